Source: an optimization exercise on an open RTL-to-GDS flow (aim: a short achievable clock period and few clock cycles). Production flows keep margins and buffers that such runs may drop. Only simulation tests tie the RTL to the original design; equivalence was not proved. Order is by start time. A run may have started before the one above it ended, and the first run may already hold edits. Not every run is shown, and edits may drop behaviour that the tests do not exercise. Power figures rest on the tool's default switching activity, not on a simulated workload.

<file path="flow/design.v">
package mipsPkg;
	localparam int dataWidth = 32;
	localparam int addrWidth = 30;	 
	localparam int regAddrWidth = 5;
	localparam int regCount = 32;
	localparam int immWidth = 16;
	typedef enum logic [5:0] {
		opRtype = 6'd0,
		opJ     = 6'd2,
		opBeq   = 6'd4,
		opAddi  = 6'd8,
		opSlti  = 6'd10,
		opAndi  = 6'd12,
		opOri   = 6'd13,
		opLw    = 6'd35,
		opSw    = 6'd43
	} opcodeE;
	typedef enum logic [5:0] {
		fnAdd = 6'd32,
		fnSub = 6'd34,
		fnAnd = 6'd36,
		fnOr  = 6'd37,
		fnXor = 6'd38,
		fnNor = 6'd39,
		fnSlt = 6'd42
	} functE;
	typedef enum logic [3:0] {
		aluAdd,
		aluSub,
		aluAnd,
		aluOr,
		aluXor,
		aluNor,
		aluSlt
	} aluOpE;
	typedef enum logic [1:0] {
		srcReg,
		srcSext,
		srcZext
	} srcBE;
	localparam logic [addrWidth-1:0] resetPc = '0;
	localparam logic [dataWidth-1:0] nopInstr = '0;	 
endpackage
import mipsPkg::*;
module fetchStage (
	input  logic DCACHE_stall,
	input  logic rst_n,
	input  logic stall,
	input  logic hazard,
	input  logic redirect,
	input  logic [mipsPkg::addrWidth-1:0] target,
	input  logic [mipsPkg::dataWidth-1:0] icacheRdata,
	output logic [mipsPkg::addrWidth-1:0] icacheAddr,
	output logic icacheRen,
	output logic [mipsPkg::dataWidth-1:0] instr
);
	logic [addrWidth-1:0] pc;
	assign icacheAddr = pc;
	assign icacheRen = 1'b1;	 
	always_ff @(posedge DCACHE_stall or negedge rst_n) begin
		if (!rst_n) begin
			pc <= resetPc;
			instr <= nopInstr;
		end else begin
			if (!stall) begin
				if (redirect) begin
					pc <= target;
					instr <= nopInstr;	 
				end else if (!hazard) begin
					pc <= pc + 1'b1;
					instr <= icacheRdata;
				end
			end
		end
	end
endmodule
import mipsPkg::*;
module regFile (
	input  logic DCACHE_stall,
	input  logic rst_n,
	input  logic [mipsPkg::regAddrWidth-1:0] rsIdx,
	input  logic [mipsPkg::regAddrWidth-1:0] rtIdx,
	input  logic wbWrite,
	input  logic [mipsPkg::regAddrWidth-1:0] wbIdx,
	input  logic [mipsPkg::dataWidth-1:0] wbData,
	output logic [mipsPkg::dataWidth-1:0] rsData,
	output logic [mipsPkg::dataWidth-1:0] rtData
);
	logic [dataWidth-1:0] regs [regCount];
	always_ff @(posedge DCACHE_stall or negedge rst_n) begin
		if (!rst_n) begin
			for (int i = 0; i < regCount; i++)
				regs[i] <= '0;
		end else if (wbWrite && wbIdx != '0) begin
			regs[wbIdx] <= wbData;
		end
	end
	assign rsData = (rsIdx == '0) ? '0 : (wbWrite && wbIdx == rsIdx) ? wbData : regs[rsIdx];
	assign rtData = (rtIdx == '0) ? '0 : (wbWrite && wbIdx == rtIdx) ? wbData : regs[rtIdx];
endmodule
import mipsPkg::*;
module decodeStage (
	input  logic DCACHE_stall,
	input  logic rst_n,
	input  logic stall,
	input  logic [mipsPkg::dataWidth-1:0] instr,
	input  logic [mipsPkg::addrWidth-1:0] pcWord,
	input  logic [mipsPkg::dataWidth-1:0] rsData,
	input  logic [mipsPkg::dataWidth-1:0] rtData,
	output logic [3:0] exAluOp,
	output logic [1:0] exSrcB,
	output logic exMemRead,
	output logic exMemWrite,
	output logic exRegWrite,
	output logic exMemToReg,
	output logic [mipsPkg::regAddrWidth-1:0] exRsIdx,
	output logic [mipsPkg::regAddrWidth-1:0] exRtIdx,
	output logic [mipsPkg::regAddrWidth-1:0] exDestIdx,
	output logic [mipsPkg::dataWidth-1:0] exRsData,
	output logic [mipsPkg::dataWidth-1:0] exRtData,
	output logic [mipsPkg::immWidth-1:0] exImm,
	input  logic memRegWrite,
	input  logic [mipsPkg::regAddrWidth-1:0] memDestIdx,
	output logic [mipsPkg::regAddrWidth-1:0] rsIdx,
	output logic [mipsPkg::regAddrWidth-1:0] rtIdx,
	output logic hazard,
	output logic redirect,
	output logic [mipsPkg::addrWidth-1:0] target
);
	logic [5:0] op;
	logic [5:0] fn;
	logic [3:0] aluOpDec;
	logic [1:0] srcBDec;
	logic memReadDec, memWriteDec, regWriteDec, memToRegDec;
	logic [regAddrWidth-1:0] destDec;
	logic usesRs, usesRt, isBeq, isJump;
	logic exHit, memHit;
	logic [addrWidth-1:0] branchTarget, jumpTarget;
	assign op = instr[31:26];
	assign fn = instr[5:0];
	assign rsIdx = instr[25:21];
	assign rtIdx = instr[20:16];
	always_comb begin
		aluOpDec = aluAdd;
		srcBDec = srcReg;
		memReadDec = 1'b0;
		memWriteDec = 1'b0;
		regWriteDec = 1'b0;
		memToRegDec = 1'b0;
		destDec = '0;
		usesRs = 1'b0;
		usesRt = 1'b0;
		isBeq = 1'b0;
		isJump = 1'b0;
		case (op)
			opRtype: begin
				usesRs = 1'b1;
				usesRt = 1'b1;
				destDec = instr[15:11];
				regWriteDec = 1'b1;
				case (fn)
					fnAdd: aluOpDec = aluAdd;
					fnSub: aluOpDec = aluSub;
					fnAnd: aluOpDec = aluAnd;
					fnOr:  aluOpDec = aluOr;
					fnXor: aluOpDec = aluXor;
					fnNor: aluOpDec = aluNor;
					fnSlt: aluOpDec = aluSlt;
					default: regWriteDec = 1'b0;	 
				endcase
			end
			opLw: begin
				usesRs = 1'b1;
				srcBDec = srcSext;
				memReadDec = 1'b1;
				memToRegDec = 1'b1;
				regWriteDec = 1'b1;
				destDec = instr[20:16];
			end
			opSw: begin
				usesRs = 1'b1;
				usesRt = 1'b1;	 
				srcBDec = srcSext;
				memWriteDec = 1'b1;
			end
			opBeq: begin
				usesRs = 1'b1;
				usesRt = 1'b1;
				isBeq = 1'b1;
			end
			opAddi, opSlti, opAndi, opOri: begin
				usesRs = 1'b1;
				regWriteDec = 1'b1;
				destDec = instr[20:16];
				srcBDec = (op == opAndi || op == opOri) ? srcZext : srcSext;
				aluOpDec = (op == opSlti) ? aluSlt : (op == opAndi) ? aluAnd
					: (op == opOri) ? aluOr : aluAdd;
			end
			opJ: isJump = 1'b1;
			default: ;
		endcase
	end
	assign exHit = exRegWrite && exDestIdx != '0
		&& (exDestIdx == rsIdx || exDestIdx == rtIdx);
	assign memHit = memRegWrite && memDestIdx != '0
		&& (memDestIdx == rsIdx || memDestIdx == rtIdx);
	assign hazard = isBeq && (exHit || memHit);	 
	assign branchTarget = pcWord + {{(addrWidth-immWidth){instr[15]}}, instr[15:0]};
	assign jumpTarget = {pcWord[addrWidth-1:26], instr[25:0]};
	assign redirect = !hazard && (isJump || (isBeq && rsData == rtData));
	assign target = isJump ? jumpTarget : branchTarget;
	always_ff @(posedge DCACHE_stall or negedge rst_n) begin
		if (!rst_n) begin
			exAluOp <= aluAdd;
			exSrcB <= srcReg;
			exMemRead <= 1'b0;
			exMemWrite <= 1'b0;
			exRegWrite <= 1'b0;
			exMemToReg <= 1'b0;
		end else if (!stall) begin
			exAluOp <= hazard ? aluAdd : aluOpDec;	 
			exSrcB <= hazard ? srcReg : srcBDec;
			exMemRead <= !hazard && memReadDec;
			exMemWrite <= !hazard && memWriteDec;
			exRegWrite <= !hazard && regWriteDec;
			exMemToReg <= !hazard && memToRegDec;
		end
	end
	always_ff @(posedge DCACHE_stall) begin
		if (!stall) begin
			exRsIdx <= rsIdx;
			exRtIdx <= rtIdx;
			exDestIdx <= destDec;
			exRsData <= rsData;
			exRtData <= rtData;
			exImm <= instr[15:0];
		end
	end
endmodule
import mipsPkg::*;
module executeStage (
	input  logic DCACHE_stall,
	input  logic rst_n,
	input  logic stall,
	input  logic [3:0] exAluOp,
	input  logic [1:0] exSrcB,
	input  logic exMemRead,
	input  logic exMemWrite,
	input  logic exRegWrite,
	input  logic exMemToReg,
	input  logic [mipsPkg::regAddrWidth-1:0] exRsIdx,
	input  logic [mipsPkg::regAddrWidth-1:0] exRtIdx,
	input  logic [mipsPkg::regAddrWidth-1:0] exDestIdx,
	input  logic [mipsPkg::dataWidth-1:0] exRsData,
	input  logic [mipsPkg::dataWidth-1:0] exRtData,
	input  logic [mipsPkg::immWidth-1:0] exImm,
	output logic mMemRead,
	output logic mMemWrite,
	output logic mRegWrite,
	output logic mMemToReg,
	output logic [mipsPkg::regAddrWidth-1:0] mDestIdx,
	output logic [mipsPkg::dataWidth-1:0] mAluResult,
	output logic [mipsPkg::dataWidth-1:0] mStoreData,
	input  logic [mipsPkg::dataWidth-1:0] memFwd,
	input  logic memRegWrite,
	input  logic [mipsPkg::regAddrWidth-1:0] memDestIdx,
	input  logic wbWrite,
	input  logic [mipsPkg::regAddrWidth-1:0] wbIdx,
	input  logic [mipsPkg::dataWidth-1:0] wbData
);
	logic [dataWidth-1:0] opA, regB, opB, aluOut;
	logic [dataWidth-1:0] immSext, immZext;
	always_comb begin
		if (memRegWrite && memDestIdx != '0 && memDestIdx == exRsIdx)
			opA = memFwd;
		else if (wbWrite && wbIdx != '0 && wbIdx == exRsIdx)
			opA = wbData;
		else
			opA = exRsData;
		if (memRegWrite && memDestIdx != '0 && memDestIdx == exRtIdx)
			regB = memFwd;
		else if (wbWrite && wbIdx != '0 && wbIdx == exRtIdx)
			regB = wbData;
		else
			regB = exRtData;
	end
	assign immSext = {{(dataWidth-immWidth){exImm[immWidth-1]}}, exImm};
	assign immZext = {{(dataWidth-immWidth){1'b0}}, exImm};
	always_comb begin
		case (exSrcB)
			srcSext: opB = immSext;
			srcZext: opB = immZext;
			default: opB = regB;
		endcase
	end
	always_comb begin
		case (exAluOp)
			aluAdd: aluOut = opA + opB;
			aluSub: aluOut = opA - opB;
			aluAnd: aluOut = opA & opB;
			aluOr:  aluOut = opA | opB;
			aluXor: aluOut = opA ^ opB;
			aluNor: aluOut = ~(opA | opB);
			aluSlt: aluOut = {{(dataWidth-1){1'b0}}, opA < opB};	 
			default: aluOut = '0;
		endcase
	end
	always_ff @(posedge DCACHE_stall or negedge rst_n) begin
		if (!rst_n) begin
			mMemRead <= 1'b0;
			mMemWrite <= 1'b0;
			mRegWrite <= 1'b0;
			mMemToReg <= 1'b0;
		end else if (!stall) begin
			mMemRead <= exMemRead;
			mMemWrite <= exMemWrite;
			mRegWrite <= exRegWrite;
			mMemToReg <= exMemToReg;
		end
	end
	always_ff @(posedge DCACHE_stall) begin
		if (!stall) begin
			mDestIdx <= exDestIdx;
			mAluResult <= aluOut;
			mStoreData <= regB;	 
		end
	end
endmodule
import mipsPkg::*;
module memoryStage (
	input  logic DCACHE_stall,
	input  logic rst_n,
	input  logic stall,
	input  logic mMemRead,
	input  logic mMemWrite,
	input  logic mRegWrite,
	input  logic mMemToReg,
	input  logic [mipsPkg::regAddrWidth-1:0] mDestIdx,
	input  logic [mipsPkg::dataWidth-1:0] mAluResult,
	input  logic [mipsPkg::dataWidth-1:0] mStoreData,
	input  logic [mipsPkg::dataWidth-1:0] dcacheRdata,
	output logic dcacheRen,
	output logic dcacheWen,
	output logic [mipsPkg::addrWidth-1:0] dcacheAddr,
	output logic [mipsPkg::dataWidth-1:0] dcacheWdata,
	output logic [mipsPkg::dataWidth-1:0] memFwd,
	output logic memRegWrite,
	output logic [mipsPkg::regAddrWidth-1:0] memDestIdx,
	output logic wbWrite,
	output logic [mipsPkg::regAddrWidth-1:0] wbIdx,
	output logic [mipsPkg::dataWidth-1:0] wbData
);
	assign dcacheRen = mMemRead;
	assign dcacheWen = mMemWrite;
	assign dcacheAddr = mAluResult[dataWidth-1:2];	 
	assign dcacheWdata = mStoreData;
	assign memFwd = mMemToReg ? dcacheRdata : mAluResult;
	assign memRegWrite = mRegWrite;
	assign memDestIdx = mDestIdx;
	always_ff @(posedge DCACHE_stall or negedge rst_n) begin
		if (!rst_n)
			wbWrite <= 1'b0;
		else if (!stall)
			wbWrite <= mRegWrite;
	end
	always_ff @(posedge DCACHE_stall) begin
		if (!stall) begin
			wbIdx <= mDestIdx;
			wbData <= memFwd;	 
		end
	end
endmodule
import mipsPkg::*;
module mipsPipeline (
	input  logic DCACHE_stall,
	input  logic rst_n,
	output logic icacheRen,
	output logic [mipsPkg::addrWidth-1:0] icacheAddr,
	input  logic [mipsPkg::dataWidth-1:0] icacheRdata,
	input  logic icacheStall,
	output logic dcacheRen,
	output logic dcacheWen,
	output logic [mipsPkg::addrWidth-1:0] dcacheAddr,
	output logic [mipsPkg::dataWidth-1:0] dcacheWdata,
	input  logic [mipsPkg::dataWidth-1:0] dcacheRdata,
	input  logic dcacheHold
);
	logic stall;
	logic hazard, redirect;
	logic [addrWidth-1:0] target;
	logic [dataWidth-1:0] instr;
	logic [regAddrWidth-1:0] rsIdx, rtIdx;
	logic [dataWidth-1:0] rsData, rtData;
	logic [dataWidth-1:0] memFwd;
	logic memRegWrite;
	logic [regAddrWidth-1:0] memDestIdx;
	logic wbWrite;
	logic [regAddrWidth-1:0] wbIdx;
	logic [dataWidth-1:0] wbData;
	assign stall = icacheStall || dcacheHold;	 
	logic [3:0] exAluOp;
	logic [1:0] exSrcB;
	logic exMemRead, exMemWrite, exRegWrite, exMemToReg;
	logic [regAddrWidth-1:0] exRsIdx, exRtIdx, exDestIdx;
	logic [dataWidth-1:0] exRsData, exRtData;
	logic [immWidth-1:0] exImm;
	logic mMemRead, mMemWrite, mRegWrite, mMemToReg;
	logic [regAddrWidth-1:0] mDestIdx;
	logic [dataWidth-1:0] mAluResult, mStoreData;
	fetchStage uFetch (
		.DCACHE_stall(DCACHE_stall), .rst_n(rst_n), .stall(stall), .hazard(hazard),
		.redirect(redirect), .target(target), .icacheRdata(icacheRdata),
		.icacheAddr(icacheAddr), .icacheRen(icacheRen), .instr(instr)
	);
	regFile uRegFile (
		.DCACHE_stall(DCACHE_stall), .rst_n(rst_n), .rsIdx(rsIdx), .rtIdx(rtIdx),
		.wbWrite(wbWrite), .wbIdx(wbIdx), .wbData(wbData),
		.rsData(rsData), .rtData(rtData)
	);
	decodeStage uDecode (
		.DCACHE_stall(DCACHE_stall), .rst_n(rst_n), .stall(stall), .instr(instr),
		.pcWord(icacheAddr), .rsData(rsData), .rtData(rtData), 
		.exAluOp(exAluOp), .exSrcB(exSrcB), .exMemRead(exMemRead), .exMemWrite(exMemWrite),
		.exRegWrite(exRegWrite), .exMemToReg(exMemToReg), .exRsIdx(exRsIdx), .exRtIdx(exRtIdx),
		.exDestIdx(exDestIdx), .exRsData(exRsData), .exRtData(exRtData), .exImm(exImm),
		.memRegWrite(memRegWrite), .memDestIdx(memDestIdx), .rsIdx(rsIdx), .rtIdx(rtIdx),
		.hazard(hazard), .redirect(redirect), .target(target)
	);
	executeStage uExecute (
		.DCACHE_stall(DCACHE_stall), .rst_n(rst_n), .stall(stall),
		.exAluOp(exAluOp), .exSrcB(exSrcB), .exMemRead(exMemRead), .exMemWrite(exMemWrite),
		.exRegWrite(exRegWrite), .exMemToReg(exMemToReg), .exRsIdx(exRsIdx), .exRtIdx(exRtIdx),
		.exDestIdx(exDestIdx), .exRsData(exRsData), .exRtData(exRtData), .exImm(exImm),
		.mMemRead(mMemRead), .mMemWrite(mMemWrite), .mRegWrite(mRegWrite),
		.mMemToReg(mMemToReg), .mDestIdx(mDestIdx), .mAluResult(mAluResult),
		.mStoreData(mStoreData),
		.memFwd(memFwd),
		.memRegWrite(memRegWrite), .memDestIdx(memDestIdx),
		.wbWrite(wbWrite), .wbIdx(wbIdx), .wbData(wbData)
	);
	memoryStage uMemory (
		.DCACHE_stall(DCACHE_stall), .rst_n(rst_n), .stall(stall),
		.mMemRead(mMemRead), .mMemWrite(mMemWrite), .mRegWrite(mRegWrite),
		.mMemToReg(mMemToReg), .mDestIdx(mDestIdx), .mAluResult(mAluResult),
		.mStoreData(mStoreData), .dcacheRdata(dcacheRdata),
		.dcacheRen(dcacheRen), .dcacheWen(dcacheWen),
		.dcacheAddr(dcacheAddr), .dcacheWdata(dcacheWdata),
		.memFwd(memFwd), .memRegWrite(memRegWrite), .memDestIdx(memDestIdx),
		.wbWrite(wbWrite), .wbIdx(wbIdx), .wbData(wbData)
	);
endmodule
</file>
<file path="flow/run.sh">
#!/bin/bash
# synth_recipe.tcl (not shown) runs the flow's synth.tcl, then flattens the netlist and writes it again
# the make line also repeats each setting of config.mk as NAME=value (left out here)
make -C /OpenROAD-flow-scripts/flow DESIGN_CONFIG=/design/flow/config.mk WORK_HOME=/design/flow/orfs CLKGATE_MAP_FILE= SYNTH_SCRIPT=/design/flow/synth_recipe.tcl finish
</file>
<file path="flow/config.mk">
export PLATFORM = sky130hd
export DESIGN_NAME = mipsPipeline
export DESIGN_NICKNAME = mipsPipeline
export VERILOG_FILES = /design/flow/design.v
export SDC_FILE = /design/flow/constraint.sdc
export NUM_CORES = 4
export LEC_CHECK = 0
export CAP_MARGIN = 20
export CORE_MARGIN = 2
export CORE_UTILIZATION = 30
export PLACE_DENSITY = 0.55
export SLEW_MARGIN = 20
</file>
<file path="flow/constraint.sdc">
create_clock -name core_clock -period 8.0 [get_ports {DCACHE_stall}]
set_input_delay 1.6000 -clock core_clock [delete_from_list [all_inputs] [get_ports {DCACHE_stall}]]
set_output_delay 1.6000 -clock core_clock [all_outputs]
set_load 0.01 [all_outputs]
</file>
==> flow_summary.toml, run 1 <==
[sta]
skew_ns = 0.04384
tightest_slew_ns = 1.346
min_period_ns = 7.202
slew_headroom = 0.1002
finalCritPeriodShare = 0.9003
tns_ns = 0
hold_viol_final = 0
finalSetupViolations = 0
slew_violations = 0
rsz0062_at_grt = "no"
fmax_mhz = 138.8

[drt]
drtPass1Iterations = 10
via_count = 64410
drtAntennaViolNets = 0
routed_via_density = 6.557
routed_wl_um = 363500
avgRoutedWirePerCell_um = 37.01
drtIter0Drc = 11890
drc = 0

[setup_path]
cp_cell_sequence = "or2_2, o41ai_1, nor4_2, buf_4, mux2i_1, o21ai_0, a22o_1, ha_1, fa_1, a21oi_1, o21bai_1, a21oi_1, o41ai_1, a2111oi_0, buf_4, o41ai_1, a21oi_1, o21ai_0, a221o_1, a2111oi_0, a211oi_1, xnor2_1, o211ai_1"
path_class = "flop to flop"
critPathTopFamily = "compound AO/OA/AOI/OAI gates"
slowest_delay_ns = 0.65
cp.buffers_inverters = 2
crit_end = "uExecute.mAluResult[30]$_DFFE_PN_"
startpoint_type = "flop"
cp.arrival_ns = 7.78
startpoint = "uMemory.wbIdx[3]$_DFFE_PN_"
reg2reg_to = "uExecute.mAluResult[30]$_DFFE_PN_"
required_ns = 8.58
r2r-start = "uMemory.wbIdx[3]$_DFFE_PN_"
cp-end-kind = "flop"
worstPathMaxFanout = 32
rrSetupSlack_ns = 0.80
worst_path_max_delay_cell = "edfxtp_1"
r2r_cells = 23
cp.depth = 23

[clock_network]
clock_sinks = 1267
htree_levels = 4
cts_max_path_buffers = 3
cts_resized = 0
cts_inserted_buffers = 139
cts-root-buf = "clkbuf_16"
clk_latency_ns = 0.84
clk_pin_slew_worst_paths_ns = 0.07
hold_buffers = 0
post_cts_buffers = 0
cts_tree = "built"

[layout]
fillers = 23390
layoutNonFillerInstCount = 9822
mostFrequentLayoutCells = "dfrtp_1 (1,055), mux2_2 (1,031), a22oi_1 (592)"
area_delta_synth_final_pct = 15.55
drive_above_1_share = 0.2587
layout_commonest_cell = "dfrtp_1"
layout.nets = 6744

[grt]
grt_pass1_vias = 60120
track_usage = 0.2900
grt.overflow.total = 0
antenna_found_initial = 49
grt_max_degree = 174
grt_first_pass_wirelength_um = 496400

[synth]
synth_area_leader_cell = "dfrtp_1"
synthTopCellsByArea = "dfrtp_1 (38%), mux2_2 (16%), edfxtp_1 (8.5%), a22oi_1 (6.3%), and3_1 (3.6%)"
synthArstFlopShare = 0.8414
synth_top_area_frac = 0.3756
synth-main-ff-cell = "dfrtp_1"
yosysWarnings = 6
syn_inst = 6583
synth_edf_count = 201
netlist_area_um2 = 71020
synth_seq_cells = 1267
yosysSeqAreaShare = 0.4606
syn-num-nets = 6792
syn_area_per_cell_um2 = 10.79
synthDistinctLibCells = 95

[floorplanning]
die_area_um2 = 240600
io_pins = 163
rows = 178
die_x_um = 490.6
start_util = 0.3017
core_area_um2 = 235400
chipHeight_um = 490.6

[flow_run]
drv_cap = 0

[worst_hold_path]
hp-class = "flop to flop"
hold_depth = 1

[placement]
gp_congestion = 0.9711
dp_hpwl_um = 224400
io_buffers = 161
dp_cells = 9535

[run_status]
outcome = "no timing/DRC/antenna violations"

[power]
leakagePower_uw = 0.03672
p_per_area_nw_per_um2 = 250.0
peakVddDrop_mv = 0.2028
## registers in the layout, indices dropped and copies added, names as in the netlist, 16 cells and up
signal               count
uMemory.wbData          32
uExecute.mStoreData     32
uExecute.mAluResult     32
uDecode.exRsData        32
uRegFile.regs          992
uFetch.pc               30
uFetch.instr            32
uDecode.exImm           16
uDecode.exRtData        32
## per-stage QoR
stage | setup slack, ns | util | instance area (µm²) | hold slack [ns] | total power (µW)
after floorplan | 1.881 | - | 71020 | 0.4196 | 11090
after global placement | 0.8468 | 0.3269 | 76950 | 0.4554 | 13390
after detailed placement | 0.8420 | 0.3273 | 77060 | 0.4610 | 13480
after CTS | 0.8255 | 0.3473 | 81750 | 0.4682 | 20220
after global routing | 0.2228 | 0.3484 | 82000 | 0.4948 | 21080
final | 0.7978 | 0.3486 | 82070 | 0.4688 | 20510
## worst min path at each step
| stage | from | slack, ns | end |
|---|---|---|---|
| detailed placement | uFetch.pc[29]$_DFFE_PN0P_ | 0.46 | uFetch.pc[29]$_DFFE_PN0P_ |
| global placement | uDecode.exMemToReg$_DFFE_PN0N_ | 0.46 | uExecute.mMemRead$_DFFE_PN0N_ |
| finish | uFetch.pc[29]$_DFFE_PN0P_ | 0.47 | uFetch.pc[29]$_DFFE_PN0P_ |
| CTS | uFetch.pc[29]$_DFFE_PN0P_ | 0.47 | uFetch.pc[29]$_DFFE_PN0P_ |
| floorplan | uFetch.instr[22]$_DFFE_PN0P_ | 0.42 | uDecode.exRsIdx[1]$_DFFE_PN_ |
| global route | uFetch.pc[29]$_DFFE_PN0P_ | 0.49 | uFetch.pc[29]$_DFFE_PN0P_ |
## cell type report
type                            count  area, µm²  area share
Inverter                          147      559.3    0.006815
Tap cell                         3150       3941     0.04803
Clock inverter                     56      669.4    0.008157
Antenna cell                       28      70.07   0.0008538
Multi-Input combinational cell   4540      36000      0.4387
Timing Repair Buffer              440       4069     0.04958
Sequential cell                  1267      32730      0.3988
Clock buffer                      194       4029     0.04909
## report_power, final
part / leakage, µW / total (µW) / switching [µW] / internal (µW)
Clock: 0.00231 / 6810 / 2970 / 3840
Combinational: 0.0181 / 5190 / 3260 / 1940
Sequential: 0.0164 / 8520 / 1010 / 7500
Total: 0.0367 / 20500 / 7240 / 13300
## synthesized netlist by cell type, types with 28 or more instances
cell type and number:
dfrtp_1 1066, mux2_2 1031, a22oi_1 592, clkbuf_1 445, and3_1 412, nand2_1 270, nor2_1 266, o21ai_0 244
edfxtp_1 201, a21oi_1 173, nand3_1 160, inv_1 146, ha_1 138, a2111oi_0 131, nand4_1 126, mux2i_1 90
a22o_1 82, buf_1 73, xnor2_1 68, buf_2 67, xor2_1 58, nor4_1 56, nor3_1 55, a21o_1 53
buf_4 40, a221oi_1 32, o21a_1 29, a31oi_1 28
## cell families after synthesis
logic type / share of synthesized area
compound gates: 0.1596
simple gates: 0.1182
flops: 0.4606
mux: 0.1762
buf+inv: 0.04478
fa+ha+maj: 0.02516
xor+xnor: 0.01554
other cells: 0.00005280
## layer usage
metal | wire [µm] | up-vias | global-route usage | share of wire
met5 | 270 | - | 0.005357 | 0.00074
met3 | 55610 | 1671 | 0.1402 | 0.15
li1 | - | 24800 | - | -
met1 | 140100 | 32340 | 0.3716 | 0.39
met2 | 142400 | 5559 | 0.3959 | 0.39
met4 | 25180 | 36 | 0.1569 | 0.069
Testbench counts, summed over its fixed seeds: cycles 44,864.
==> inputs of run 2 (changes only) <==
==> flow/design.v (replaced) <==
package mipsPkg;
	localparam int dataWidth = 32;
	localparam int addrWidth = 30;	 
	localparam int regAddrWidth = 5;
	localparam int regCount = 32;
	localparam int immWidth = 16;
	typedef enum logic [5:0] {
		opRtype = 6'd0,
		opJ     = 6'd2,
		opBeq   = 6'd4,
		opAddi  = 6'd8,
		opSlti  = 6'd10,
		opAndi  = 6'd12,
		opOri   = 6'd13,
		opLw    = 6'd35,
		opSw    = 6'd43
	} opcodeE;
	typedef enum logic [5:0] {
		fnAdd = 6'd32,
		fnSub = 6'd34,
		fnAnd = 6'd36,
		fnOr  = 6'd37,
		fnXor = 6'd38,
		fnNor = 6'd39,
		fnSlt = 6'd42
	} functE;
	typedef enum logic [3:0] {
		aluAdd,
		aluSub,
		aluAnd,
		aluOr,
		aluXor,
		aluNor,
		aluSlt
	} aluOpE;
	typedef enum logic [1:0] {
		srcReg,
		srcSext,
		srcZext
	} srcBE;
	localparam logic [addrWidth-1:0] resetPc = '0;
	localparam logic [dataWidth-1:0] nopInstr = '0;	 
endpackage
import mipsPkg::*;
module regFile (
	input  logic DCACHE_stall,
	input  logic rst_n,
	input  logic [mipsPkg::regAddrWidth-1:0] rsIdx,
	input  logic [mipsPkg::regAddrWidth-1:0] rtIdx,
	input  logic wbWrite,
	input  logic [mipsPkg::regAddrWidth-1:0] wbIdx,
	input  logic [mipsPkg::dataWidth-1:0] wbData,
	output logic [mipsPkg::dataWidth-1:0] rsData,
	output logic [mipsPkg::dataWidth-1:0] rtData
);
	logic [dataWidth-1:0] regs [regCount];
	always_ff @(posedge DCACHE_stall or negedge rst_n) begin
		if (!rst_n) begin
			for (int i = 0; i < regCount; i++)
				regs[i] <= '0;
		end else if (wbWrite && wbIdx != '0) begin
			regs[wbIdx] <= wbData;
		end
	end
	assign rsData = (rsIdx == '0) ? '0 : regs[rsIdx];
	assign rtData = (rtIdx == '0) ? '0 : regs[rtIdx];
endmodule
import mipsPkg::*;
module mipsPipeline (
	input  logic DCACHE_stall,
	input  logic rst_n,
	output logic icacheRen,
	output logic [mipsPkg::addrWidth-1:0] icacheAddr,
	input  logic [mipsPkg::dataWidth-1:0] icacheRdata,
	input  logic icacheStall,
	output logic dcacheRen,
	output logic dcacheWen,
	output logic [mipsPkg::addrWidth-1:0] dcacheAddr,
	output logic [mipsPkg::dataWidth-1:0] dcacheWdata,
	input  logic [mipsPkg::dataWidth-1:0] dcacheRdata,
	input  logic dcacheHold
);
	logic stall;
	assign stall = icacheStall || dcacheHold;	 
	logic [addrWidth-1:0] pc;		 
	logic dValid;				 
	logic [dataWidth-1:0] ir;
	logic [addrWidth-1:0] dPcp1;
	logic exRegWr, exLoad, exStore, exBeq;	 
	logic [regAddrWidth-1:0] exDest;
	logic [dataWidth-1:0] exA, exB, exSt;
	logic exFwdA, exFwdB, exFwdSt;
	logic exSub, exSlt;			 
	logic [2:0] exSel;			 
	logic [addrWidth-1:0] exTarget;
	logic mRegWr, mLoad, mStore;		 
	logic [regAddrWidth-1:0] mDest;
	logic [dataWidth-1:0] mRes, mSt;
	logic wWr;				 
	logic [regAddrWidth-1:0] wDest;
	logic [dataWidth-1:0] wVal;
	logic [addrWidth-1:0] pcp1, jTarget;
	logic fIsJ, taken, luStall;
	assign icacheRen = 1'b1;
	assign icacheAddr = pc;
	assign pcp1 = pc + 1'b1;
	assign fIsJ = icacheRdata[31:26] == opJ;
	assign jTarget = {pcp1[addrWidth-1:26], icacheRdata[25:0]};
	always_ff @(posedge DCACHE_stall or negedge rst_n) begin
		if (!rst_n) begin
			pc <= resetPc;
			dValid <= 1'b0;
		end else if (!stall) begin
			if (taken) begin
				pc <= exTarget;
				dValid <= 1'b0;
			end else if (!luStall) begin
				pc <= fIsJ ? jTarget : pcp1;
				dValid <= 1'b1;
			end
		end
	end
	always_ff @(posedge DCACHE_stall) begin
		if (!stall && !taken && !luStall) begin
			ir <= icacheRdata;
			dPcp1 <= pcp1;
		end
	end
	logic [5:0] op, fn;
	logic [regAddrWidth-1:0] rs, rt, rd;
	logic isAlu, isImm, isLw, isSw, isBeq;
	logic regWrDec, useImm, zextImm, subDec, sltDec;
	logic [2:0] selDec;
	logic [regAddrWidth-1:0] destDec;
	logic [dataWidth-1:0] rfRs, rfRt, rsVal, rtVal, immVal;
	logic eHitRs, eHitRt, useRs, useRt;
	assign op = ir[31:26];
	assign fn = ir[5:0];
	assign rs = ir[25:21];
	assign rt = ir[20:16];
	assign rd = ir[15:11];
	always_comb begin
		isAlu = 1'b0;
		isImm = 1'b0;
		isLw = 1'b0;
		isSw = 1'b0;
		isBeq = 1'b0;
		subDec = 1'b0;
		sltDec = 1'b0;
		selDec = 3'd0;
		zextImm = 1'b0;
		case (op)
			opRtype: begin
				isAlu = 1'b1;
				case (fn)
					fnAdd: ;
					fnSub: subDec = 1'b1;
					fnAnd: selDec = 3'd1;
					fnOr:  selDec = 3'd2;
					fnXor: selDec = 3'd3;
					fnNor: selDec = 3'd4;
					fnSlt: begin subDec = 1'b1; sltDec = 1'b1; selDec = 3'd5; end
					default: isAlu = 1'b0;
				endcase
			end
			opAddi: isImm = 1'b1;
			opSlti: begin isImm = 1'b1; subDec = 1'b1; sltDec = 1'b1; selDec = 3'd5; end
			opAndi: begin isImm = 1'b1; zextImm = 1'b1; selDec = 3'd1; end
			opOri:  begin isImm = 1'b1; zextImm = 1'b1; selDec = 3'd2; end
			opLw: isLw = 1'b1;
			opSw: isSw = 1'b1;
			opBeq: isBeq = 1'b1;
			default: ;
		endcase
	end
	assign destDec = isAlu ? rd : rt;
	assign regWrDec = dValid && (isAlu || isImm || isLw) && destDec != '0;
	assign useImm = isImm || isLw || isSw;
	assign useRs = isAlu || isImm || isLw || isSw || isBeq;
	assign useRt = isAlu || isSw || isBeq;
	assign immVal = zextImm ? {16'd0, ir[15:0]} : {{16{ir[15]}}, ir[15:0]};
	regFile uRegFile (
		.DCACHE_stall(DCACHE_stall), .rst_n(rst_n), .rsIdx(rs), .rtIdx(rt),
		.wbWrite(wWr), .wbIdx(wDest), .wbData(wVal),
		.rsData(rfRs), .rtData(rfRt)
	);
	function automatic logic [dataWidth-1:0] bypass(input logic [regAddrWidth-1:0] idx,
			input logic [dataWidth-1:0] rf, input logic mWr, input logic [regAddrWidth-1:0] mD,
			input logic mLd, input logic [dataWidth-1:0] mR, input logic [dataWidth-1:0] ld,
			input logic wW, input logic [regAddrWidth-1:0] wD, input logic [dataWidth-1:0] wV);
		if (mWr && mD == idx)
			bypass = mLd ? ld : mR;
		else if (wW && wD == idx)
			bypass = wV;
		else
			bypass = rf;
	endfunction
	assign rsVal = bypass(rs, rfRs, mRegWr, mDest, mLoad, mRes, dcacheRdata, wWr, wDest, wVal);
	assign rtVal = bypass(rt, rfRt, mRegWr, mDest, mLoad, mRes, dcacheRdata, wWr, wDest, wVal);
	assign eHitRs = exRegWr && exDest == rs;
	assign eHitRt = exRegWr && exDest == rt;
	assign luStall = dValid && exLoad && ((useRs && eHitRs) || (useRt && eHitRt));
	always_ff @(posedge DCACHE_stall or negedge rst_n) begin
		if (!rst_n) begin
			exRegWr <= 1'b0;
			exLoad <= 1'b0;
			exStore <= 1'b0;
			exBeq <= 1'b0;
		end else if (!stall) begin
			if (taken || luStall || !dValid) begin
				exRegWr <= 1'b0;
				exLoad <= 1'b0;
				exStore <= 1'b0;
				exBeq <= 1'b0;
			end else begin
				exRegWr <= regWrDec;
				exLoad <= isLw;
				exStore <= isSw;
				exBeq <= isBeq;
			end
		end
	end
	always_ff @(posedge DCACHE_stall) begin
		if (!stall) begin
			exDest <= destDec;
			exA <= rsVal;
			exB <= useImm ? immVal : rtVal;
			exSt <= rtVal;
			exFwdA <= eHitRs;
			exFwdB <= eHitRt && !useImm;
			exFwdSt <= eHitRt;
			exSub <= subDec;
			exSlt <= sltDec;
			exSel <= selDec;
			exTarget <= dPcp1 + {{(addrWidth-immWidth){ir[15]}}, ir[15:0]};
		end
	end
	logic [dataWidth-1:0] opA, opB, opSt, aluOut;
	logic [dataWidth:0] sum;
	assign opA = exFwdA ? mRes : exA;
	assign opB = exFwdB ? mRes : exB;
	assign opSt = exFwdSt ? mRes : exSt;
	assign sum = {1'b0, opA} + {1'b0, opB ^ {dataWidth{exSub}}} + exSub;
	always_comb begin
		case (exSel)
			3'd1: aluOut = opA & opB;
			3'd2: aluOut = opA | opB;
			3'd3: aluOut = opA ^ opB;
			3'd4: aluOut = ~(opA | opB);
			3'd5: aluOut = {{(dataWidth-1){1'b0}}, !sum[dataWidth]};	 
			default: aluOut = sum[dataWidth-1:0];
		endcase
	end
	assign taken = exBeq && opA == opB;
	always_ff @(posedge DCACHE_stall or negedge rst_n) begin
		if (!rst_n) begin
			mRegWr <= 1'b0;
			mLoad <= 1'b0;
			mStore <= 1'b0;
		end else if (!stall) begin
			mRegWr <= exRegWr;
			mLoad <= exLoad;
			mStore <= exStore;
		end
	end
	always_ff @(posedge DCACHE_stall) begin
		if (!stall) begin
			mDest <= exDest;
			mRes <= aluOut;
			mSt <= opSt;
		end
	end
	assign dcacheRen = mLoad;
	assign dcacheWen = mStore;
	assign dcacheAddr = mRes[dataWidth-1:2];	 
	assign dcacheWdata = mSt;
	always_ff @(posedge DCACHE_stall or negedge rst_n) begin
		if (!rst_n)
			wWr <= 1'b0;
		else if (!stall)
			wWr <= mRegWr;
	end
	always_ff @(posedge DCACHE_stall) begin
		if (!stall) begin
			wDest <= mDest;
			wVal <= mLoad ? dcacheRdata : mRes;
		end
	end
endmodule
--- a/flow/config.mk
+++ b/flow/config.mk
@@ -6,7 +6,9 @@
 export NUM_CORES = 4
 export LEC_CHECK = 0
+export ABC_CLOCK_PERIOD_IN_PS = 2500
 export CAP_MARGIN = 20
 export CORE_MARGIN = 2
 export CORE_UTILIZATION = 30
 export PLACE_DENSITY = 0.55
+export SETUP_SLACK_MARGIN = 5
 export SLEW_MARGIN = 20
==> flow_summary.toml, run 2 <==
[clock_network]
clock_sinks = 1337
clk_latency_ns = 0.84
hold_buffers = 0
cts-root-buf = "clkbuf_16"
cts_inserted_buffers = 147
htree_levels = 4
clk_pin_slew_worst_paths_ns = 0.06
cts_max_path_buffers = 3
cts_tree = "built"

[floorplanning]
die_x_um = 484.8
core_area_um2 = 229900
rows = 176
start_util = 0.3016
chipHeight_um = 484.8
io_pins = 163
die_area_um2 = 235000

[synth]
syn-num-nets = 6048
synth_edf_count = 306
synth_top_cells_by_count = "mux2_2 (1,056), dfrtp_1 (1,031), a22oi_1 (555), clkbuf_1 (340), edfxtp_1 (306)"
synthDistinctLibCells = 90
synth_seq_cells = 1337
synth_top_area_frac = 0.3721
yosysSeqAreaShare = 0.5046
yosysWarnings = 3
synth-main-ff-cell = "dfrtp_1"
syn_area_per_cell_um2 = 11.85
synthArstFlopShare = 0.7711
synthTopCellsByArea = "dfrtp_1 (37%), mux2_2 (17%), edfxtp_1 (13%), a22oi_1 (6.0%), ha_1 (2.3%)"
netlist_area_um2 = 69340
synth_area_leader_cell = "dfrtp_1"
synth.most_common_cell = "mux2_2"
syn_inst = 5853

[grt]
grt_pass1_vias = 60890
grt.overflow.total = 0
antenna_found_initial = 32
grt_max_degree = 157
grt_first_pass_wirelength_um = 491400
track_usage = 0.2953

[sta]
fmax_mhz = 261.4
tightest_slew_ns = 1.218
finalSetupViolations = 0
skew_ns = 0.04374
slew_headroom = 0.1880
rsz0062_at_grt = "yes"
min_period_ns = 3.825
slew_violations = 0
tns_ns = 0
finalCritPeriodShare = 0.4782
hold_viol_final = 0
hold_ws_ns = 0.4803

[setup_path]
path_class = "flop to flop"
worstPathMaxFanout = 6
slowest_delay_ns = 0.43
cp.arrival_ns = 4.51
cp-end-kind = "flop"
worst_path_max_delay_cell = "nor4_4"
required_ns = 8.69
cp_cell_sequence = "buf_6, buf_12, buf_12, mux2i_4, ha_4, nor4_4, nand4_1, nor3_4, buf_6, buf_12, clkinvlp_4, a21oi_4, buf_6, buf_12, mux2_4"
crit_top_cell = "buf_12"
startpoint_type = "flop"

[layout]
mostFrequentLayoutCells = "mux2_2 (1,034), dfrtp_1 (1,003), buf_4 (503)"
fillers = 21220
multi_input_area_um2 = 36450
layout.nets = 6790
layout_commonest_cell = "mux2_2"
layoutNonFillerInstCount = 9760
regMostFlops = "uRegFile.regs"
largest_register_ffs = 992
seq_area_um2 = 35020
area_delta_synth_final_pct = 35.20
drive_above_1_share = 0.4617
utilization = 0.4078

[power]
peakVddDrop_mv = 0.2739
total_power_uw = 17810
p_per_area_nw_per_um2 = 189.9
leakagePower_uw = 0.04079

[worst_hold_path]
hp-class = "flop to flop"

[placement]
dp_hpwl_um = 187700
io_buffers = 161
dp_cells = 8687
gp_congestion = 0.9601

[drt]
drtPass1Iterations = 13
avgRoutedWirePerCell_um = 37.95
routed_via_density = 6.632
routed_wl_um = 370400
drtIter0Drc = 12980
via_count = 64730
drtAntennaViolNets = 0
drc = 0

[run_status]
outcome = "no timing/DRC/antenna violations"

[flow_run]
drv_cap = 0
==> run 2: cell count changes after synthesis, moves of 40 or more <==
cell / previous run / this run
a222oi_1: 5 / 54
nand4_1: 126 / 166
a21oi_1: 173 / 238
buf_2: 67 / 110
a211oi_1: 24 / 70
clkbuf_1: 445 / 340
a22o_1: 82 / 152
nand3_1: 160 / 86
nand2_1: 270 / 173
and3_1: 412 / 16
o21ai_0: 244 / 121
a221oi_1: 32 / 144
a2111oi_0: 131 / 5
edfxtp_1: 201 / 306
==> run 2: path summary, 6_finish.rpt <==
| path | end | slack, ns | cells past startpoint | start |
|---|---|---|---|---|
| min | mStore$_DFFE_PN0N_ | 0.48 | 2 | exStore$_DFFE_PN0N_ |
| max reg2reg | pc[29]$_DFFE_PN0P_ | 4.17 | 15 | exFwdB$_DFFE_PN_ |
| min in group asynchronous | uRegFile.regs[8][6]$_DFFE_PN0P_ | 0.88 | 1 | rst_n |
| max | pc[29]$_DFFE_PN0P_ | 4.17 | 15 | exFwdB$_DFFE_PN_ |
| max in group asynchronous | uRegFile.regs[6][25]$_DFFE_PN0P_ | 5.21 | 3 | rst_n |
| min reg2reg | mStore$_DFFE_PN0N_ | 0.48 | 2 | exStore$_DFFE_PN0N_ |
==> run 2: where the power goes <==
| group | switching, µW | total (µW) | internal, µW | leakage [µW] |
|---|---|---|---|---|
| Combinational | 1690 | 3000 | 1320 | 0.0213 |
| Sequential | 394 | 7820 | 7420 | 0.0171 |
| Clock | 3040 | 6990 | 3950 | 0.00236 |
| Total | 5120 | 17800 | 12700 | 0.0408 |
==> run 2: final cells by class <==
| cell class | instances | share of cell area |
|---|---|---|
| inverter | 124 | 0.005085 |
| tap | 3026 | 0.04039 |
| antenna | 22 | 0.0005873 |
| multi-input combinational | 3860 | 0.3888 |
| sequential | 1337 | 0.3736 |
| timing repair inverter | 1 | 0.00005339 |
| clock buffer | 213 | 0.04550 |
| timing repair buffer | 1124 | 0.1402 |
| clock inverter | 53 | 0.005779 |
==> run 2: timing repair <==
action,CTS,global route
setup endpoints to repair,787,801
pin swaps,326,356
gates cloned,53,23
setup buffers,497,200
gates resized for setup,1305,479
==> run 2: stage by stage <==
step	cell area, µm²	setup slack, ns
2_1_floorplan	69570	2.105
3_3_place_gp	74720	2.467
3_5_place_dp	74770	2.422
4_1_cts	89080	4.360
5_1_grt	93700	4.173
6_report	93740	4.175
==> run 2: worst max-delay path, delay by kind of cell, from the launching register on <==
family                   cells  cell delay, ns
adder cells (fa/ha/maj)      1            0.26
AND/OR/NAND/NOR              3            1.04
multiplexers                 2            0.54
AO/OA/AOI/OAI                1            0.27
buffers and inverters        8            1.12
flip-flops                   1            0.42
==> run 2: cells by family (layout without fill, tap and decap cells) <==
| logic type | after synthesis | after routing | synth area share |
|---|---|---|---|
| XOR/XNOR | 142 | 142 | 0.01794 |
| multiplexers | 1187 | 1187 | 0.1907 |
| AO/OA/AOI/OAI | 1501 | 1501 | 0.1586 |
| buffers and inverters | 661 | 1515 | 0.04026 |
| adder cells (fa/ha/maj) | 127 | 127 | 0.02313 |
| other | 1 | 23 | 0.00005408 |
| AND/OR/NAND/NOR | 897 | 902 | 0.06475 |
| flip-flops | 1337 | 1337 | 0.5046 |
==> run 2: routing by layer <==
layer | GRT usage | share of wire | up-vias
li1 | - | - | 23970
met1 | 0.3711 | 0.36 | 32360
met2 | 0.3900 | 0.38 | 6283
met3 | 0.1496 | 0.17 | 2084
met4 | 0.1954 | 0.090 | 41
met5 | 0.01408 | 0.0028 | -
Testbench counts for the RTL of run 2, summed over its fixed seeds: cycles 38,515.
==> inputs of run 3 (changes only) <==
--- a/flow/design.v
+++ b/flow/design.v
@@ -46,6 +46,6 @@
 	input  logic DCACHE_stall,
 	input  logic rst_n,
-	input  logic [mipsPkg::regAddrWidth-1:0] rsIdx,
-	input  logic [mipsPkg::regAddrWidth-1:0] rtIdx,
+	input  logic [mipsPkg::regCount-1:0] rsSel,
+	input  logic [mipsPkg::regCount-1:0] rtSel,
 	input  logic wbWrite,
 	input  logic [mipsPkg::regAddrWidth-1:0] wbIdx,
@@ -63,6 +63,12 @@
 		end
 	end
-	assign rsData = (rsIdx == '0) ? '0 : regs[rsIdx];
-	assign rtData = (rtIdx == '0) ? '0 : regs[rtIdx];
+	always_comb begin
+		rsData = '0;
+		rtData = '0;
+		for (int i = 1; i < regCount; i++) begin
+			rsData = rsData | (regs[i] & {dataWidth{rsSel[i]}});
+			rtData = rtData | (regs[i] & {dataWidth{rtSel[i]}});
+		end
+	end
 endmodule
 import mipsPkg::*;
@@ -82,14 +88,14 @@
 );
 	logic stall;
-	assign stall = icacheStall || dcacheHold;	 
 	logic [addrWidth-1:0] pc;		 
 	logic dValid;				 
 	logic [dataWidth-1:0] ir;
 	logic [addrWidth-1:0] dPcp1;
+	logic [regCount-1:0] dRsSel, dRtSel;	 
 	logic exRegWr, exLoad, exStore, exBeq;	 
 	logic [regAddrWidth-1:0] exDest;
 	logic [dataWidth-1:0] exA, exB, exSt;
-	logic exFwdA, exFwdB, exFwdSt;
-	logic exSub, exSlt;			 
+	logic exSub, exSlt;
+	logic [dataWidth-1:0] aluOut;			 
 	logic [2:0] exSel;			 
 	logic [addrWidth-1:0] exTarget;
@@ -100,4 +106,5 @@
 	logic [regAddrWidth-1:0] wDest;
 	logic [dataWidth-1:0] wVal;
+	assign stall = dcacheHold && (mLoad || mStore);
 	logic [addrWidth-1:0] pcp1, jTarget;
 	logic fIsJ, taken, luStall;
@@ -116,13 +123,18 @@
 				dValid <= 1'b0;
 			end else if (!luStall) begin
-				pc <= fIsJ ? jTarget : pcp1;
-				dValid <= 1'b1;
+				if (!icacheStall)
+					pc <= fIsJ ? jTarget : pcp1;
+				dValid <= !icacheStall;
 			end
 		end
 	end
 	always_ff @(posedge DCACHE_stall) begin
-		if (!stall && !taken && !luStall) begin
+		if (!stall && !luStall) begin
 			ir <= icacheRdata;
 			dPcp1 <= pcp1;
+			for (int i = 0; i < regCount; i++) begin
+				dRsSel[i] <= icacheRdata[25:21] == 5'(i);
+				dRtSel[i] <= icacheRdata[20:16] == 5'(i);
+			end
 		end
 	end
@@ -181,5 +193,5 @@
 	assign immVal = zextImm ? {16'd0, ir[15:0]} : {{16{ir[15]}}, ir[15:0]};
 	regFile uRegFile (
-		.DCACHE_stall(DCACHE_stall), .rst_n(rst_n), .rsIdx(rs), .rtIdx(rt),
+		.DCACHE_stall(DCACHE_stall), .rst_n(rst_n), .rsSel(dRsSel), .rtSel(dRtSel),
 		.wbWrite(wWr), .wbIdx(wDest), .wbData(wVal),
 		.rsData(rfRs), .rtData(rfRt)
@@ -221,13 +233,12 @@
 		end
 	end
+	logic [dataWidth-1:0] bNext;
+	assign bNext = useImm ? immVal : rtVal;
 	always_ff @(posedge DCACHE_stall) begin
 		if (!stall) begin
 			exDest <= destDec;
-			exA <= rsVal;
-			exB <= useImm ? immVal : rtVal;
-			exSt <= rtVal;
-			exFwdA <= eHitRs;
-			exFwdB <= eHitRt && !useImm;
-			exFwdSt <= eHitRt;
+			exA <= eHitRs ? aluOut : rsVal;
+			exB <= (eHitRt && !useImm ? aluOut : bNext) ^ {dataWidth{subDec}};
+			exSt <= eHitRt ? aluOut : rtVal;
 			exSub <= subDec;
 			exSlt <= sltDec;
@@ -236,10 +247,30 @@
 		end
 	end
-	logic [dataWidth-1:0] opA, opB, opSt, aluOut;
+	logic [dataWidth-1:0] opA, opB;
 	logic [dataWidth:0] sum;
-	assign opA = exFwdA ? mRes : exA;
-	assign opB = exFwdB ? mRes : exB;
-	assign opSt = exFwdSt ? mRes : exSt;
-	assign sum = {1'b0, opA} + {1'b0, opB ^ {dataWidth{exSub}}} + exSub;
+	assign opA = exA;
+	assign opB = exB;	 
+	logic [dataWidth-1:0] gen [0:5];
+	logic [dataWidth-1:0] prop [0:5];
+	always_comb begin
+		gen[0] = opA & opB;
+		prop[0] = opA ^ opB;
+		gen[0][0] = gen[0][0] | (prop[0][0] & exSub);
+		for (int l = 1; l <= 5; l++) begin
+			for (int i = 0; i < dataWidth; i++) begin
+				if (i >= (1 << (l - 1))) begin
+					gen[l][i] = gen[l-1][i] | (prop[l-1][i] & gen[l-1][i - (1 << (l - 1))]);
+					prop[l][i] = prop[l-1][i] & prop[l-1][i - (1 << (l - 1))];
+				end else begin
+					gen[l][i] = gen[l-1][i];
+					prop[l][i] = prop[l-1][i];
+				end
+			end
+		end
+		sum[0] = prop[0][0] ^ exSub;
+		for (int i = 1; i < dataWidth; i++)
+			sum[i] = prop[0][i] ^ gen[5][i-1];
+		sum[dataWidth] = gen[5][dataWidth-1];
+	end
 	always_comb begin
 		case (exSel)
@@ -268,5 +299,5 @@
 			mDest <= exDest;
 			mRes <= aluOut;
-			mSt <= opSt;
+			mSt <= exSt;
 		end
 	end
@@ -278,12 +309,10 @@
 		if (!rst_n)
 			wWr <= 1'b0;
-		else if (!stall)
-			wWr <= mRegWr;
+		else
+			wWr <= mRegWr && !stall;
 	end
 	always_ff @(posedge DCACHE_stall) begin
-		if (!stall) begin
-			wDest <= mDest;
-			wVal <= mLoad ? dcacheRdata : mRes;
-		end
+		wDest <= mDest;
+		wVal <= mLoad ? dcacheRdata : mRes;
 	end
 endmodule
==> flow_summary.toml, run 3 <==
[floorplanning]
die_x_um = 486.6
chipHeight_um = 486.6
rows = 177
io_pins = 163
core_area_um2 = 232100
start_util = 0.3011
die_area_um2 = 236800

[drt]
drtPass1Iterations = 10
routed_via_density = 6.500
drtIter0Drc = 9836
drc = 0
drtAntennaViolNets = 0
avgRoutedWirePerCell_um = 36.27
via_count = 59490
routed_wl_um = 332000

[worst_hold_path]
hp-class = "flop to flop"

[setup_path]
r2r-start = "exB[0]$_DFFE_PN_"
worstPathMaxFanout = 3
r2r_cells = 15
crit_end = "exB[10]$_DFFE_PN_"
required_ns = 8.57
rrSetupSlack_ns = 4.47
startpoint = "exB[0]$_DFFE_PN_"
path_class = "flop to flop"
startpoint_type = "flop"
cp-end-kind = "flop"
cp.arrival_ns = 4.09
reg2reg_to = "exB[10]$_DFFE_PN_"

[grt]
use_met2 = 0.3813
antenna_found_initial = 18
grtUsageMet3 = 0.09711
grt_max_degree = 169
grt_pass1_vias = 56590
track_usage = 0.2684
grt_first_pass_wirelength_um = 452700
use_met1 = 0.3451
grt.overflow.total = 0
grt.busiest_layer = "met2"

[synth]
synth_top_area_frac = 0.3692
synthDistinctLibCells = 92
synth_area_leader_cell = "dfrtp_1"
synth_top_cells_by_count = "mux2_2 (1,044), dfrtp_1 (1,031), clkbuf_1 (394), a22oi_1 (355), edfxtp_1 (328)"
syn_inst = 5782
synthAdderAreaFrac = 0.01769
netlist_area_um2 = 69880
synthSimpleGateAreaFrac = 0.06228
synth_comb_area_leader = "multiplexers"
synth_edf_count = 328
synth-main-ff-cell = "dfrtp_1"
yosysWarnings = 5
syn_area_per_cell_um2 = 12.09
muxShareOfSynthArea = 0.1740
syn-num-nets = 5947
synth_seq_cells = 1396
yosysSeqAreaShare = 0.5208
synthArstFlopShare = 0.7385
synth.most_common_cell = "mux2_2"
synthXorXnorAreaFrac = 0.01680
synthTopCellsByArea = "dfrtp_1 (37%), mux2_2 (17%), edfxtp_1 (14%), a22oi_1 (3.8%), a22o_1 (3.5%)"
synth_compound_area_frac = 0.1710

[sta]
rsz0062_at_grt = "yes"
slew_violations = 0
slew_headroom = 0.1319
skew_ns = 0.04692
min_period_ns = 3.526
hold_viol_final = 0
finalSetupViolations = 0
hold_ws_ns = 0.4092
tns_ns = 0
tightest_slew_ns = 1.302
finalCritPeriodShare = 0.4408
fmax_mhz = 283.6

[layout]
area_delta_synth_final_pct = 20.24
drive_above_1_share = 0.3479
layout_commonest_cell = "mux2_2"
fillers = 22530
regMostFlops = "uRegFile.regs"
layout.nets = 6129
utilization = 0.3620
largest_register_ffs = 992
mostFrequentLayoutCells = "mux2_2 (1,040), dfrtp_1 (1,012), a22oi_1 (355)"

[power]
peakVddDrop_mv = 0.2398
pwr-share-seq = 0.452
swShare = 0.2847
p_int_uw = 12890
switchingPower_uw = 5129
pwr-share-comb = 0.135
p_per_area_nw_per_um2 = 214.4
leakagePower_uw = 0.03717
power_frac_clock = 0.412

[flow_run]
drv_cap = 0

[clock_network]
cts_tree = "built"
htree_levels = 4
cts_inserted_buffers = 155
clk_latency_ns = 0.84
cts-root-buf = "clkbuf_16"
clk_pin_slew_worst_paths_ns = 0.06
clock_sinks = 1396
cts_max_path_buffers = 3

[run_status]
outcome = "no timing/DRC/antenna violations"

[placement]
io_buffers = 161
dp_hpwl_um = 182000
gp_congestion = 0.9251
[run 3: worst min-delay path by stage]
stage,start,to,slack [ns],cells after the start
floorplan,exSt[0]$_DFFE_PN_,mSt[0]$_DFFE_PN_,0.40,0
global placement,exSt[30]$_DFFE_PN_,mSt[30]$_DFFE_PN_,0.41,0
detailed placement,exSt[24]$_DFFE_PN_,mSt[24]$_DFFE_PN_,0.41,0
CTS,exSt[2]$_DFFE_PN_,mSt[2]$_DFFE_PN_,0.41,0
global route,exSt[31]$_DFFE_PN_,mSt[31]$_DFFE_PN_,0.43,0
finish,exSt[31]$_DFFE_PN_,mSt[31]$_DFFE_PN_,0.41,0
[run 3: repair_timing]
item | CTS | global route
hold buffers | 0 | 0
hold endpoints to repair | 0 | 0
gates cloned | 7 | 8
endpoints found under the setup margin | 623 | 205
gates resized for setup | 765 | 217
setup buffers | 125 | 49
pin swaps | 76 | 85
[run 3: cell type report]
| type | instances | area [µm²] | share of cell area |
|---|---|---|---|
| Sequential cell | 1396 | 36430 | 0.4336 |
| Multi-Input combinational cell | 3742 | 32660 | 0.3887 |
| Timing Repair Buffer | 556 | 5451 | 0.06488 |
| Clock buffer | 230 | 4534 | 0.05397 |
| Tap cell | 3043 | 3807 | 0.04532 |
| Clock inverter | 59 | 655.6 | 0.007803 |
| Inverter | 112 | 431.7 | 0.005138 |
| Antenna cell | 14 | 35.03 | 0.0004170 |
| Timing Repair inverter | 1 | 7.507 | 0.00008935 |
[run 3: kinds of logic (layout without fill, tap and decap cells)]
family | after synthesis | after routing
AOI/OAI and AO/OA | 1539 | 1539
xor gates and xnor gates | 134 | 134
adders and majority gates | 97 | 97
buffers and inverters | 648 | 958
DFF | 1396 | 1396
muxes | 1084 | 1084
other | 1 | 15
and+or+nand+nor | 883 | 887
[run 3: critical path: stages, from the launching register on]
cell and delay (ns):
edfxtp_1 0.46, fa_2 0.42, inv_2 0.07, fa_2 0.23, nor2b_4 0.06, o31a_1 0.30, buf_4 0.17, o31a_1 0.26
o21ai_2 0.19, buf_4 0.15, a21oi_2 0.06, o21a_1 0.18, o21ai_2 0.22, a21oi_2 0.10, o31ai_1 0.29, xnor2_1 0.10
[run 3: routing by layer]
layer  wire length, µm  part of all wire
met1            124800              0.38
met2            135600              0.41
met3             45470              0.14
met4             25930             0.078
met5               236           0.00071
[run 3: power by group through the flow]
| stage | registers [µW] | logic [µW] | clock network [µW] |
|---|---|---|---|
| floorplan | 8110 | 1140 | 0 |
| global placement | 8300 | 2000 | 0 |
| detailed placement | 8300 | 2020 | 0 |
| CTS | 8130 | 2260 | 7460 |
| global route | 8180 | 2550 | 7770 |
| finish | 8150 | 2440 | 7430 |
[run 3: per-stage QoR]
| stage | setup WS, ns | area [µm²] | cells | total power (µW) |
|---|---|---|---|---|
| after floorplan | 2.338 | 69950 | 5782 | 9247 |
| after global routing | 4.367 | 83980 | 9139 | 18500 |
| final | 4.474 | 84020 | 9153 | 18010 |
| after CTS | 4.505 | 82450 | 9082 | 17850 |
| after global placement | 3.053 | 75030 | 8660 | 10290 |
| after detailed placement | 2.977 | 75050 | 8661 | 10320 |
Testbench counts for the RTL of run 3, summed over its fixed seeds: cycles 38,508.
==> inputs of run 4 (changes only) <==
--- a/flow/design.v
+++ b/flow/design.v
@@ -95,5 +95,5 @@
 	logic exRegWr, exLoad, exStore, exBeq;	 
 	logic [regAddrWidth-1:0] exDest;
-	logic [dataWidth-1:0] exA, exB, exSt;
+	logic [dataWidth-1:0] exT, exG, exSt;	 
 	logic exSub, exSlt;
 	logic [dataWidth-1:0] aluOut;			 
@@ -110,8 +110,12 @@
 	logic fIsJ, taken, luStall;
 	assign icacheRen = 1'b1;
-	assign icacheAddr = pc;
+	assign icacheAddr = fetchPc;
 	assign pcp1 = pc + 1'b1;
 	assign fIsJ = icacheRdata[31:26] == opJ;
 	assign jTarget = {pcp1[addrWidth-1:26], icacheRdata[25:0]};
+	logic pcHold;
+	logic [addrWidth-1:0] pcNew, fetchPc;
+	assign pcHold = stall || (!taken && (luStall || icacheStall));
+	assign pcNew = taken ? exTarget : fIsJ ? jTarget : pcp1;
 	always_ff @(posedge DCACHE_stall or negedge rst_n) begin
 		if (!rst_n) begin
@@ -119,14 +123,18 @@
 			dValid <= 1'b0;
 		end else if (!stall) begin
-			if (taken) begin
-				pc <= exTarget;
+			if (!pcHold)
+				pc <= pcNew;
+			if (taken)
 				dValid <= 1'b0;
-			end else if (!luStall) begin
-				if (!icacheStall)
-					pc <= fIsJ ? jTarget : pcp1;
+			else if (!luStall)
 				dValid <= !icacheStall;
-			end
 		end
 	end
+	always_ff @(posedge DCACHE_stall or negedge rst_n) begin
+		if (!rst_n)
+			fetchPc <= resetPc;
+		else
+			fetchPc <= pcHold ? pc : pcNew;
+	end
 	always_ff @(posedge DCACHE_stall) begin
 		if (!stall && !luStall) begin
@@ -201,10 +209,7 @@
 			input logic mLd, input logic [dataWidth-1:0] mR, input logic [dataWidth-1:0] ld,
 			input logic wW, input logic [regAddrWidth-1:0] wD, input logic [dataWidth-1:0] wV);
-		if (mWr && mD == idx)
-			bypass = mLd ? ld : mR;
-		else if (wW && wD == idx)
-			bypass = wV;
-		else
-			bypass = rf;
+		logic [dataWidth-1:0] early;
+		early = mWr && mD == idx ? (mLd ? ld : mR) : wV;
+		bypass = (mWr && mD == idx) || (wW && wD == idx) ? early : rf;
 	endfunction
 	assign rsVal = bypass(rs, rfRs, mRegWr, mDest, mLoad, mRes, dcacheRdata, wWr, wDest, wVal);
@@ -235,9 +240,21 @@
 	logic [dataWidth-1:0] bNext;
 	assign bNext = useImm ? immVal : rtVal;
-	always_ff @(posedge DCACHE_stall) begin
-		if (!stall) begin
+	logic [dataWidth-1:0] aNext, bEff;
+	assign aNext = eHitRs ? aluOut : rsVal;
+	assign bEff = (eHitRt && !useImm ? aluOut : bNext) ^ {dataWidth{subDec}};
+	always_ff @(posedge DCACHE_stall or negedge rst_n) begin
+		if (!rst_n) begin
+			exDest <= '0;
+			exT <= '0;
+			exG <= '0;
+			exSt <= '0;
+			exSub <= 1'b0;
+			exSlt <= 1'b0;
+			exSel <= '0;
+			exTarget <= '0;
+		end else if (!stall) begin
 			exDest <= destDec;
-			exA <= eHitRs ? aluOut : rsVal;
-			exB <= (eHitRt && !useImm ? aluOut : bNext) ^ {dataWidth{subDec}};
+			exT <= aNext | bEff;
+			exG <= aNext & bEff;
 			exSt <= eHitRt ? aluOut : rtVal;
 			exSub <= subDec;
@@ -247,13 +264,10 @@
 		end
 	end
-	logic [dataWidth-1:0] opA, opB;
 	logic [dataWidth:0] sum;
-	assign opA = exA;
-	assign opB = exB;	 
 	logic [dataWidth-1:0] gen [0:5];
 	logic [dataWidth-1:0] prop [0:5];
 	always_comb begin
-		gen[0] = opA & opB;
-		prop[0] = opA ^ opB;
+		gen[0] = exG;
+		prop[0] = exT;	 
 		gen[0][0] = gen[0][0] | (prop[0][0] & exSub);
 		for (int l = 1; l <= 5; l++) begin
@@ -268,20 +282,20 @@
 			end
 		end
-		sum[0] = prop[0][0] ^ exSub;
+		sum[0] = exT[0] & ~exG[0] ^ exSub;
 		for (int i = 1; i < dataWidth; i++)
-			sum[i] = prop[0][i] ^ gen[5][i-1];
+			sum[i] = (exT[i] & ~exG[i]) ^ gen[5][i-1];
 		sum[dataWidth] = gen[5][dataWidth-1];
 	end
 	always_comb begin
 		case (exSel)
-			3'd1: aluOut = opA & opB;
-			3'd2: aluOut = opA | opB;
-			3'd3: aluOut = opA ^ opB;
-			3'd4: aluOut = ~(opA | opB);
+			3'd1: aluOut = exG;
+			3'd2: aluOut = exT;
+			3'd3: aluOut = exT & ~exG;
+			3'd4: aluOut = ~exT;
 			3'd5: aluOut = {{(dataWidth-1){1'b0}}, !sum[dataWidth]};	 
 			default: aluOut = sum[dataWidth-1:0];
 		endcase
 	end
-	assign taken = exBeq && opA == opB;
+	assign taken = exBeq && exT == exG;
 	always_ff @(posedge DCACHE_stall or negedge rst_n) begin
 		if (!rst_n) begin
@@ -295,6 +309,10 @@
 		end
 	end
-	always_ff @(posedge DCACHE_stall) begin
-		if (!stall) begin
+	always_ff @(posedge DCACHE_stall or negedge rst_n) begin
+		if (!rst_n) begin
+			mDest <= '0;
+			mRes <= '0;
+			mSt <= '0;
+		end else if (!stall) begin
 			mDest <= exDest;
 			mRes <= aluOut;
@@ -302,8 +320,24 @@
 		end
 	end
-	assign dcacheRen = mLoad;
-	assign dcacheWen = mStore;
-	assign dcacheAddr = mRes[dataWidth-1:2];	 
-	assign dcacheWdata = mSt;
+	logic oRen, oWen;
+	logic [addrWidth-1:0] oAddr;
+	logic [dataWidth-1:0] oWdata;
+	always_ff @(posedge DCACHE_stall or negedge rst_n) begin
+		if (!rst_n) begin
+			oRen <= 1'b0;
+			oWen <= 1'b0;
+		end else if (!(dcacheHold && (oRen || oWen))) begin	 
+			oRen <= exLoad;
+			oWen <= exStore;
+		end
+	end
+	always_ff @(posedge DCACHE_stall) begin
+		oAddr <= stall ? mRes[dataWidth-1:2] : aluOut[dataWidth-1:2];	 
+		oWdata <= stall ? mSt : exSt;
+	end
+	assign dcacheRen = oRen;
+	assign dcacheWen = oWen;
+	assign dcacheAddr = oAddr;
+	assign dcacheWdata = oWdata;
 	always_ff @(posedge DCACHE_stall or negedge rst_n) begin
 		if (!rst_n)
--- a/flow/config.mk
+++ b/flow/config.mk
@@ -9,6 +9,6 @@
 export CAP_MARGIN = 20
 export CORE_MARGIN = 2
-export CORE_UTILIZATION = 30
-export PLACE_DENSITY = 0.55
+export CORE_UTILIZATION = 55
+export PLACE_DENSITY = 0.7
 export SETUP_SLACK_MARGIN = 5
 export SLEW_MARGIN = 20
==> flow_summary.toml, run 4 <==
[layout]
area_delta_synth_final_pct = 18.90
multi_input_area_um2 = 34680
layout.nets = 6619
largest_register_ffs = 992
mostFrequentLayoutCells = "dfrtp_1 (1,258), mux2_2 (1,031), nand2_1 (448)"
fillers = 9696
drive_above_1_share = 0.3139
layout_commonest_cell = "dfrtp_1"
seq_area_um2 = 37450
regMostFlops = "uRegFile.regs"

[floorplanning]
core_area_um2 = 131100
rows = 133
die_area_um2 = 134800
chipHeight_um = 367.2
io_pins = 163
die_x_um = 367.2
start_util = 0.5533

[grt]
antenna_found_initial = 15
track_usage = 0.4427
grt_pass1_vias = 60470
grt_max_degree = 172
grt_first_pass_wirelength_um = 431500
grt.overflow.total = 0

[clock_network]
clock_sinks = 1490
clk_pin_slew_worst_paths_ns = 0.06
hold_buffers = 0
cts_tree = "built"
cts_inserted_buffers = 157
clk_latency_ns = 0.83
htree_levels = 4
cts_max_path_buffers = 3
cts-root-buf = "clkbuf_16"

[synth]
synth_top_cells_by_count = "dfrtp_1 (1,267), mux2_2 (1,031), nand2_1 (461), clkbuf_1 (445), a221oi_1 (372)"
yosysSeqAreaShare = 0.5156
synth_edf_count = 124
synth.most_common_cell = "dfrtp_1"
synth_top_area_frac = 0.4370
synth_seq_cells = 1490
synth-main-ff-cell = "dfrtp_1"
syn_area_per_cell_um2 = 11.47
synthArstFlopShare = 0.8503
syn_inst = 6327
synthTopCellsByArea = "dfrtp_1 (44%), mux2_2 (16%), edfxtp_1 (5.1%), a221oi_1 (4.5%), a22o_1 (4.5%)"
syn-num-nets = 6458
yosysWarnings = 5
synthDistinctLibCells = 82
netlist_area_um2 = 72560
synth_area_leader_cell = "dfrtp_1"

[power]
peakVddDrop_mv = 0.2278
leakagePower_uw = 0.03931
total_power_uw = 18310
p_per_area_nw_per_um2 = 212.2

[sta]
hold_ws_ns = 0.4538
finalSetupViolations = 0
min_period_ns = 3.227
skew_ns = 0.03584
finalCritPeriodShare = 0.4034
slew_violations = 0
tns_ns = 0
fmax_mhz = 309.9
hold_viol_final = 0
tightest_slew_ns = 1.233
slew_headroom = 0.1781
rsz0062_at_grt = "yes"

[setup_path]
worst_path_max_delay_cell = "nor3_2"
cp_cell_sequence = "buf_4, buf_6, a22o_1, a221oi_1, nand3_1, nor3_2, a211oi_1, a211oi_1, a21oi_1, o21ai_0, nand2_1"
crit_top_cell = "a211oi_1"
reg2reg_to = "exT[17]$_DFFE_PN0N_"
cp-end-kind = "flop"
required_ns = 8.69
path_class = "flop to flop"
r2r-start = "dRsSel[16]$_DFFE_PP_"
startpoint_type = "flop"
worstPathMaxFanout = 19
rrSetupSlack_ns = 4.77
crit_end = "exT[17]$_DFFE_PN0N_"
cp.arrival_ns = 3.92
r2r_cells = 11
slowest_delay_ns = 0.62
startpoint = "dRsSel[16]$_DFFE_PP_"

[worst_hold_path]
hp-class = "flop to flop"

[drt]
drtPass1Iterations = 14
routed_wl_um = 317000
via_count = 64950
routed_via_density = 7.740
drtAntennaViolNets = 0
avgRoutedWirePerCell_um = 37.78
drtIter0Drc = 14820
drc = 0

[placement]
gp_congestion = 0.9956
dp_hpwl_um = 165300
io_buffers = 161

[run_status]
outcome = "no timing/DRC/antenna violations"

[flow_run]
drv_cap = 0
## run 4: power by group
part	leakage, µW	internal, µW	switching [µW]
Clock	0.00258	4380	3170
Sequential	0.0196	8060	515
Combinational	0.0171	815	1370
## run 4: layout make-up
| cell class | count | area share |
|---|---|---|
| Antenna cell | 20 | 0.0005801 |
| Clock buffer | 240 | 0.05507 |
| Clock inverter | 47 | 0.006149 |
| Inverter | 58 | 0.002582 |
| Multi-Input combinational cell | 4215 | 0.4020 |
| Sequential cell | 1490 | 0.4341 |
| Tap cell | 1755 | 0.02545 |
| Timing Repair Buffer | 566 | 0.07404 |
## run 4: worst min-delay path by stage
stage                              start                 end  slack [ns]  cells after the start
floorplan           mDest[0]$_DFFE_PN0N_    wDest[0]$_DFF_P_        0.42                      0
global placement        mSt[5]$_DFF_PN0_   oWdata[5]$_DFF_P_        0.44                      2
CTS                 mDest[3]$_DFFE_PN0N_    wDest[3]$_DFF_P_        0.46                      0
finish              mDest[1]$_DFFE_PN0N_    wDest[1]$_DFF_P_        0.45                      0
detailed placement     mSt[12]$_DFF_PN0_  oWdata[12]$_DFF_P_        0.44                      2
global route           mSt[27]$_DFF_PN0_  oWdata[27]$_DFF_P_        0.48                      2
## run 4: worst max-delay path: cells and delay by family (launching register included)
family                 cells  cell delay (ns)
buffers and inverters      2             0.66
flip-flops                 1             0.39
AND/OR/NAND/NOR            3             0.86
AO/OA/AOI/OAI              6             1.17
## run 4: repair_timing
item,in CTS,in global routing
gates cloned,6,22
setup buffers,45,146
gates resized for setup,502,432
endpoints found under the setup margin,430,322
endpoints found under the hold margin,0,0
pin swaps,38,147
## run 4: cell families after synthesis
kind of cell	synth area share
multiplexers	0.1694
adder cells (fa/ha/maj)	0.01097
buffers and inverters	0.03306
AO/OA/AOI/OAI	0.1764
XOR/XNOR	0.01617
other	0.00005168
flip-flops	0.5156
AND/OR/NAND/NOR	0.07843
## run 4: routing by layer
layer | up-vias | GRT usage | wire (µm)
met1 | 31720 | 0.5556 | 106800
li1 | 24560 | - | -
met4 | 20 | 0.3178 | 32310
met5 | - | 0.01175 | 363
met3 | 2250 | 0.2135 | 55410
met2 | 6392 | 0.5901 | 122200
## run 4: per-stage QoR
step | instance area, µm² | std cells | utilization | setup slack (ns)
2_1_floorplan | 72600 | 6327 | - | 3.388
3_3_place_gp | 75910 | 7865 | 0.5789 | 3.647
3_5_place_dp | 75910 | 7865 | 0.5789 | 3.589
4_1_cts | 82690 | 8203 | 0.6306 | 4.965
5_1_grt | 86220 | 8371 | 0.6575 | 4.814
6_report | 86270 | 8391 | 0.6579 | 4.773
Testbench counts for the RTL of run 4, summed over its fixed seeds: cycles 38,508.
==> inputs of run 5 (changes only) <==
--- a/flow/design.v
+++ b/flow/design.v
@@ -92,4 +92,5 @@
 	logic [dataWidth-1:0] ir;
 	logic [addrWidth-1:0] dPcp1;
+	logic [addrWidth-immWidth-1:0] dHiInc, dHiDec;	 
 	logic [regCount-1:0] dRsSel, dRtSel;	 
 	logic exRegWr, exLoad, exStore, exBeq;	 
@@ -137,8 +138,24 @@
 			fetchPc <= pcHold ? pc : pcNew;
 	end
-	always_ff @(posedge DCACHE_stall) begin
-		if (!stall && !luStall) begin
+	always_ff @(posedge DCACHE_stall or negedge rst_n) begin
+		if (!rst_n) begin
+			ir <= nopInstr;
+			dPcp1 <= '0;
+			dHiInc <= '0;
+			dHiDec <= '0;
+		end else if (!stall && !luStall) begin
 			ir <= icacheRdata;
 			dPcp1 <= pcp1;
+			dHiInc <= &pc[immWidth-1:0] ? pc[addrWidth-1:immWidth] + 2'd2
+				: pc[addrWidth-1:immWidth] + 2'd1;
+			dHiDec <= &pc[immWidth-1:0] ? pc[addrWidth-1:immWidth]
+				: pc[addrWidth-1:immWidth] - 1'b1;
+		end
+	end
+	always_ff @(posedge DCACHE_stall or negedge rst_n) begin
+		if (!rst_n) begin
+			dRsSel <= '0;
+			dRtSel <= '0;
+		end else if (!stall && !luStall) begin
 			for (int i = 0; i < regCount; i++) begin
 				dRsSel[i] <= icacheRdata[25:21] == 5'(i);
@@ -217,5 +234,31 @@
 	assign eHitRs = exRegWr && exDest == rs;
 	assign eHitRt = exRegWr && exDest == rt;
-	assign luStall = dValid && exLoad && ((useRs && eHitRs) || (useRt && eHitRt));
+	logic luStallReg, fUseRs, fUseRt, fHitNext;
+	logic [5:0] fOp, fFn;
+	assign fOp = icacheRdata[31:26];
+	assign fFn = icacheRdata[5:0];
+	always_comb begin
+		fUseRs = 1'b0;
+		fUseRt = 1'b0;
+		case (fOp)
+			opRtype: begin
+				fUseRs = fFn == fnAdd || fFn == fnSub || fFn == fnAnd || fFn == fnOr
+					|| fFn == fnXor || fFn == fnNor || fFn == fnSlt;
+				fUseRt = fUseRs;
+			end
+			opAddi, opSlti, opAndi, opOri, opLw: fUseRs = 1'b1;
+			opSw, opBeq: begin fUseRs = 1'b1; fUseRt = 1'b1; end
+			default: ;
+		endcase
+	end
+	assign fHitNext = (fUseRs && icacheRdata[25:21] == destDec)
+		|| (fUseRt && icacheRdata[20:16] == destDec);
+	always_ff @(posedge DCACHE_stall or negedge rst_n) begin
+		if (!rst_n)
+			luStallReg <= 1'b0;
+		else if (!stall)
+			luStallReg <= !taken && !luStall && isLw && regWrDec && !icacheStall && fHitNext;
+	end
+	assign luStall = luStallReg;
 	always_ff @(posedge DCACHE_stall or negedge rst_n) begin
 		if (!rst_n) begin
@@ -243,4 +286,10 @@
 	assign aNext = eHitRs ? aluOut : rsVal;
 	assign bEff = (eHitRt && !useImm ? aluOut : bNext) ^ {dataWidth{subDec}};
+	logic [immWidth:0] loSum;
+	logic [addrWidth-1:0] dTarget;
+	assign loSum = {1'b0, dPcp1[immWidth-1:0]} + {1'b0, ir[15:0]};
+	assign dTarget[immWidth-1:0] = loSum[immWidth-1:0];
+	assign dTarget[addrWidth-1:immWidth] = ir[15] == loSum[immWidth]
+		? dPcp1[addrWidth-1:immWidth] : ir[15] ? dHiDec : dHiInc;
 	always_ff @(posedge DCACHE_stall or negedge rst_n) begin
 		if (!rst_n) begin
@@ -261,5 +310,5 @@
 			exSlt <= sltDec;
 			exSel <= selDec;
-			exTarget <= dPcp1 + {{(addrWidth-immWidth){ir[15]}}, ir[15:0]};
+			exTarget <= dTarget;
 		end
 	end
@@ -287,13 +336,16 @@
 		sum[dataWidth] = gen[5][dataWidth-1];
 	end
+	logic [dataWidth-1:0] logicOut;
 	always_comb begin
 		case (exSel)
-			3'd1: aluOut = exG;
-			3'd2: aluOut = exT;
-			3'd3: aluOut = exT & ~exG;
-			3'd4: aluOut = ~exT;
-			3'd5: aluOut = {{(dataWidth-1){1'b0}}, !sum[dataWidth]};	 
-			default: aluOut = sum[dataWidth-1:0];
+			3'd1: logicOut = exG;
+			3'd2: logicOut = exT;
+			3'd3: logicOut = exT & ~exG;
+			3'd4: logicOut = ~exT;
+			default: logicOut = '0;
 		endcase
+		aluOut = exSel == 3'd0 ? sum[dataWidth-1:0] : logicOut;
+		if (exSel == 3'd5)
+			aluOut[0] = !sum[dataWidth];	 
 	end
 	assign taken = exBeq && exT == exG;
--- a/flow/config.mk
+++ b/flow/config.mk
@@ -9,6 +9,6 @@
 export CAP_MARGIN = 20
 export CORE_MARGIN = 2
-export CORE_UTILIZATION = 55
-export PLACE_DENSITY = 0.7
+export CORE_UTILIZATION = 40
+export PLACE_DENSITY = 0.6
 export SETUP_SLACK_MARGIN = 5
 export SLEW_MARGIN = 20
==> flow_summary.toml, run 5 <==
[run_status]
outcome = "no timing/DRC/antenna violations"

[layout]
utilization = 0.4832
multi_input_area_um2 = 36930
drive_above_1_share = 0.3268
area_delta_synth_final_pct = 19.96
seq_area_um2 = 37740
layout.nets = 6995
regMostFlops = "uRegFile.regs"
mostFrequentLayoutCells = "dfrtp_1 (1,329), mux2_2 (1,029), nand2_1 (580)"
fillers = 16570
largest_register_ffs = 992
layout_commonest_cell = "dfrtp_1"

[synth]
synthArstFlopShare = 0.9348
yosysSeqAreaShare = 0.5014
synth.most_common_cell = "dfrtp_1"
synth_edf_count = 0
netlist_area_um2 = 74770
synth_area_leader_cell = "dfrtp_1"
syn-num-nets = 6884
synth_seq_cells = 1518
synthDistinctLibCells = 100
synth-main-ff-cell = "dfrtp_1"
synth_top_cells_by_count = "dfrtp_1 (1,419), mux2_2 (1,030), nand2_1 (600), clkbuf_1 (482), a22o_1 (359)"
synth_top_area_frac = 0.4749
yosysWarnings = 5
syn_inst = 6761
syn_area_per_cell_um2 = 11.06
synthTopCellsByArea = "dfrtp_1 (47%), mux2_2 (16%), a22o_1 (4.2%), a221oi_1 (4.1%), nand2_1 (3.0%)"

[power]
p_per_area_nw_per_um2 = 208.7
leakagePower_uw = 0.04021
peakVddDrop_mv = 0.1816

[drt]
drc = 0
drtAntennaViolNets = 0
routed_via_density = 7.056
avgRoutedWirePerCell_um = 37.48
routed_wl_um = 356100
drtPass1Iterations = 12
via_count = 67050
drtIter0Drc = 11570

[setup_path]
crit_top_cell = "a22o_1"
r2r-start = "dRtSel[27]$_DFFE_PN0P_"
startpoint_type = "flop"
crit_end = "exG[7]$_DFFE_PN0N_"
rrSetupSlack_ns = 4.76
cp_cell_sequence = "buf_8, a22o_1, a221oi_1, nand4_1, nor3_2, nor3_4, a211oi_2, a21oi_2, mux2i_1, xor2_1, a22o_1"
path_class = "flop to flop"
slowest_delay_ns = 0.53
worstPathMaxFanout = 19
required_ns = 8.73
cp-end-kind = "flop"
startpoint = "dRtSel[27]$_DFFE_PN0P_"
r2r_cells = 11
cp.arrival_ns = 3.97
worst_path_max_delay_cell = "nand4_1"
reg2reg_to = "exG[7]$_DFFE_PN0N_"

[floorplanning]
io_pins = 163
core_area_um2 = 185600
die_x_um = 436.3
rows = 158
chipHeight_um = 436.3
die_area_um2 = 190400
start_util = 0.4028

[sta]
slew_violations = 0
tightest_slew_ns = 1.264
finalCritPeriodShare = 0.4054
min_period_ns = 3.243
hold_viol_final = 0
rsz0062_at_grt = "yes"
skew_ns = 0.05538
fmax_mhz = 308.3
tns_ns = 0
slew_headroom = 0.1571
finalSetupViolations = 0

[clock_network]
hold_buffers = 0
cts_tree = "built"
clk_pin_slew_worst_paths_ns = 0.06
clk_latency_ns = 0.88
cts-root-buf = "clkbuf_16"
cts_max_path_buffers = 3
cts_inserted_buffers = 166
htree_levels = 4
clock_sinks = 1518

[grt]
grt_first_pass_wirelength_um = 491700
grt_max_degree = 179
grt.overflow.total = 0
grt_pass1_vias = 64000
track_usage = 0.3601
antenna_found_initial = 16

[placement]
io_buffers = 161
gp_congestion = 0.9663
dp_hpwl_um = 201600

[flow_run]
drv_cap = 0

[worst_hold_path]
min_from = "mSt[26]$_DFF_PN0_"
hp-class = "flop to flop"
run 5: critical path, delay by kind of cell, from the launching register on:
| kind | cells | cell delay, ns |
|---|---|---|
| buffers and inverters | 1 | 0.21 |
| muxes | 1 | 0.19 |
| DFF | 1 | 0.43 |
| AOI/OAI and AO/OA | 5 | 1.04 |
| xor gates and xnor gates | 1 | 0.11 |
| and+or+nand+nor | 3 | 1.08 |
run 5: worst min-delay path by stage:
stage / to / slack [ns] / depth (start not counted)
after floorplan: wDest[2]$_DFF_P_ / 0.42 / 0
after global placement: wDest[1]$_DFF_P_ / 0.44 / 0
after detailed placement: wDest[2]$_DFF_P_ / 0.44 / 0
after CTS: wDest[2]$_DFF_P_ / 0.46 / 0
after global routing: wDest[1]$_DFF_P_ / 0.47 / 0
final: mSt[26]$_DFF_PN0_ / 0.46 / 2
run 5: area by class of cell:
cell class / count / area share
flip-flops and latches: 1518 / 0.4207
multi-input cells: 4558 / 0.4118
repair buffers: 557 / 0.06505
clock buffers: 243 / 0.05439
well taps: 2480 / 0.03460
clock inverters: 67 / 0.01029
inverters: 71 / 0.002971
diodes: 8 / 0.0002232
run 5: routing by layer:
layer  GRT usage  part of all wire  up-vias  wire length, µm
li1            -                 -    25840                -
met1      0.4464              0.36    33540           127400
met2      0.5004              0.40     5668           143000
met3      0.1463              0.14     1972            50440
met4      0.2661             0.098       22            34890
met5    0.004284            0.0010        -              358
run 5: report_power, final:
| part | switching (µW) | internal (µW) | leakage [µW] |
|---|---|---|---|
| clock network | 3450 | 4780 | 0.00285 |
| logic | 1170 | 694 | 0.0173 |
| registers | 572 | 8050 | 0.0201 |
| total | 5190 | 13500 | 0.0402 |
run 5: kinds of logic after synthesis:
logic type | count (synthesis) | synth area share
AO/OA/AOI/OAI | 1839 | 0.1848
buffers and inverters | 691 | 0.03553
flip-flops | 1518 | 0.5014
adder cells (fa/ha/maj) | 55 | 0.009305
AND/OR/NAND/NOR | 1395 | 0.08449
XOR/XNOR | 153 | 0.01792
other | 1 | 0.00005016
multiplexers | 1109 | 0.1664
run 5: timing repair:
item | CTS | global route
pin swaps | 56 | 170
resized for setup | 760 | 365
cloned | 7 | 10
setup buffers | 103 | 100
setup endpoints to repair | 543 | 393
run 5: stage by stage:
step                      hold slack [ns]  std cells  total power, µW  area (µm²)  worst slack (ns)
after floorplan                    0.4211       6761             9432       74770             5.007
after global placement             0.4419       8960            10330       78880             3.575
after detailed placement           0.4427       8964            10360       78970             3.583
after CTS                          0.4556       9384            18550       87110             4.874
after global routing               0.4735       9496            19210       89680             4.706
final                              0.4589       9502            18720       89690             4.757
Testbench counts for the RTL of run 5, summed over its fixed seeds: cycles 38,508.
==> inputs of run 6 (changes only) <==
--- a/flow/design.v
+++ b/flow/design.v
@@ -48,6 +48,5 @@
 	input  logic [mipsPkg::regCount-1:0] rsSel,
 	input  logic [mipsPkg::regCount-1:0] rtSel,
-	input  logic wbWrite,
-	input  logic [mipsPkg::regAddrWidth-1:0] wbIdx,
+	input  logic [mipsPkg::regCount-1:0] wbWe,	 
 	input  logic [mipsPkg::dataWidth-1:0] wbData,
 	output logic [mipsPkg::dataWidth-1:0] rsData,
@@ -59,6 +58,8 @@
 			for (int i = 0; i < regCount; i++)
 				regs[i] <= '0;
-		end else if (wbWrite && wbIdx != '0) begin
-			regs[wbIdx] <= wbData;
+		end else begin
+			for (int i = 1; i < regCount; i++)
+				if (wbWe[i])
+					regs[i] <= wbData;
 		end
 	end
@@ -219,5 +220,5 @@
 	regFile uRegFile (
 		.DCACHE_stall(DCACHE_stall), .rst_n(rst_n), .rsSel(dRsSel), .rtSel(dRtSel),
-		.wbWrite(wWr), .wbIdx(wDest), .wbData(wVal),
+		.wbWe(wWe), .wbData(wVal),
 		.rsData(rfRs), .rtData(rfRt)
 	);
@@ -232,6 +233,16 @@
 	assign rsVal = bypass(rs, rfRs, mRegWr, mDest, mLoad, mRes, dcacheRdata, wWr, wDest, wVal);
 	assign rtVal = bypass(rt, rfRt, mRegWr, mDest, mLoad, mRes, dcacheRdata, wWr, wDest, wVal);
-	assign eHitRs = exRegWr && exDest == rs;
-	assign eHitRt = exRegWr && exDest == rt;
+	logic eHitRsReg, eHitRtReg;
+	always_ff @(posedge DCACHE_stall or negedge rst_n) begin
+		if (!rst_n) begin
+			eHitRsReg <= 1'b0;
+			eHitRtReg <= 1'b0;
+		end else if (!stall) begin
+			eHitRsReg <= !taken && !luStall && regWrDec && icacheRdata[25:21] == destDec;
+			eHitRtReg <= !taken && !luStall && regWrDec && icacheRdata[20:16] == destDec;
+		end
+	end
+	assign eHitRs = eHitRsReg;
+	assign eHitRt = eHitRtReg;
 	logic luStallReg, fUseRs, fUseRt, fHitNext;
 	logic [5:0] fOp, fFn;
@@ -392,9 +403,14 @@
 	assign dcacheAddr = oAddr;
 	assign dcacheWdata = oWdata;
+	logic [regCount-1:0] wWe;	 
 	always_ff @(posedge DCACHE_stall or negedge rst_n) begin
-		if (!rst_n)
+		if (!rst_n) begin
 			wWr <= 1'b0;
-		else
+			wWe <= '0;
+		end else begin
 			wWr <= mRegWr && !stall;
+			for (int i = 0; i < regCount; i++)
+				wWe[i] <= mRegWr && !stall && mDest == 5'(i) && i != 0;
+		end
 	end
 	always_ff @(posedge DCACHE_stall) begin
==> flow_summary.toml, run 6 <==
[floorplanning]
die_area_um2 = 192100
chipHeight_um = 438.3
io_pins = 163
core_area_um2 = 187600
start_util = 0.4022
rows = 159
die_x_um = 438.3

[clock_network]
htree_levels = 4
cts_max_path_buffers = 3
cts_tree = "built"
cts-root-buf = "clkbuf_16"
hold_buffers = 0
clk_pin_slew_worst_paths_ns = 0.06
cts_inserted_buffers = 163
clk_latency_ns = 0.84
clock_sinks = 1551

[setup_path]
worstPathMaxFanout = 10
cp.arrival_ns = 4.07
required_ns = 8.68
cp-end-kind = "flop"
startpoint_type = "flop"
path_class = "flop to flop"

[sta]
hold_viol_final = 0
min_period_ns = 3.396
tns_ns = 0
fin_ws_ns = 4.604
slew_violations = 0
finalSetupViolations = 0
finalCritPeriodShare = 0.4245
fmax_mhz = 294.5
rsz0062_at_grt = "yes"
slew_headroom = 0.1833
tightest_slew_ns = 1.225
skew_ns = 0.04519

[synth]
synth_edf_count = 0
synth_seq_cells = 1551
synth-main-ff-cell = "dfrtp_1"
netlist_area_um2 = 75450
synthSimpleGateAreaFrac = 0.08227
yosysWarnings = 5
synthAdderAreaFrac = 0.009220
synthXorXnorAreaFrac = 0.01718
synth_compound_area_frac = 0.1832
synth_comb_area_leader = "compound AO/OA/AOI/OAI gates"
syn_inst = 6783
synthArstFlopShare = 0.9362
muxShareOfSynthArea = 0.1641
synth_top_cells_by_count = "dfrtp_1 (1,452), mux2_2 (1,051), nand2_1 (600), clkbuf_1 (471), a22o_1 (354)"
synthDistinctLibCells = 93
synth_top_area_frac = 0.4816
synth.most_common_cell = "dfrtp_1"
syn_area_per_cell_um2 = 11.12
synth_area_leader_cell = "dfrtp_1"
syn-num-nets = 6906
yosysSeqAreaShare = 0.5078
synthTopCellsByArea = "dfrtp_1 (48%), mux2_2 (16%), a22o_1 (4.1%), a221oi_1 (4.0%), nand2_1 (3.0%)"

[power]
peakVddDrop_mv = 0.2273
p_per_area_nw_per_um2 = 214.9
leakagePower_uw = 0.03967

[layout]
layout.nets = 6970
multi_input_area_um2 = 36160
layout_commonest_cell = "dfrtp_1"
seq_area_um2 = 38570
drive_above_1_share = 0.3168
regMostFlops = "uRegFile.regs"
mostFrequentLayoutCells = "dfrtp_1 (1,340), mux2_2 (1,051), nand2_1 (595)"
largest_register_ffs = 992
area_delta_synth_final_pct = 18.42
fillers = 16750

[run_status]
outcome = "no timing/DRC/antenna violations"

[drt]
via_count = 67070
avgRoutedWirePerCell_um = 37.06
routed_via_density = 7.060
routed_wl_um = 352100
drtIter0Drc = 13180
drc = 0
drtAntennaViolNets = 0
drtPass1Iterations = 13

[grt]
grt_pass1_vias = 63430
antenna_found_initial = 18
grt_first_pass_wirelength_um = 488500
grt_max_degree = 191
grt.overflow.total = 0
track_usage = 0.3555

[placement]
dp_hpwl_um = 193200
io_buffers = 161
place_ws_ns = 3.523
gp_congestion = 0.9604

[flow_run]
drv_cap = 0

[worst_hold_path]
hp-class = "flop to flop"
==> run 6: changes by cell type in the layout (fill, tap and decap cells not counted), moves of 12 or more <==
cell             delta
a21oi_1            +16
a221oi_2           -14
buf_2              -16
buf_4              -23
clkdlybuf4s15_2    +16
dfrtp_2            +26
mux2_2             +22
mux2i_1            -19
nand2_1            +15
nor2_4             -12
o21ai_0            +19
o21ai_1            -13
xor2_1             -12
==> run 6: what timing repair did <==
action,4_1_cts,5_1_grt
endpoints found under the setup margin,516,282
pin swaps,72,124
setup buffers,111,80
hold endpoints to repair,0,0
gates cloned,16,5
gates resized for setup,684,260
==> run 6: cell type report <==
type                            instances  share of cell area
Clock inverter                         55            0.007296
Sequential cell                      1551              0.4317
Inverter                               65            0.002773
Antenna cell                           19           0.0005321
Tap cell                             2495             0.03494
Clock buffer                          249             0.05400
Timing Repair Buffer                  537             0.06405
Multi-Input combinational cell       4529              0.4047
==> run 6: final timing paths <==
check / startpoint / end / slack, ns / depth (start not counted)
worst max-delay path: dRtSel[12]$_DFFE_PN0P_ / exT[0]$_DFFE_PN0N_ / 4.60 / 12
worst min-delay path: mSt[14]$_DFF_PN0_ / oWdata[14]$_DFF_P_ / 0.45 / 2
worst max register to register: dRtSel[12]$_DFFE_PN0P_ / exT[0]$_DFFE_PN0N_ / 4.60 / 12
worst min register to register: mSt[14]$_DFF_PN0_ / oWdata[14]$_DFF_P_ / 0.45 / 2
max in group asynchronous: rst_n / exT[25]$_DFFE_PN0N_ / 5.35 / 3
min in group asynchronous: rst_n / uRegFile.regs[22][30]$_DFFE_PN0P_ / 0.81 / 1
==> run 6: routing by layer <==
layer / track usage / routed length [µm] / up-vias
met5: 0.007940 / 558 / -
met4: 0.2245 / 30150 / 29
met3: 0.1543 / 55280 / 1844
met2: 0.4844 / 139000 / 6071
met1: 0.4577 / 127100 / 33370
li1: - / - / 25760
==> run 6: metrics by stage <==
stage / area (µm²) / utilization / hold slack [ns] / total power, µW / std cells
6_report: 89350 / 0.4763 / 0.4521 / 19200 / 9500
5_1_grt: 89310 / 0.4761 / 0.4751 / 19740 / 9484
2_1_floorplan: 75500 / - / 0.3422 / 10100 / 6783
3_5_place_dp: 79390 / 0.4232 / 0.4431 / 11170 / 8965
3_3_place_gp: 79360 / 0.4230 / 0.4393 / 11130 / 8965
4_1_cts: 87370 / 0.4657 / 0.4504 / 19030 / 9396
==> run 6: worst max-delay path: stages, from the launching register on <==
cell	delay (ns)
dfrtp_4	0.51
buf_12	0.17
buf_16	0.17
a22o_1	0.26
a221oi_2	0.19
nand4_1	0.72
nor3_2	0.34
nor3_1	0.09
a211oi_1	0.19
a31oi_1	0.09
mux2i_1	0.23
xnor2_1	0.17
a31oi_1	0.12
==> run 6: cell families (layout without fill, tap and decap cells) <==
| kind of cell | count (synthesis) | count (layout) |
|---|---|---|
| and+or+nand+nor | 1371 | 1379 |
| adders and majority gates | 55 | 55 |
| AOI/OAI and AO/OA | 1841 | 1842 |
| DFF | 1551 | 1551 |
| buffers and inverters | 712 | 906 |
| xor gates and xnor gates | 148 | 148 |
| muxes | 1104 | 1104 |
| other | 1 | 20 |
==> run 6: power breakdown <==
part	internal (µW)	switching, µW	leakage (µW)
sequential	8380	773	0.0204
combinational	835	1330	0.0165
clock	4450	3430	0.00271
total	13700	5530	0.0397
Testbench counts for the RTL of run 6, summed over its fixed seeds: cycles 38,508.
==> inputs of run 7 (changes only) <==
--- a/flow/config.mk
+++ b/flow/config.mk
@@ -9,6 +9,6 @@
 export CAP_MARGIN = 20
 export CORE_MARGIN = 2
-export CORE_UTILIZATION = 40
-export PLACE_DENSITY = 0.6
+export CORE_UTILIZATION = 30
+export PLACE_DENSITY = 0.55
 export SETUP_SLACK_MARGIN = 5
 export SLEW_MARGIN = 20
==> flow_summary.toml, run 7 <==
[run_status]
outcome = "no timing/DRC/antenna violations"

[clock_network]
htree_levels = 4
clk_pin_slew_worst_paths_ns = 0.06
hold_buffers = 0
clock_sinks = 1551
cts_tree = "built"
cts-root-buf = "clkbuf_16"
cts_inserted_buffers = 168
clk_latency_ns = 0.87
cts_max_path_buffers = 3

[floorplanning]
rows = 184
start_util = 0.3010
die_area_um2 = 255500
core_area_um2 = 250700
chipHeight_um = 505.5
io_pins = 163
die_x_um = 505.5

[sta]
finalCritPeriodShare = 0.4131
skew_ns = 0.06780
fmax_mhz = 302.6
finalSetupViolations = 0
tightest_slew_ns = 1.258
hold_viol_final = 0
rsz0062_at_grt = "yes"
slew_headroom = 0.1616
tns_ns = 0
hold_ws_ns = 0.4542
slew_violations = 0
min_period_ns = 3.305

[synth]
yosysSeqAreaShare = 0.5078
synthTopCellsByArea = "dfrtp_1 (48%), mux2_2 (16%), a22o_1 (4.1%), a221oi_1 (4.0%), nand2_1 (3.0%)"
synth_top_area_frac = 0.4816
syn-num-nets = 6906
synth-main-ff-cell = "dfrtp_1"
netlist_area_um2 = 75450
yosysWarnings = 5
synth_edf_count = 0
synthArstFlopShare = 0.9362
syn_area_per_cell_um2 = 11.12
synth_area_leader_cell = "dfrtp_1"
syn_inst = 6783
synth_seq_cells = 1551
synth_top_cells_by_count = "dfrtp_1 (1,452), mux2_2 (1,051), nand2_1 (600), clkbuf_1 (471), a22o_1 (354)"
synthDistinctLibCells = 93
synth.most_common_cell = "dfrtp_1"

[flow_run]
drv_cap = 0

[drt]
drc = 0
drtPass1Iterations = 11
avgRoutedWirePerCell_um = 35.90
drtAntennaViolNets = 0
routed_via_density = 6.475
via_count = 67010
drtIter0Drc = 12350
routed_wl_um = 371500

[layout]
fillers = 24420
utilization = 0.3629
seq_area_um2 = 38580
largest_register_ffs = 992
multi_input_area_um2 = 36500
layout_commonest_cell = "dfrtp_1"
mostFrequentLayoutCells = "dfrtp_1 (1,332), mux2_2 (1,051), nand2_1 (591)"
layout.nets = 6972
area_delta_synth_final_pct = 20.58
regMostFlops = "uRegFile.regs"
drive_above_1_share = 0.3272

[setup_path]
r2r-start = "dRtSel[24]$_DFFE_PN0P_"
required_ns = 8.76
startpoint = "dRtSel[24]$_DFFE_PN0P_"
r2r_cells = 12
path_class = "flop to flop"
cp-end-kind = "flop"
worstPathMaxFanout = 8
startpoint_type = "flop"
cp.arrival_ns = 4.07

[grt]
grt_first_pass_wirelength_um = 505600
grt_pass1_vias = 63460
grt.overflow.total = 0
antenna_found_initial = 13
track_usage = 0.2765
grt_max_degree = 169

[placement]
io_buffers = 161
dp_hpwl_um = 202300
gp_congestion = 0.9403

[worst_hold_path]
min_from = "mSt[22]$_DFF_PN0_"
hp-class = "flop to flop"
hold_depth = 2

[power]
leakagePower_uw = 0.03997
peakVddDrop_mv = 0.2390
p_per_area_nw_per_um2 = 215.7
## run 7: cell counts after synthesis
Identical to the previous run, type by type.
## run 7: power breakdown
| group | internal [µW] | total, µW | switching (µW) |
|---|---|---|---|
| Combinational | 861 | 2240 | 1380 |
| Sequential | 8380 | 9160 | 781 |
| Clock | 4740 | 8230 | 3480 |
## run 7: cells by family after synthesis
| kind of cell | after synthesis | share of synthesized area |
|---|---|---|
| XOR/XNOR | 148 | 0.01718 |
| AO/OA/AOI/OAI | 1841 | 0.1832 |
| other | 1 | 0.00004970 |
| AND/OR/NAND/NOR | 1371 | 0.08227 |
| multiplexers | 1104 | 0.1641 |
| flip-flops | 1551 | 0.5078 |
| buffers and inverters | 712 | 0.03617 |
| adder cells (fa/ha/maj) | 55 | 0.009220 |
## run 7: layout make-up
class | instances | share of cell area
multi-input combinational | 4532 | 0.4012
tap | 3348 | 0.04604
timing repair buffer | 531 | 0.06248
clock buffer | 261 | 0.05595
sequential | 1551 | 0.4241
antenna | 15 | 0.0004126
clock inverter | 46 | 0.007179
inverter | 65 | 0.002696
## run 7: per-layer routing
| metal | wire length, µm | up-vias | GRT usage |
|---|---|---|---|
| met5 | 303 | - | 0.001877 |
| met4 | 29600 | 15 | 0.1754 |
| met3 | 56130 | 1610 | 0.1148 |
| met2 | 146800 | 5854 | 0.3766 |
| met1 | 138700 | 33810 | 0.3578 |
| li1 | - | 25720 | - |
## run 7: worst paths after layout
| kind | slack, ns | end |
|---|---|---|
| setup / recovery | 4.70 | exG[14]$_DFFE_PN0N_ |
| hold / removal | 0.45 | oWdata[22]$_DFF_P_ |
| setup reg to reg | 4.70 | exG[14]$_DFFE_PN0N_ |
| hold reg to reg | 0.45 | oWdata[22]$_DFF_P_ |
| max in group asynchronous | 5.27 | fetchPc[13]$_DFF_PN0_ |
| min in group asynchronous | 0.73 | exSt[26]$_DFFE_PN0N_ |
## run 7: stage by stage
stage | instance area (µm²) | setup WS (ns) | cells | power [µW]
2_1_floorplan | 75500 | 4.667 | 6783 | 10100
3_3_place_gp | 80390 | 3.301 | 9813 | 11170
3_5_place_dp | 80420 | 3.291 | 9814 | 11220
4_1_cts | 88820 | 4.878 | 10250 | 19450
5_1_grt | 90940 | 4.775 | 10340 | 20180
6_report | 90980 | 4.695 | 10350 | 19620
## run 7: timing repair
action,in CTS,in global routing
cloned,19,10
setup buffers,113,71
endpoints found under the setup margin,575,262
pin swaps,85,154
gates resized for setup,742,315
## run 7: worst max-delay path, stage by stage (launching register included)
cell	delay, ns
dfrtp_4	0.55
buf_12	0.18
buf_16	0.16
a22o_1	0.19
a221oi_2	0.18
nand4_1	0.60
nor3_1	0.33
nor3_1	0.10
a211oi_2	0.30
a21oi_2	0.11
o31ai_2	0.11
xnor2_2	0.12
o31ai_2	0.28
==> inputs of run 8 (changes only) <==
--- a/flow/design.v
+++ b/flow/design.v
@@ -48,4 +48,6 @@
 	input  logic [mipsPkg::regCount-1:0] rsSel,
 	input  logic [mipsPkg::regCount-1:0] rtSel,
+	input  logic [mipsPkg::regCount-1:0] rsSelHi,	 
+	input  logic [mipsPkg::regCount-1:0] rtSelHi,
 	input  logic [mipsPkg::regCount-1:0] wbWe,	 
 	input  logic [mipsPkg::dataWidth-1:0] wbData,
@@ -68,6 +70,6 @@
 		rtData = '0;
 		for (int i = 1; i < regCount; i++) begin
-			rsData = rsData | (regs[i] & {dataWidth{rsSel[i]}});
-			rtData = rtData | (regs[i] & {dataWidth{rtSel[i]}});
+			rsData = rsData | (regs[i] & {{(dataWidth/2){rsSelHi[i]}}, {(dataWidth/2){rsSel[i]}}});
+			rtData = rtData | (regs[i] & {{(dataWidth/2){rtSelHi[i]}}, {(dataWidth/2){rtSel[i]}}});
 		end
 	end
@@ -95,4 +97,5 @@
 	logic [addrWidth-immWidth-1:0] dHiInc, dHiDec;	 
 	logic [regCount-1:0] dRsSel, dRtSel;	 
+	logic [regCount-1:0] dRsSelHi, dRtSelHi;	 
 	logic exRegWr, exLoad, exStore, exBeq;	 
 	logic [regAddrWidth-1:0] exDest;
@@ -158,8 +161,12 @@
 			dRsSel <= '0;
 			dRtSel <= '0;
+			dRsSelHi <= '1;	 
+			dRtSelHi <= '1;
 		end else if (!stall && !luStall) begin
 			for (int i = 0; i < regCount; i++) begin
 				dRsSel[i] <= icacheRdata[25:21] == 5'(i);
 				dRtSel[i] <= icacheRdata[20:16] == 5'(i);
+				dRsSelHi[i] <= icacheRdata[25:21] == 5'(i);
+				dRtSelHi[i] <= icacheRdata[20:16] == 5'(i);
 			end
 		end
@@ -220,4 +227,5 @@
 	regFile uRegFile (
 		.DCACHE_stall(DCACHE_stall), .rst_n(rst_n), .rsSel(dRsSel), .rtSel(dRtSel),
+		.rsSelHi(dRsSelHi), .rtSelHi(dRtSelHi),
 		.wbWe(wWe), .wbData(wVal),
 		.rsData(rfRs), .rtData(rfRt)
--- a/flow/config.mk
+++ b/flow/config.mk
@@ -9,6 +9,6 @@
 export CAP_MARGIN = 20
 export CORE_MARGIN = 2
-export CORE_UTILIZATION = 30
-export PLACE_DENSITY = 0.55
+export CORE_UTILIZATION = 40
+export PLACE_DENSITY = 0.6
 export SETUP_SLACK_MARGIN = 5
 export SLEW_MARGIN = 20
==> flow_summary.toml, run 8 <==
[run_status]
outcome = "no timing/DRC/antenna violations"

[synth]
synthDistinctLibCells = 92
synthXorXnorAreaFrac = 0.01724
synthSimpleGateAreaFrac = 0.07866
synth_edf_count = 0
syn_inst = 6926
netlist_area_um2 = 77230
synth_compound_area_frac = 0.1827
muxShareOfSynthArea = 0.1574
synthAdderAreaFrac = 0.009008
synth-main-ff-cell = "dfrtp_1"
syn_area_per_cell_um2 = 11.15
synth_seq_cells = 1613
synth_comb_area_leader = "compound AO/OA/AOI/OAI gates"
yosysSeqAreaShare = 0.5173
synth_area_leader_cell = "dfrtp_1"
synth.most_common_cell = "dfrtp_1"
syn-num-nets = 7049
synthTopCellsByArea = "dfrtp_1 (47%), mux2_2 (15%), a22o_1 (3.6%), a22oi_1 (3.4%), a221oi_1 (3.2%)"
synthArstFlopShare = 0.9386
yosysWarnings = 5
synth_top_cells_by_count = "dfrtp_1 (1,452), mux2_2 (1,041), clkbuf_1 (569), nand2_1 (536), a22oi_1 (353)"
synth_top_area_frac = 0.4705

[clock_network]
clock_sinks = 1613
cts_inserted_buffers = 173
clk_pin_slew_worst_paths_ns = 0.06
cts-root-buf = "clkbuf_16"
clk_latency_ns = 0.86
cts_tree = "built"
cts_max_path_buffers = 3
htree_levels = 4
hold_buffers = 0

[sta]
hold_viol_final = 0
slew_headroom = 0.1484
rsz0062_at_grt = "yes"
tns_ns = 0
finalCritPeriodShare = 0.4138
finalSetupViolations = 0
skew_ns = 0.03968
tightest_slew_ns = 1.277
min_period_ns = 3.310
fmax_mhz = 302.1
slew_violations = 0

[drt]
via_count = 66700
drc = 0
drtAntennaViolNets = 0
drtPass1Iterations = 10
routed_via_density = 6.965
drtIter0Drc = 11320
routed_wl_um = 351800
avgRoutedWirePerCell_um = 36.73

[grt]
grt_pass1_vias = 63520
grt_first_pass_wirelength_um = 484300
antenna_found_initial = 13
grt_max_degree = 177
track_usage = 0.3437
grt.overflow.total = 0

[power]
peakVddDrop_mv = 0.2025
leakagePower_uw = 0.04089
p_per_area_nw_per_um2 = 213.8

[setup_path]
path_class = "flop to flop"
cp.buffers_inverters = 1
crit_top_cell = "o21ai_2"
worst_path_max_delay_cell = "or3b_4"
cp-end-kind = "flop"
cp_cell_sequence = "ha_4, inv_2, fa_2, nor2b_1, o21a_1, o21ai_2, a21oi_2, a211oi_2, o21ai_2, or4_4, a41o_4, or3b_4, o22ai_1, a21oi_1"
required_ns = 8.69
slowest_delay_ns = 0.47
worstPathMaxFanout = 7
critPathTopFamily = "compound AO/OA/AOI/OAI gates"
cp.arrival_ns = 4.00
startpoint_type = "flop"

[floorplanning]
start_util = 0.4018
die_x_um = 443.4
core_area_um2 = 192200
die_area_um2 = 196600
io_pins = 163
chipHeight_um = 443.4
rows = 161

[layout]
area_delta_synth_final_pct = 16.96
fillers = 17390
drive_above_1_share = 0.3136
utilization = 0.4700
mostFrequentLayoutCells = "dfrtp_1 (1,376), mux2_2 (1,040), nand2_1 (528)"
layout_commonest_cell = "dfrtp_1"
layout.nets = 7015
regMostFlops = "uRegFile.regs"
largest_register_ffs = 992
multi_input_area_um2 = 36220
seq_area_um2 = 40220

[worst_hold_path]
hp-class = "flop to flop"

[flow_run]
drv_cap = 0

[placement]
gp_congestion = 0.9566
dp_hpwl_um = 191700
io_buffers = 161
[run 8: timing repair]
action	CTS	global route
gates resized for setup	662	263
setup buffers	52	88
gates cloned	11	9
setup endpoints to repair	575	255
pin swaps	40	117
[run 8: logic make-up (layout without fill, tap and decap cells)]
kind of cell,Yosys count,count (layout)
XOR/XNOR,152,152
adder cells (fa/ha/maj),55,55
buffers and inverters,764,872
flip-flops,1613,1613
AND/OR/NAND/NOR,1337,1341
multiplexers,1082,1082
other,1,11
AO/OA/AOI/OAI,1922,1925
[run 8: cell type report]
| cell class | count | area share |
|---|---|---|
| Antenna cell | 10 | 0.0002770 |
| Clock buffer | 263 | 0.05593 |
| Clock inverter | 61 | 0.008810 |
| Inverter | 62 | 0.002660 |
| Multi-Input combinational cell | 4556 | 0.4010 |
| Sequential cell | 1613 | 0.4453 |
| Tap cell | 2526 | 0.03499 |
| Timing Repair Buffer | 486 | 0.05102 |
[run 8: path summary, 6_finish.rpt]
kind                                            from                                 to  slack, ns  depth (start not counted)
worst min register to register     mSt[26]$_DFF_PN0_                 oWdata[26]$_DFF_P_       0.45                          2
worst min-delay path               mSt[26]$_DFF_PN0_                 oWdata[26]$_DFF_P_       0.45                          2
max in group asynchronous                      rst_n                 exT[3]$_DFFE_PN0N_       5.18                          3
worst max-delay path            dPcp1[0]$_DFFE_PN0P_           exTarget[17]$_DFFE_PN0N_       4.69                         14
min in group asynchronous                      rst_n  uRegFile.regs[17][26]$_DFFE_PN0P_       0.78                          1
worst max register to register  dPcp1[0]$_DFFE_PN0P_           exTarget[17]$_DFFE_PN0N_       4.69                         14
[run 8: worst reg2reg max path: stages (launching register included)]
cell      delay (ns)
dfrtp_1         0.41
ha_4            0.18
inv_2           0.05
fa_2            0.19
nor2b_1         0.05
o21a_1          0.19
o21ai_2         0.17
a21oi_2         0.09
a211oi_2        0.25
o21ai_2         0.16
or4_4           0.46
a41o_4          0.28
or3b_4          0.48
o22ai_1         0.15
a21oi_1         0.06
[run 8: metrics by stage]
| stage | hold WS [ns] | setup WS, ns | area [µm²] | power, µW | std cells |
|---|---|---|---|---|---|
| CTS | 0.4599 | 4.725 | 88090 | 19190 | 9469 |
| global route | 0.4823 | 4.626 | 90300 | 19850 | 9568 |
| finish | 0.4527 | 4.690 | 90330 | 19320 | 9577 |
| floorplan | 0.3454 | 4.689 | 77280 | 9969 | 6926 |
| global placement | 0.4383 | 3.661 | 80930 | 10840 | 9082 |
| detailed placement | 0.4459 | 3.654 | 80940 | 10880 | 9082 |
[run 8: per-layer routing]
layer | track usage | routed length (µm) | part of all wire
met3 | 0.1386 | 49870 | 0.14
met5 | 0.008303 | 395 | 0.0011
met1 | 0.4260 | 126700 | 0.36
met4 | 0.2503 | 32820 | 0.093
met2 | 0.4807 | 142000 | 0.40
[run 8: power by group]
group          leakage, µW  switching (µW)  internal, µW
clock network      0.00285            3560          4800
registers           0.0213             634          8570
logic               0.0168            1090           667
Testbench counts for the RTL of run 8, summed over its fixed seeds: cycles 38,508.

-- what the ideal ports hide --
No port has a modelled driver above. Below, the same layouts with a new extraction and two added sets of constraints.
Step 1 (the two cells are an assumption about what drives the block):
set clk [get_ports {DCACHE_stall}]
set_driving_cell -lib_cell sky130_fd_sc_hd__clkbuf_16 $clk
set_driving_cell -lib_cell sky130_fd_sc_hd__buf_2 [delete_from_list [all_inputs] $clk]
Step 2, shift: input delay + t, output delay - t, t = (earliest + latest rising clock arrival at the registers) / 2. This alone moves slack from input paths to output paths.
Slacks: no drivers / after step 1 / after step 2; pairs: no drivers / after step 1.
run	t, ns	setup slack, ns	worst hold slack (ns)	worst setup path at the end	worst register clock-pin slew, ns
run 1	0.912	0.798 / 0.798 / 0.798	0.469 / 0.469 / 0.469	register to register	0.07 / 0.07
run 2	0.913	4.175 / 4.175 / 4.175	0.480 / 0.480 / 0.480	register to register	0.07 / 0.07
run 3	0.894	4.474 / 4.474 / 4.256	0.409 / 0.409 / 0.409	input to register	0.07 / 0.07
run 4	0.895	4.773 / 4.773 / 4.257	0.454 / 0.454 / 0.454	input to register	0.07 / 0.07
run 5	0.946	4.757 / 4.757 / 4.148	0.459 / 0.459 / 0.459	input to register	0.07 / 0.07
run 6	0.904	4.604 / 4.604 / 4.103	0.452 / 0.452 / 0.452	input to register	0.07 / 0.07
run 7	0.923	4.695 / 4.695 / 4.146	0.454 / 0.454 / 0.454	input to register	0.07 / 0.07
run 8	0.926	4.690 / 4.690 / 4.051	0.453 / 0.453 / 0.453	input to register	0.07 / 0.07
After both steps every run listed still meets setup and hold. For run 8, which loses most, drivers alone change the setup slack by 0.000 ns; drivers and shift together by -0.639 ns.
